This is an optimization exercise on Yosys and OpenROAD, whose aim is small area and few clock cycles per item, not a production implementation.
Function was checked by simulation only, so behaviour that the tests miss may differ from the original.
The runs stand in the order in which they began. Some may have run side by side, so a run need not build on the results above it, and the first need not be the original design.
Not every run is shown, and edits may drop behaviour that the tests do not exercise.
Power is estimated from default activity; no workload was simulated.

`flow/config.mk`:
```
export PLATFORM = sky130hd
export DESIGN_NAME = feedback_paced_drop_tail_queue_top
export DESIGN_NICKNAME = feedback_paced_drop_tail_queue_top
export VERILOG_FILES = /design/flow/design.v
export SDC_FILE = /design/flow/constraint.sdc
export NUM_CORES = 4
export LEC_CHECK = 0
export CAP_MARGIN = 20
export CORE_MARGIN = 2
export CORE_UTILIZATION = 40
export SLEW_MARGIN = 20
```
`flow/constraint.sdc`:
```
create_clock -name core_clock -period 7.2 [get_ports {clk}]
set_input_delay 1.4400 -clock core_clock [delete_from_list [all_inputs] [get_ports {clk}]]
set_output_delay 1.4400 -clock core_clock [all_outputs]
set_load 0.01 [all_outputs]
```
`flow/design.v`:
```
package fpq_pkg;
	localparam int unsigned TAG_W       = 16;
	localparam int unsigned DUR_W       = 20;
	localparam int unsigned TIME_W      = 32;
	localparam int unsigned DELAY_W     = 25;
	localparam int unsigned LEN_W       = 7;
	localparam int unsigned SCALE_OUT_W = 8;
	typedef enum logic [1:0] {
		ACT_ARRIVAL     = 2'd0,
		ACT_FEEDBACK    = 2'd1,
		ACT_SERVICE_END = 2'd2,
		ACT_IGNORED     = 2'd3
	} action_t;
	localparam logic [1:0] REG_QUEUE_LIMIT = 2'd0;
	localparam logic [1:0] REG_BACKOFF     = 2'd1;
	localparam logic [1:0] REG_RAISE       = 2'd2;
	localparam logic [LEN_W-1:0]  QUEUE_LIMIT_RST = 7'd64;
	localparam logic [TIME_W-1:0] BACKOFF_RST     = 32'd200000;
	localparam logic [TIME_W-1:0] RAISE_RST       = 32'd100000;
	localparam int unsigned     DR_W        = 24;
	localparam int unsigned     QUOT_W      = 21;
	localparam int unsigned     DIV10_SHIFT = 27;
	localparam int unsigned     PROD_W      = 48;
	localparam logic [DR_W-1:0] DIV10_MUL   = 24'd13421773;
	typedef struct packed {
		logic                   sent;
		logic                   start_now;
		logic                   dropped;
		logic [LEN_W-1:0]       qlen;
		logic [SCALE_OUT_W-1:0] scale;
	} flags_t;
endpackage
module fpq_delay #(
	parameter int unsigned TENS_W = 5
) (
	input  logic                               clk,
	input  logic                               arst_n,
	input  logic                               adv,
	input  logic                               valid_s2,
	input  fpq_pkg::flags_t                    flags_s2,
	input  logic [fpq_pkg::TAG_W-1:0]          tag_s2,
	input  logic [fpq_pkg::DUR_W-1:0]          dur_s2,
	input  logic [TENS_W-1:0]                  tens_s2,
	input  logic [3:0]                         ones_s2,
	output logic                               valid_s4,
	output fpq_pkg::flags_t                    flags_s4,
	output logic [fpq_pkg::TAG_W-1:0]          tag_s4,
	output logic [fpq_pkg::DELAY_W-1:0]        base_s4,
	output logic [fpq_pkg::QUOT_W-1:0]         quot_s4
);
	localparam int unsigned DELAY_W = fpq_pkg::DELAY_W;
	localparam int unsigned DR_W    = fpq_pkg::DR_W;
	localparam int unsigned PROD_W  = fpq_pkg::PROD_W;
	logic                        valid_s3;
	fpq_pkg::flags_t             flags_s3;
	logic [fpq_pkg::TAG_W-1:0]   tag_s3;
	logic [fpq_pkg::DUR_W-1:0]   dur_s3;
	logic [DELAY_W-1:0]          dq_s3;
	logic [DR_W-1:0]             dr_s3;
	logic [DELAY_W-1:0]          dq;
	logic [DR_W-1:0]             dr;
	logic [DELAY_W-1:0]          base;
	logic [PROD_W-1:0]           prod;
	assign dq = DELAY_W'(dur_s2) * DELAY_W'(tens_s2);
	assign dr = DR_W'(dur_s2) * DR_W'(ones_s2);
	assign base = DELAY_W'(dur_s3) + dq_s3;
	assign prod = PROD_W'(dr_s3) * PROD_W'(fpq_pkg::DIV10_MUL);
	always_ff @(posedge clk or negedge arst_n) begin
		if (!arst_n) begin
			valid_s3 <= 1'b0;
			valid_s4 <= 1'b0;
		end else if (adv) begin
			valid_s3 <= valid_s2;
			valid_s4 <= valid_s3;
		end
	end
	always_ff @(posedge clk) begin
		if (adv) begin
			flags_s3 <= flags_s2;
			tag_s3   <= tag_s2;
			dur_s3   <= dur_s2;
			dq_s3    <= dq;
			dr_s3    <= dr;
			flags_s4 <= flags_s3;
			tag_s4   <= tag_s3;
			base_s4  <= base;
			quot_s4  <= prod[fpq_pkg::DIV10_SHIFT +: fpq_pkg::QUOT_W];
		end
	end
endmodule
module feedback_paced_drop_tail_queue_top #(
	parameter int unsigned QUEUE_DEPTH = 64,
	parameter int unsigned SCALE_MAX   = 255
) (
	input  logic        clk,
	input  logic        arst_n,
	input  logic        psel,
	input  logic        penable,
	input  logic        pwrite,
	input  logic [3:0]  paddr,
	input  logic [31:0] pwdata,
	output logic [31:0] prdata,
	output logic        pready,
	input  logic        item_valid,
	output logic        item_stall,
	input  logic [1:0]  action,
	input  logic [31:0] now_time,
	input  logic [15:0] packet_tag,
	input  logic [19:0] packet_duration,
	input  logic        queue_full_flag,
	input  logic        receiver_full_flag,
	output logic        result_valid,
	input  logic        result_stall,
	output logic        sent_valid,
	output logic [15:0] sent_tag,
	output logic [24:0] service_delay,
	output logic        start_service_now,
	output logic        dropped,
	output logic [6:0]  queue_length,
	output logic [7:0]  scale_tenths
);
	localparam int unsigned PTR_W    = (QUEUE_DEPTH > 1) ? $clog2(QUEUE_DEPTH) : 1;
	localparam int unsigned CNT_W    = $clog2(QUEUE_DEPTH + 1);
	localparam int unsigned CMP_W    = (CNT_W > fpq_pkg::LEN_W) ? CNT_W : fpq_pkg::LEN_W;
	localparam int unsigned SCALE_W  = $clog2(SCALE_MAX + 1);
	localparam int unsigned TENS_MAX = SCALE_MAX / 10;
	localparam int unsigned TENS_W   = (TENS_MAX > 0) ? $clog2(TENS_MAX + 1) : 1;
	localparam int unsigned LEN_W    = fpq_pkg::LEN_W;
	localparam int unsigned SOUT_W   = fpq_pkg::SCALE_OUT_W;
	localparam int unsigned TAG_W    = fpq_pkg::TAG_W;
	localparam int unsigned DUR_W    = fpq_pkg::DUR_W;
	localparam int unsigned TIME_W   = fpq_pkg::TIME_W;
	localparam int unsigned DELAY_W  = fpq_pkg::DELAY_W;
	localparam logic [PTR_W-1:0]   PTR_LAST  = PTR_W'(QUEUE_DEPTH - 1);
	localparam logic [CNT_W-1:0]   CNT_FULL  = CNT_W'(QUEUE_DEPTH);
	localparam logic [SCALE_W-1:0] SCALE_TOP = SCALE_W'(SCALE_MAX);
	logic [LEN_W-1:0]  limit_q;
	logic [TIME_W-1:0] backoff_q;
	logic [TIME_W-1:0] raise_q;
	logic              cfg_wr;
	logic [TAG_W-1:0]   tag_mem [QUEUE_DEPTH];
	logic [DUR_W-1:0]   dur_mem [QUEUE_DEPTH];
	logic [PTR_W-1:0]   head_q;
	logic [PTR_W-1:0]   tail_q;
	logic [CNT_W-1:0]   count_q;
	logic               busy_q;
	logic [SCALE_W-1:0] scale_q;
	logic [TENS_W-1:0]  tens_q;
	logic [3:0]         ones_q;
	logic [TIME_W-1:0]  last_q;
	logic              valid_s1;
	logic [1:0]        act_s1;
	logic [TIME_W-1:0] now_s1;
	logic [TAG_W-1:0]  tag_s1;
	logic [DUR_W-1:0]  dur_s1;
	logic              qf_s1;
	logic              rf_s1;
	logic               adv;
	logic               proc;
	logic [TIME_W-1:0]  elapsed;
	logic               act_live;
	logic               dec;
	logic               raise_hit;
	logic               inc;
	logic               pop;
	logic               go_idle;
	logic               push;
	logic               drop;
	logic               start;
	logic [SCALE_W-1:0] scale_d;
	logic [SCALE_W-1:0] scale_n;
	logic [TENS_W-1:0]  tens_d;
	logic [TENS_W-1:0]  tens_n;
	logic [3:0]         ones_d;
	logic [3:0]         ones_n;
	logic [CNT_W-1:0]   count_n;
	logic              valid_s2;
	fpq_pkg::flags_t   flags_s2;
	logic [TAG_W-1:0]  tag_s2;
	logic [DUR_W-1:0]  dur_s2;
	logic [TENS_W-1:0] tens_s2;
	logic [3:0]        ones_s2;
	logic                       valid_s4;
	fpq_pkg::flags_t            flags_s4;
	logic [TAG_W-1:0]           tag_s4;
	logic [DELAY_W-1:0]         base_s4;
	logic [fpq_pkg::QUOT_W-1:0] quot_s4;
	logic               result_valid_q;
	logic               sent_q;
	logic [TAG_W-1:0]   sent_tag_q;
	logic [DELAY_W-1:0] delay_q;
	logic               start_q;
	logic               dropped_q;
	logic [LEN_W-1:0]   qlen_q;
	logic [SOUT_W-1:0]  scale_out_q;
	assign pready = 1'b1;
	assign cfg_wr = psel && penable && pwrite;
	always_ff @(posedge clk or negedge arst_n) begin
		if (!arst_n) begin
			limit_q   <= fpq_pkg::QUEUE_LIMIT_RST;
			backoff_q <= fpq_pkg::BACKOFF_RST;
			raise_q   <= fpq_pkg::RAISE_RST;
		end else if (cfg_wr) begin
			unique case (paddr[3:2])
				fpq_pkg::REG_QUEUE_LIMIT: limit_q   <= pwdata[LEN_W-1:0];
				fpq_pkg::REG_BACKOFF:     backoff_q <= pwdata;
				fpq_pkg::REG_RAISE:       raise_q   <= pwdata;
				default: ;
			endcase
		end
	end
	always_comb begin
		unique case (paddr[3:2])
			fpq_pkg::REG_QUEUE_LIMIT: prdata = 32'(limit_q);
			fpq_pkg::REG_BACKOFF:     prdata = backoff_q;
			fpq_pkg::REG_RAISE:       prdata = raise_q;
			default:                  prdata = 32'd0;
		endcase
	end
	assign adv        = !result_valid_q || !result_stall;
	assign item_stall = !adv;
	assign proc       = valid_s1 && adv;
	always_ff @(posedge clk or negedge arst_n) begin
		if (!arst_n) begin
			valid_s1 <= 1'b0;
		end else if (adv) begin
			valid_s1 <= item_valid;
		end
	end
	always_ff @(posedge clk) begin
		if (adv) begin
			act_s1 <= action;
			now_s1 <= now_time;
			tag_s1 <= packet_tag;
			dur_s1 <= packet_duration;
			qf_s1  <= queue_full_flag;
			rf_s1  <= receiver_full_flag;
		end
	end
	always_comb begin
		elapsed   = now_s1 - last_q;
		act_live  = act_s1 != fpq_pkg::ACT_IGNORED;
		dec       = act_live && (elapsed >= backoff_q) && (scale_q > SCALE_W'(1));
		raise_hit = (act_s1 == fpq_pkg::ACT_FEEDBACK) && (qf_s1 || rf_s1) &&
			(elapsed >= raise_q);
		scale_d = scale_q;
		tens_d  = tens_q;
		ones_d  = ones_q;
		if (dec) begin
			scale_d = scale_q - SCALE_W'(1);
			if (ones_q == 4'd0) begin
				ones_d = 4'd9;
				tens_d = tens_q - TENS_W'(1);
			end else begin
				ones_d = ones_q - 4'd1;
			end
		end
		inc     = raise_hit && (scale_d < SCALE_TOP);
		scale_n = scale_d;
		tens_n  = tens_d;
		ones_n  = ones_d;
		if (inc) begin
			scale_n = scale_d + SCALE_W'(1);
			if (ones_d == 4'd9) begin
				ones_n = 4'd0;
				tens_n = tens_d + TENS_W'(1);
			end else begin
				ones_n = ones_d + 4'd1;
			end
		end
		pop     = (act_s1 == fpq_pkg::ACT_SERVICE_END) && (count_q != '0);
		go_idle = (act_s1 == fpq_pkg::ACT_SERVICE_END) && (count_q == '0);
		drop    = (act_s1 == fpq_pkg::ACT_ARRIVAL) &&
			((CMP_W'(count_q) >= CMP_W'(limit_q)) || (count_q == CNT_FULL));
		push    = (act_s1 == fpq_pkg::ACT_ARRIVAL) && !drop;
		start   = push && !busy_q;
		if (push) begin
			count_n = count_q + CNT_W'(1);
		end else if (pop) begin
			count_n = count_q - CNT_W'(1);
		end else begin
			count_n = count_q;
		end
	end
	always_ff @(posedge clk or negedge arst_n) begin
		if (!arst_n) begin
			head_q  <= '0;
			tail_q  <= '0;
			count_q <= '0;
			busy_q  <= 1'b0;
			scale_q <= '0;
			tens_q  <= '0;
			ones_q  <= 4'd0;
			last_q  <= '0;
		end else if (proc) begin
			count_q <= count_n;
			scale_q <= scale_n;
			tens_q  <= tens_n;
			ones_q  <= ones_n;
			if (raise_hit) begin
				last_q <= now_s1;
			end
			if (pop) begin
				head_q <= (head_q == PTR_LAST) ? '0 : head_q + PTR_W'(1);
				busy_q <= 1'b1;
			end else if (go_idle) begin
				busy_q <= 1'b0;
			end
			if (push) begin
				tail_q <= (tail_q == PTR_LAST) ? '0 : tail_q + PTR_W'(1);
				if (start) begin
					busy_q <= 1'b1;
				end
			end
		end
	end
	always_ff @(posedge clk) begin
		if (proc && push) begin
			tag_mem[tail_q] <= tag_s1;
			dur_mem[tail_q] <= dur_s1;
		end
		if (adv) begin
			tag_s2 <= tag_mem[head_q];
			dur_s2 <= dur_mem[head_q];
		end
	end
	always_ff @(posedge clk or negedge arst_n) begin
		if (!arst_n) begin
			valid_s2 <= 1'b0;
		end else if (adv) begin
			valid_s2 <= valid_s1;
		end
	end
	always_ff @(posedge clk) begin
		if (adv) begin
			flags_s2.sent      <= act_live && pop;
			flags_s2.start_now <= start;
			flags_s2.dropped   <= drop;
			flags_s2.qlen      <= LEN_W'(act_live ? count_n : count_q);
			flags_s2.scale     <= SOUT_W'(scale_n);
			tens_s2            <= tens_n;
			ones_s2            <= ones_n;
		end
	end
	fpq_delay #(
		.TENS_W(TENS_W)
	) u_delay (
		.clk      (clk),
		.arst_n   (arst_n),
		.adv      (adv),
		.valid_s2 (valid_s2),
		.flags_s2 (flags_s2),
		.tag_s2   (tag_s2),
		.dur_s2   (dur_s2),
		.tens_s2  (tens_s2),
		.ones_s2  (ones_s2),
		.valid_s4 (valid_s4),
		.flags_s4 (flags_s4),
		.tag_s4   (tag_s4),
		.base_s4  (base_s4),
		.quot_s4  (quot_s4)
	);
	always_ff @(posedge clk or negedge arst_n) begin
		if (!arst_n) begin
			result_valid_q <= 1'b0;
		end else if (adv) begin
			result_valid_q <= valid_s4;
		end
	end
	always_ff @(posedge clk) begin
		if (adv) begin
			sent_q      <= flags_s4.sent;
			sent_tag_q  <= flags_s4.sent ? tag_s4 : '0;
			delay_q     <= flags_s4.sent ? base_s4 + DELAY_W'(quot_s4) : '0;
			start_q     <= flags_s4.start_now;
			dropped_q   <= flags_s4.dropped;
			qlen_q      <= flags_s4.qlen;
			scale_out_q <= flags_s4.scale;
		end
	end
	assign result_valid      = result_valid_q;
	assign sent_valid        = sent_q;
	assign sent_tag          = sent_tag_q;
	assign service_delay     = delay_q;
	assign start_service_now = start_q;
	assign dropped           = dropped_q;
	assign queue_length      = qlen_q;
	assign scale_tenths      = scale_out_q;
endmodule
```
`flow/run.sh`:
```
#!/bin/bash
# synth_recipe.tcl (not shown) runs the flow's synth.tcl, then flattens the netlist and writes it again
# the make line also repeats each setting of config.mk as NAME=value (left out here)
make -C /OpenROAD-flow-scripts/flow DESIGN_CONFIG=/design/flow/config.mk WORK_HOME=/design/flow/orfs CLKGATE_MAP_FILE= SYNTH_SCRIPT=/design/flow/synth_recipe.tcl finish
```
==> results of run 1 <==
worst max-delay path: cells and delay by family (launching register included):
| family | cells | cell delay, ns |
|---|---|---|
| flops | 1 | 0.47 |
| fa+ha+maj | 8 | 3.56 |
| xor+xnor | 1 | 0.08 |
| simple gates | 4 | 0.41 |
| compound gates | 6 | 1.41 |
| buf+inv | 8 | 0.66 |
layout make-up:
cell class                 count  area (um2)
sequential                  2826       84200
multi-input combinational   3134       39500
timing repair buffer         488        4670
inverter                     601        2260
tap                         4160        5200
fill                       26300      169000
clock inverter               190        2230
clock buffer                 363        7870
antenna                        5        12.5
cell families (layout without fill, tap and decap cells):
| family | Yosys count | in the layout | share of synthesized area |
|---|---|---|---|
| multiplexers | 832 | 832 | 0.141 |
| XOR/XNOR | 157 | 157 | 0.0109 |
| AO/OA/AOI/OAI | 504 | 504 | 0.0262 |
| buffers and inverters | 862 | 1642 | 0.0259 |
| flip-flops | 2826 | 2826 | 0.666 |
| other | 1 | 6 | 0.0000297 |
| AND/OR/NAND/NOR | 852 | 852 | 0.0330 |
| adder cells (fa/ha/maj) | 788 | 788 | 0.0966 |
what timing repair did:
item	CTS	global route
setup endpoints to repair	0	28
hold buffers	0	0
resized for setup	0	11
setup buffers	0	7
through the flow:
step / utilization / worst slack [ns] / cell area [um2] / instances / hold WS [ns]
finish: 0.464 / 0.353 / 146000 / 11800 / 0.409
global route: 0.464 / 0.00966 / 146000 / 11800 / 0.409
CTS: 0.463 / 0.0809 / 146000 / 11800 / 0.402
detailed placement: 0.431 / 0.0758 / 136000 / 11200 / 0.405
global placement: 0.431 / 0.0712 / 136000 / 11200 / 0.401
floorplan: - / 0.608 / 126000 / 6822 / 0.400
routing by layer:
metal | vias to the layer above | routed length, um | GRT usage
li1 | 27600 | - | -
met1 | 34200 | 130000 | 0.264
met2 | 2114 | 164000 | 0.347
met3 | 435 | 19300 | 0.0290
met4 | 10 | 7990 | 0.0504
met5 | - | 63 | 0
worst max path at each step:
stage	start	cells past startpoint	endpoint	slack, ns
finish	u_delay.dr_s3[3]	27	u_delay.quot_s4[19]	0.35
CTS	u_delay.dr_s3[10]	26	u_delay.quot_s4[20]	0.08
global route	u_delay.dr_s3[14]	25	u_delay.quot_s4[19]	0.01
detailed placement	u_delay.dr_s3[10]	26	u_delay.quot_s4[20]	0.08
global placement	u_delay.dr_s3[11]	26	u_delay.quot_s4[19]	0.07
floorplan	u_delay.dr_s3[3]	25	u_delay.quot_s4[19]	0.61
cell usage in the layout (no fill, tap or decap), types with 22 or more instances in the layout:
master and count:
edfxtp_1 2681, mux4_2 756, inv_1 599, ha_1 473, fa_1 313, clkbuf_16 306, nand2_1 290, buf_4 245
clkdlybuf4s50_1 204, o21ai_0 135, dfrtp_1 126, xnor2_1 118, a21oi_1 117, and2_1 116, nor2_1 115, nor2_4 64
clkinv_1 58, clkbuf_1 57, nand3_1 55, nor3_1 54, mux2_2 54, clkinv_2 54, a21o_1 40, xor2_1 39
buf_12 36, bufinv_16 34, a22o_1 29, nor2b_1 24, and3_1 24, o21a_1 22
registers in the layout, summed over array words and instances (netlist names), 21 cells and up:
signal           count
now_s1              32
last_q              32
u_delay.dq_s3       25
u_delay.dr_s3       24
u_delay.base_s4     25
delay_q             25
tag_mem           1024
backoff_q           32
raise_q             32
dur_mem           1280
u_delay.quot_s4     21
==> results.py, run 1 <==
metrics = {
    "timing": {
        "rsz0062_at_grt": "no",
        "fin_skew_ns": 0.0716,
        "final.period_utilization": 0.951,
        "max_freq_mhz": 146,
        "slew_violations": 0,
        "finalSetupViolCount": 0,
        "hold_viol": 0,
        "relSlewSlack": 0.238,
        "finalCriticalPeriod_ns": 6.85,
        "tns_ns": 0,
        "worst_pin_slew_ns": 1.14,
    },
    "grt": {
        "first_global_vias": 66700,
        "antenna_found_initial": 9,
        "grt_max_degree": 143,
        "grt_overflow": 0,
        "grt_pass1_wl_um": 468000,
        "grtUsageTotal": 0.200,
    },
    "hold_path": {
        "hold_start": "tag_s2[11]",
        "min_to": "u_delay.tag_s3[11]",
        "holdPathStages": 0,
        "min_path_type": "reg -> reg",
    },
    "floorplan": {
        "num_io_pins": 209,
        "die_area_mm2": 0.320,
        "rows": 206,
        "die_y_um": 566,
        "die_w_um": 566,
        "core-area_mm2": 0.315,
        "start_util": 0.402,
    },
    "clock_tree": {
        "clkTransAtPathRegs_ns": 0.06,
        "cts_buffers": 305,
        "htreeDepth": 5,
        "cts_buffer_depth": 4,
        "cts_tree": "done",
        "cts_sinks": 2826,
        "insertion_delay_ns": 0.93,
        "clockRootBuffer": "clkbuf_16",
    },
    "setup_path": {
        "critical_path_class": "reg -> reg",
        "cp_data_required_time_ns": 7.82,
        "cp-start-kind": "flop",
        "r2r_slack_ns": 0.35,
        "worst-r2r-cell-count": 27,
        "cp_max_fo": 4,
        "cp_slowest_cell": "fa_1",
        "critPathMaxStageDelay_ns": 0.51,
        "cp.arrival_ns": 7.47,
        "r2r_end": "u_delay.quot_s4[19]",
        "timing.rr.start": "u_delay.dr_s3[3]",
        "endpoint_kind": "flop",
    },
    "synth": {
        "synthTopCellsByCount": "2681 x edfxtp_1, 756 x mux4_2, 600 x inv_1, 475 x ha_1, 313 x fa_1",
        "synth_top_cell_by_area": "edfxtp_1",
        "synth_ff_type": "edfxtp_1",
        "synthCells": 6822,
        "synth-edff-count": 2681,
        "synth-seq-cells": 2826,
        "yosys.cell_count.top_type": "edfxtp_1",
        "seq_area_frac_synth": 0.666,
        "synth_area_mm2": 0.126,
        "synth_warnings": 2,
        "ys_top_cells_by_area": "edfxtp_1 64%, mux4_2 13%, fa_1 5.0%",
        "async_flop_share": 0.0513,
        "yosysUniqueCellTypes": 98,
        "syn_area_per_cell_um2": 18.5,
        "synthesis.nets": 7725,
        "synth_top_area_frac": 0.637,
    },
    "drt": {
        "vias": 64400,
        "drtIter0Drc": 6412,
        "wire_per_inst_um": 27.3,
        "detail-route-antenna-nets": 0,
        "drc": 0,
        "drt-total-wl_um": 321000,
        "vias_per_cell": 5.47,
        "dr.pass1.iters": 6,
    },
    "placed_design": {
        "gp_congestion": 0.857,
        "dpl.hpwl_um": 196000,
        "portBuffers": 205,
    },
    "final_layout": {
        "areaGrowthSynthToFinish_pct": 15.5,
        "drive_gt1_frac": 0.220,
        "nets": 8259,
    },
    "run": {
        "drv_cap": 0,
    },
    "outcome": {
        "status": "complete, no violations",
    },
}
Testbench counts, summed over its fixed seeds: cycles 24,040, items 24,000.
Power of run 1 is left out: the tool's default activity adds up to more than one toggle a clock period on the data nets, which glitch-free logic cannot reach.
==> run 2: changes to the inputs <==
==> flow/design.v (replaced) <==
package fpq_pkg;
	localparam int unsigned TAG_W       = 16;
	localparam int unsigned DUR_W       = 20;
	localparam int unsigned TIME_W      = 32;
	localparam int unsigned DELAY_W     = 25;
	localparam int unsigned LEN_W       = 7;
	localparam int unsigned SCALE_OUT_W = 8;
	localparam logic [1:0] ACT_ARRIVAL     = 2'd0;
	localparam logic [1:0] ACT_FEEDBACK    = 2'd1;
	localparam logic [1:0] ACT_SERVICE_END = 2'd2;
	localparam logic [1:0] ACT_IGNORED     = 2'd3;
	localparam logic [1:0] REG_QUEUE_LIMIT = 2'd0;
	localparam logic [1:0] REG_BACKOFF     = 2'd1;
	localparam logic [1:0] REG_RAISE       = 2'd2;
	localparam logic [LEN_W-1:0]  QUEUE_LIMIT_RST = 7'd64;
	localparam logic [TIME_W-1:0] BACKOFF_RST     = 32'd200000;
	localparam logic [TIME_W-1:0] RAISE_RST       = 32'd100000;
endpackage
module fpq_mul (
	input  logic [19:0] dur,
	input  logic [7:0]  scale,
	output logic [29:0] y
);
	logic [9:0] t;
	assign t = 10'd30 + 10'(scale) + 10'({scale, 1'b0});
	assign y = 30'(dur) * 30'(t);
endmodule
module fpq_delay (
	input  logic [29:0] y,
	output logic [24:0] delay
);
	logic [31:0] sum;
	assign sum = {y, 2'b00} + 32'(y >> 2) + 32'(y >> 6) + 32'(y >> 10) +
		32'(y >> 14) + 32'(y >> 18) + 32'(y >> 22) + 32'(y >> 26) + 32'd10;
	assign delay = sum[31:7];
endmodule
module feedback_paced_drop_tail_queue_top #(
	parameter int unsigned QUEUE_DEPTH = 64,
	parameter int unsigned SCALE_MAX   = 255
) (
	input  logic        clk,
	input  logic        arst_n,
	input  logic        psel,
	input  logic        penable,
	input  logic        pwrite,
	input  logic [3:0]  paddr,
	input  logic [31:0] pwdata,
	output logic [31:0] prdata,
	output logic        pready,
	input  logic        item_valid,
	output logic        item_stall,
	input  logic [1:0]  action,
	input  logic [31:0] now_time,
	input  logic [15:0] packet_tag,
	input  logic [19:0] packet_duration,
	input  logic        queue_full_flag,
	input  logic        receiver_full_flag,
	output logic        result_valid,
	input  logic        result_stall,
	output logic        sent_valid,
	output logic [15:0] sent_tag,
	output logic [24:0] service_delay,
	output logic        start_service_now,
	output logic        dropped,
	output logic [6:0]  queue_length,
	output logic [7:0]  scale_tenths
);
	localparam int unsigned TAG_W  = fpq_pkg::TAG_W;
	localparam int unsigned DUR_W  = fpq_pkg::DUR_W;
	localparam int unsigned TIME_W = fpq_pkg::TIME_W;
	localparam int unsigned LEN_W  = fpq_pkg::LEN_W;
	localparam int unsigned ENT_W  = TAG_W + DUR_W;
	logic [LEN_W-1:0]  limit_q;
	logic [TIME_W-1:0] backoff_q;
	logic [TIME_W-1:0] raise_q;
	logic              cfg_wr;
	logic [QUEUE_DEPTH-1:0][ENT_W-1:0] mem_q;
	logic [5:0]        last_pop_q;
	logic [6:0]        count_q;
	logic              busy_q;
	logic [7:0]        scale_q;
	logic [TIME_W-1:0] last_q;
	logic              valid0_q;
	logic              sent0_q;
	logic              start0_q;
	logic              dropped0_q;
	logic              result_valid_q;
	logic              sent_q;
	logic              start_q;
	logic              dropped_q;
	logic [6:0]        qlen_q;
	logic [7:0]        scale_out_q;
	logic [TAG_W-1:0]  tag_q;
	logic [29:0]       y_q;
	logic              adv;
	logic              acc;
	logic [TIME_W-1:0] elapsed;
	logic              dec;
	logic              raise_hit;
	logic              inc;
	logic              pop;
	logic              go_idle;
	logic              drop;
	logic              push;
	logic              start;
	logic [5:0]        tail;
	logic [ENT_W-1:0]  rd;
	assign pready = 1'b1;
	assign cfg_wr = psel && penable && pwrite;
	always_ff @(posedge clk or negedge arst_n) begin
		if (!arst_n) begin
			limit_q   <= fpq_pkg::QUEUE_LIMIT_RST;
			backoff_q <= fpq_pkg::BACKOFF_RST;
			raise_q   <= fpq_pkg::RAISE_RST;
		end else if (cfg_wr) begin
			case (paddr[3:2])
				fpq_pkg::REG_QUEUE_LIMIT: limit_q   <= pwdata[LEN_W-1:0];
				fpq_pkg::REG_BACKOFF:     backoff_q <= pwdata;
				fpq_pkg::REG_RAISE:       raise_q   <= pwdata;
				default: ;
			endcase
		end
	end
	always_comb begin
		case (paddr[3:2])
			fpq_pkg::REG_QUEUE_LIMIT: prdata = 32'(limit_q);
			fpq_pkg::REG_BACKOFF:     prdata = backoff_q;
			fpq_pkg::REG_RAISE:       prdata = raise_q;
			default:                  prdata = 32'd0;
		endcase
	end
	assign adv        = !result_valid_q || !result_stall;
	assign item_stall = !adv;
	assign acc        = item_valid && adv;
	always_comb begin
		elapsed   = now_time - last_q;
		dec       = (action != fpq_pkg::ACT_IGNORED) && (elapsed >= backoff_q) &&
			(scale_q > 8'd1);
		raise_hit = (action == fpq_pkg::ACT_FEEDBACK) &&
			(queue_full_flag || receiver_full_flag) && (elapsed >= raise_q);
		inc       = raise_hit && (dec || scale_q != 8'd255);
		pop       = (action == fpq_pkg::ACT_SERVICE_END) && (count_q != 7'd0);
		go_idle   = (action == fpq_pkg::ACT_SERVICE_END) && (count_q == 7'd0);
		drop      = (action == fpq_pkg::ACT_ARRIVAL) &&
			((count_q >= limit_q) || count_q[6]);
		push      = (action == fpq_pkg::ACT_ARRIVAL) && !drop;
		start     = push && !busy_q;
		tail      = last_pop_q + 6'd1 + count_q[5:0];
	end
	always_ff @(posedge clk or negedge arst_n) begin
		if (!arst_n) begin
			last_pop_q <= '0;
			count_q    <= '0;
			busy_q     <= 1'b0;
			scale_q    <= '0;
			last_q     <= '0;
		end else if (acc) begin
			if (push) begin
				count_q <= count_q + 7'd1;
			end else if (pop) begin
				count_q <= count_q - 7'd1;
			end
			if (inc && !dec) begin
				scale_q <= scale_q + 8'd1;
			end else if (dec && !inc) begin
				scale_q <= scale_q - 8'd1;
			end
			if (raise_hit) begin
				last_q <= now_time;
			end
			if (pop) begin
				last_pop_q <= last_pop_q + 6'd1;
			end
			if (pop || start) begin
				busy_q <= 1'b1;
			end else if (go_idle) begin
				busy_q <= 1'b0;
			end
		end
	end
	always_ff @(posedge clk) begin
		for (int i = 0; i < QUEUE_DEPTH; i++) begin
			if (acc && push && tail == 6'(i)) begin
				mem_q[i] <= {packet_tag, packet_duration};
			end
		end
	end
	always_ff @(posedge clk or negedge arst_n) begin
		if (!arst_n) begin
			valid0_q   <= 1'b0;
			sent0_q    <= 1'b0;
			start0_q   <= 1'b0;
			dropped0_q <= 1'b0;
		end else if (adv) begin
			valid0_q   <= acc;
			sent0_q    <= acc && pop;
			start0_q   <= start;
			dropped0_q <= drop;
		end
	end
	always_comb begin
		rd = '0;
		for (int i = 0; i < QUEUE_DEPTH; i++) begin
			rd = rd | (mem_q[i] & {ENT_W{sent0_q && last_pop_q == 6'(i)}});
		end
	end
	logic [29:0] y;
	fpq_mul u_mul (
		.dur   (rd[DUR_W-1:0]),
		.scale (scale_q),
		.y     (y)
	);
	always_ff @(posedge clk or negedge arst_n) begin
		if (!arst_n) begin
			result_valid_q <= 1'b0;
		end else if (adv) begin
			result_valid_q <= valid0_q;
		end
	end
	always_ff @(posedge clk) begin
		if (adv) begin
			sent_q      <= sent0_q;
			start_q     <= start0_q;
			dropped_q   <= dropped0_q;
			qlen_q      <= count_q;
			scale_out_q <= scale_q;
			tag_q       <= rd[ENT_W-1:DUR_W];
			y_q         <= y;
		end
	end
	logic [24:0] delay;
	fpq_delay u_delay (
		.y     (y_q),
		.delay (delay)
	);
	assign result_valid      = result_valid_q;
	assign sent_valid        = sent_q;
	assign sent_tag          = tag_q;
	assign service_delay     = delay;
	assign start_service_now = start_q;
	assign dropped           = dropped_q;
	assign queue_length      = qlen_q;
	assign scale_tenths      = scale_out_q;
endmodule
==> results.py, run 2 <==
metrics = {
    "outcome": {
        "status": "complete, but fails checks",
        "so.violations": "negative setup slack",
    },
    "placed_design": {
        "dpl.hpwl_um": 255000,
        "dpl.cell_count": 10500,
        "gp_congestion": 0.915,
        "portBuffers": 205,
        "dpl_cell_area_mm2": 0.117,
    },
    "synth": {
        "synth_warnings": 1,
        "synthesis.nets": 6991,
        "synth_top_area_frac": 0.684,
        "syn_area_per_cell_um2": 16.3,
        "ys_top_cells_by_area": "edfxtp_1 68%, fa_1 4.1%, a22o_1 4.0%",
        "synth-seq-cells": 2498,
        "synth_ff_type": "edfxtp_1",
        "yosys.cell_count.top_type": "edfxtp_1",
        "synth-edff-count": 2368,
        "synthTopCellsByCount": "2368 x edfxtp_1, 475 x a22o_1, 451 x a221oi_1, 412 x inv_1, 275 x ha_1",
        "synthCells": 6390,
        "async_flop_share": 0.0520,
        "seq_area_frac_synth": 0.715,
        "synth_area_mm2": 0.104,
        "yosysUniqueCellTypes": 76,
        "synth_top_cell_by_area": "edfxtp_1",
    },
    "final_layout": {
        "largest_reg_flops": 2304,
        "regArea_mm2": 0.0744,
        "finalInstanceArea_mm2": 0.128,
        "regMostFlops": "mem_q",
        "fill_cells": 21400,
        "final_cell_mix": "2368 x edfxtp_1, 676 x buf_4, 473 x a22o_1",
        "nets": 8056,
        "layout.cells.non_filler": 11100,
        "mostFrequentLayoutCell": "edfxtp_1",
        "multiInputGateArea_mm2": 0.0289,
        "areaGrowthSynthToFinish_pct": 23.0,
        "drive_gt1_frac": 0.225,
    },
    "setup_path": {
        "endpoint_kind": "flop",
        "timing.rr.start": "last_pop_q[1]",
        "critPathMaxStageDelay_ns": 0.61,
        "cp.arrival_ns": 8.54,
        "cp_max_fo": 11,
        "cp_slowest_cell": "or4_4",
        "cp-start-kind": "flop",
        "timing.critical_path.mode_cell": "fa_1",
        "worstSetupStartpoint": "last_pop_q[1]",
        "critical_path_class": "reg -> reg",
        "cp_data_required_time_ns": 7.88,
    },
    "grt": {
        "antenna_found_initial": 22,
        "grtUsageTotal": 0.316,
        "grt_max_degree": 75,
        "grt_pass1_wl_um": 570000,
        "first_global_vias": 67800,
        "grt_overflow": 0,
    },
    "drt": {
        "drt-total-wl_um": 425000,
        "detail-route-antenna-nets": 0,
        "dr.pass1.iters": 6,
        "vias_per_cell": 6.51,
        "drtIter0Drc": 13300,
        "vias": 72000,
        "wire_per_inst_um": 38.5,
        "drc": 0,
    },
    "floorplan": {
        "rows": 187,
        "die_w_um": 514,
        "die_y_um": 514,
        "start_util": 0.401,
        "die_area_mm2": 0.264,
        "core-area_mm2": 0.259,
        "num_io_pins": 209,
    },
    "clock_tree": {
        "cts_tree": "done",
        "clkTransAtPathRegs_ns": 0.06,
        "htreeDepth": 5,
        "clockRootBuffer": "clkbuf_16",
        "cts_sinks": 2498,
        "cts_buffers": 274,
        "cts_buffer_depth": 4,
        "insertion_delay_ns": 0.96,
    },
    "pwr": {
        "p_leak_nw": 45.3,
        "power_density_mw_per_mm2": 406,
        "ir_worst_vdd_mv": 2.22,
    },
    "timing": {
        "fin_skew_ns": 0.0834,
        "max_freq_mhz": 127,
        "setup_ws_ns": -0.657,
        "slew_violations": 0,
        "final.period_utilization": 1.09,
        "worst_pin_slew_ns": 1.29,
        "rsz0062_at_grt": "yes",
        "finalCriticalPeriod_ns": 7.86,
        "relSlewSlack": 0.141,
        "hold_viol": 0,
        "finalSetupViolCount": 24,
    },
    "run": {
        "drv_cap": 0,
    },
    "hold_path": {
        "hold_start": "dropped0_q",
        "min_path_type": "reg -> reg",
    },
}
==> run 2: changes by cell type after synthesis, sizes merged, moves of 188 or more <==
cell,before,now
a22o,30,475
edfxtp,2681,2368
inv,600,412
mux4,756,0
a221oi,3,453
a22oi,6,253
ha,475,275
==> run 2: per-stage QoR <==
stage / hold WS [ns] / power [mW] / TNS (ns) / setup slack [ns] / util
4_1_cts: 0.447 / 50.7 / -6.00 / -0.559 / 0.491
6_report: 0.450 / 51.9 / -8.90 / -0.657 / 0.494
3_3_place_gp: 0.433 / 35.9 / -18.86 / -1.36 / 0.453
3_5_place_dp: 0.433 / 36.3 / -17.05 / -1.24 / 0.453
5_1_grt: 0.465 / 54.6 / -13.01 / -0.914 / 0.494
2_1_floorplan: 0.425 / 27.9 / 0 / 0.0118 / -
==> run 2: repair_timing <==
action / in CTS / in global routing
cloned: 0 / 0
endpoints found under the hold margin: 0 / 0
endpoints found under the setup margin: 43 / 38
resized for setup: 211 / 121
pin swaps: 99 / 83
setup buffers: 80 / 28
hold buffers: 0 / 0
==> run 2: path summary, 6_finish.rpt <==
path	slack, ns	depth (start not counted)	to
setup / recovery	-0.66	33	y_q[29]
max in group asynchronous	5.49	2	last_pop_q[3]
setup reg to reg	-0.66	33	y_q[29]
min in group asynchronous	0.47	1	raise_q[13]
hold / removal	0.45	0	dropped_q
hold reg to reg	0.45	0	dropped_q
==> run 2: worst max-delay path, delay by kind of cell, from the launching register on <==
kind	cells	cell delay, ns
buf+inv	10	1.26
fa+ha+maj	7	2.82
simple gates	10	2.00
flops	1	0.46
xor+xnor	1	0.08
compound gates	5	0.99
==> run 2: kinds of logic (layout without fill, tap and decap cells) <==
logic type | Yosys count | after routing | synth area share
other | 1 | 23 | 0.0000361
buffers and inverters | 691 | 1940 | 0.0259
muxes | 24 | 24 | 0.00248
DFF | 2498 | 2498 | 0.715
and+or+nand+nor | 945 | 945 | 0.0490
AOI/OAI and AO/OA | 1630 | 1630 | 0.124
adders and majority gates | 486 | 486 | 0.0737
xor gates and xnor gates | 115 | 115 | 0.00969
==> run 2: area by class of cell <==
cell class | count | area share
inverter | 413 | 0.0121
clock inverter | 111 | 0.00777
tap | 3402 | 0.0333
clock buffer | 349 | 0.0573
timing repair buffer | 1067 | 0.0810
multi-input combinational | 3201 | 0.226
sequential | 2498 | 0.582
antenna | 22 | 0.000431
==> run 2: metal layers <==
metal	GRT usage	share of wire
met3	0.0953	0.15
met4	0.172	0.068
met2	0.480	0.44
met1	0.405	0.35
met5	0	0.00041
==> run 2: where the power goes <==
part | switching (mW) | internal [mW] | total (mW)
Combinational | 11.9 | 9.81 | 21.7
Sequential | 0.342 | 16.4 | 16.7
Clock | 5.71 | 7.78 | 13.5
Testbench counts for the RTL of run 2, summed over its fixed seeds: cycles 24,016, items 24,000.
==> run 3: changes to the inputs <==
--- a/flow/design.v
+++ b/flow/design.v
@@ -18,20 +18,979 @@
 endpackage
 module fpq_mul (
-	input  logic [19:0] dur,
-	input  logic [7:0]  scale,
-	output logic [29:0] y
+	input  logic [24:0] d17,
+	input  logic [9:0]  t,
+	output logic [30:0] z
 );
-	logic [9:0] t;
-	assign t = 10'd30 + 10'(scale) + 10'({scale, 1'b0});
-	assign y = 30'(dur) * 30'(t);
+	logic [9:0][24:0] pp;
+	logic [33:0] p;
+	always_comb begin
+		for (int j = 0; j < 10; j++) begin
+			pp[j] = d17 & {25{t[j]}};
+		end
+	end
+	logic m1;
+	logic m2;
+	assign m1 = pp[9][0] ^ pp[8][1];
+	assign m2 = pp[9][0] & pp[8][1];
+	logic m3;
+	logic m4;
+	assign m3 = pp[9][1] ^ pp[8][2] ^ pp[7][3];
+	assign m4 = (pp[9][1] & pp[8][2]) | (pp[9][1] & pp[7][3]) | (pp[8][2] & pp[7][3]);
+	logic m5;
+	logic m6;
+	assign m5 = pp[9][2] ^ pp[8][3] ^ pp[7][4];
+	assign m6 = (pp[9][2] & pp[8][3]) | (pp[9][2] & pp[7][4]) | (pp[8][3] & pp[7][4]);
+	logic m7;
+	logic m8;
+	assign m7 = pp[9][3] ^ pp[8][4] ^ pp[7][5];
+	assign m8 = (pp[9][3] & pp[8][4]) | (pp[9][3] & pp[7][5]) | (pp[8][4] & pp[7][5]);
+	logic m9;
+	logic m10;
+	assign m9 = pp[9][4] ^ pp[8][5] ^ pp[7][6];
+	assign m10 = (pp[9][4] & pp[8][5]) | (pp[9][4] & pp[7][6]) | (pp[8][5] & pp[7][6]);
+	logic m11;
+	logic m12;
+	assign m11 = pp[9][5] ^ pp[8][6] ^ pp[7][7];
+	assign m12 = (pp[9][5] & pp[8][6]) | (pp[9][5] & pp[7][7]) | (pp[8][6] & pp[7][7]);
+	logic m13;
+	logic m14;
+	assign m13 = pp[9][6] ^ pp[8][7] ^ pp[7][8];
+	assign m14 = (pp[9][6] & pp[8][7]) | (pp[9][6] & pp[7][8]) | (pp[8][7] & pp[7][8]);
+	logic m15;
+	logic m16;
+	assign m15 = pp[9][7] ^ pp[8][8] ^ pp[7][9];
+	assign m16 = (pp[9][7] & pp[8][8]) | (pp[9][7] & pp[7][9]) | (pp[8][8] & pp[7][9]);
+	logic m17;
+	logic m18;
+	assign m17 = pp[9][8] ^ pp[8][9] ^ pp[7][10];
+	assign m18 = (pp[9][8] & pp[8][9]) | (pp[9][8] & pp[7][10]) | (pp[8][9] & pp[7][10]);
+	logic m19;
+	logic m20;
+	assign m19 = pp[9][9] ^ pp[8][10] ^ pp[7][11];
+	assign m20 = (pp[9][9] & pp[8][10]) | (pp[9][9] & pp[7][11]) | (pp[8][10] & pp[7][11]);
+	logic m21;
+	logic m22;
+	assign m21 = pp[9][10] ^ pp[8][11] ^ pp[7][12];
+	assign m22 = (pp[9][10] & pp[8][11]) | (pp[9][10] & pp[7][12]) | (pp[8][11] & pp[7][12]);
+	logic m23;
+	logic m24;
+	assign m23 = pp[9][11] ^ pp[8][12] ^ pp[7][13];
+	assign m24 = (pp[9][11] & pp[8][12]) | (pp[9][11] & pp[7][13]) | (pp[8][12] & pp[7][13]);
+	logic m25;
+	logic m26;
+	assign m25 = pp[9][12] ^ pp[8][13] ^ pp[7][14];
+	assign m26 = (pp[9][12] & pp[8][13]) | (pp[9][12] & pp[7][14]) | (pp[8][13] & pp[7][14]);
+	logic m27;
+	logic m28;
+	assign m27 = pp[9][13] ^ pp[8][14] ^ pp[7][15];
+	assign m28 = (pp[9][13] & pp[8][14]) | (pp[9][13] & pp[7][15]) | (pp[8][14] & pp[7][15]);
+	logic m29;
+	logic m30;
+	assign m29 = pp[9][14] ^ pp[8][15] ^ pp[7][16];
+	assign m30 = (pp[9][14] & pp[8][15]) | (pp[9][14] & pp[7][16]) | (pp[8][15] & pp[7][16]);
+	logic m31;
+	logic m32;
+	assign m31 = pp[9][15] ^ pp[8][16] ^ pp[7][17];
+	assign m32 = (pp[9][15] & pp[8][16]) | (pp[9][15] & pp[7][17]) | (pp[8][16] & pp[7][17]);
+	logic m33;
+	logic m34;
+	assign m33 = pp[9][16] ^ pp[8][17];
+	assign m34 = pp[9][16] & pp[8][17];
+	logic m35;
+	logic m36;
+	assign m35 = pp[6][0] ^ pp[5][1];
+	assign m36 = pp[6][0] & pp[5][1];
+	logic m37;
+	logic m38;
+	assign m37 = pp[7][0] ^ pp[6][1] ^ pp[5][2];
+	assign m38 = (pp[7][0] & pp[6][1]) | (pp[7][0] & pp[5][2]) | (pp[6][1] & pp[5][2]);
+	logic m39;
+	logic m40;
+	assign m39 = pp[4][3] ^ pp[3][4];
+	assign m40 = pp[4][3] & pp[3][4];
+	logic m41;
+	logic m42;
+	assign m41 = pp[8][0] ^ pp[7][1] ^ pp[6][2];
+	assign m42 = (pp[8][0] & pp[7][1]) | (pp[8][0] & pp[6][2]) | (pp[7][1] & pp[6][2]);
+	logic m43;
+	logic m44;
+	assign m43 = pp[5][3] ^ pp[4][4] ^ pp[3][5];
+	assign m44 = (pp[5][3] & pp[4][4]) | (pp[5][3] & pp[3][5]) | (pp[4][4] & pp[3][5]);
+	logic m45;
+	logic m46;
+	assign m45 = pp[2][6] ^ pp[1][7];
+	assign m46 = pp[2][6] & pp[1][7];
+	logic m47;
+	logic m48;
+	assign m47 = m1 ^ pp[7][2] ^ pp[6][3];
+	assign m48 = (m1 & pp[7][2]) | (m1 & pp[6][3]) | (pp[7][2] & pp[6][3]);
+	logic m49;
+	logic m50;
+	assign m49 = pp[5][4] ^ pp[4][5] ^ pp[3][6];
+	assign m50 = (pp[5][4] & pp[4][5]) | (pp[5][4] & pp[3][6]) | (pp[4][5] & pp[3][6]);
+	logic m51;
+	logic m52;
+	assign m51 = pp[2][7] ^ pp[1][8] ^ pp[0][9];
+	assign m52 = (pp[2][7] & pp[1][8]) | (pp[2][7] & pp[0][9]) | (pp[1][8] & pp[0][9]);
+	logic m53;
+	logic m54;
+	assign m53 = m3 ^ pp[6][4] ^ pp[5][5];
+	assign m54 = (m3 & pp[6][4]) | (m3 & pp[5][5]) | (pp[6][4] & pp[5][5]);
+	logic m55;
+	logic m56;
+	assign m55 = pp[4][6] ^ pp[3][7] ^ pp[2][8];
+	assign m56 = (pp[4][6] & pp[3][7]) | (pp[4][6] & pp[2][8]) | (pp[3][7] & pp[2][8]);
+	logic m57;
+	logic m58;
+	assign m57 = pp[1][9] ^ pp[0][10] ^ m2;
+	assign m58 = (pp[1][9] & pp[0][10]) | (pp[1][9] & m2) | (pp[0][10] & m2);
+	logic m59;
+	logic m60;
+	assign m59 = m5 ^ pp[6][5] ^ pp[5][6];
+	assign m60 = (m5 & pp[6][5]) | (m5 & pp[5][6]) | (pp[6][5] & pp[5][6]);
+	logic m61;
+	logic m62;
+	assign m61 = pp[4][7] ^ pp[3][8] ^ pp[2][9];
+	assign m62 = (pp[4][7] & pp[3][8]) | (pp[4][7] & pp[2][9]) | (pp[3][8] & pp[2][9]);
+	logic m63;
+	logic m64;
+	assign m63 = pp[1][10] ^ pp[0][11] ^ m4;
+	assign m64 = (pp[1][10] & pp[0][11]) | (pp[1][10] & m4) | (pp[0][11] & m4);
+	logic m65;
+	logic m66;
+	assign m65 = m7 ^ pp[6][6] ^ pp[5][7];
+	assign m66 = (m7 & pp[6][6]) | (m7 & pp[5][7]) | (pp[6][6] & pp[5][7]);
+	logic m67;
+	logic m68;
+	assign m67 = pp[4][8] ^ pp[3][9] ^ pp[2][10];
+	assign m68 = (pp[4][8] & pp[3][9]) | (pp[4][8] & pp[2][10]) | (pp[3][9] & pp[2][10]);
+	logic m69;
+	logic m70;
+	assign m69 = pp[1][11] ^ pp[0][12] ^ m6;
+	assign m70 = (pp[1][11] & pp[0][12]) | (pp[1][11] & m6) | (pp[0][12] & m6);
+	logic m71;
+	logic m72;
+	assign m71 = m9 ^ pp[6][7] ^ pp[5][8];
+	assign m72 = (m9 & pp[6][7]) | (m9 & pp[5][8]) | (pp[6][7] & pp[5][8]);
+	logic m73;
+	logic m74;
+	assign m73 = pp[4][9] ^ pp[3][10] ^ pp[2][11];
+	assign m74 = (pp[4][9] & pp[3][10]) | (pp[4][9] & pp[2][11]) | (pp[3][10] & pp[2][11]);
+	logic m75;
+	logic m76;
+	assign m75 = pp[1][12] ^ pp[0][13] ^ m8;
+	assign m76 = (pp[1][12] & pp[0][13]) | (pp[1][12] & m8) | (pp[0][13] & m8);
+	logic m77;
+	logic m78;
+	assign m77 = m11 ^ pp[6][8] ^ pp[5][9];
+	assign m78 = (m11 & pp[6][8]) | (m11 & pp[5][9]) | (pp[6][8] & pp[5][9]);
+	logic m79;
+	logic m80;
+	assign m79 = pp[4][10] ^ pp[3][11] ^ pp[2][12];
+	assign m80 = (pp[4][10] & pp[3][11]) | (pp[4][10] & pp[2][12]) | (pp[3][11] & pp[2][12]);
+	logic m81;
+	logic m82;
+	assign m81 = pp[1][13] ^ pp[0][14] ^ m10;
+	assign m82 = (pp[1][13] & pp[0][14]) | (pp[1][13] & m10) | (pp[0][14] & m10);
+	logic m83;
+	logic m84;
+	assign m83 = m13 ^ pp[6][9] ^ pp[5][10];
+	assign m84 = (m13 & pp[6][9]) | (m13 & pp[5][10]) | (pp[6][9] & pp[5][10]);
+	logic m85;
+	logic m86;
+	assign m85 = pp[4][11] ^ pp[3][12] ^ pp[2][13];
+	assign m86 = (pp[4][11] & pp[3][12]) | (pp[4][11] & pp[2][13]) | (pp[3][12] & pp[2][13]);
+	logic m87;
+	logic m88;
+	assign m87 = pp[1][14] ^ pp[0][15] ^ m12;
+	assign m88 = (pp[1][14] & pp[0][15]) | (pp[1][14] & m12) | (pp[0][15] & m12);
+	logic m89;
+	logic m90;
+	assign m89 = m15 ^ pp[6][10] ^ pp[5][11];
+	assign m90 = (m15 & pp[6][10]) | (m15 & pp[5][11]) | (pp[6][10] & pp[5][11]);
+	logic m91;
+	logic m92;
+	assign m91 = pp[4][12] ^ pp[3][13] ^ pp[2][14];
+	assign m92 = (pp[4][12] & pp[3][13]) | (pp[4][12] & pp[2][14]) | (pp[3][13] & pp[2][14]);
+	logic m93;
+	logic m94;
+	assign m93 = pp[1][15] ^ pp[0][16] ^ m14;
+	assign m94 = (pp[1][15] & pp[0][16]) | (pp[1][15] & m14) | (pp[0][16] & m14);
+	logic m95;
+	logic m96;
+	assign m95 = m17 ^ pp[6][11] ^ pp[5][12];
+	assign m96 = (m17 & pp[6][11]) | (m17 & pp[5][12]) | (pp[6][11] & pp[5][12]);
+	logic m97;
+	logic m98;
+	assign m97 = pp[4][13] ^ pp[3][14] ^ pp[2][15];
+	assign m98 = (pp[4][13] & pp[3][14]) | (pp[4][13] & pp[2][15]) | (pp[3][14] & pp[2][15]);
+	logic m99;
+	logic m100;
+	assign m99 = pp[1][16] ^ pp[0][17] ^ m16;
+	assign m100 = (pp[1][16] & pp[0][17]) | (pp[1][16] & m16) | (pp[0][17] & m16);
+	logic m101;
+	logic m102;
+	assign m101 = m19 ^ pp[6][12] ^ pp[5][13];
+	assign m102 = (m19 & pp[6][12]) | (m19 & pp[5][13]) | (pp[6][12] & pp[5][13]);
+	logic m103;
+	logic m104;
+	assign m103 = pp[4][14] ^ pp[3][15] ^ pp[2][16];
+	assign m104 = (pp[4][14] & pp[3][15]) | (pp[4][14] & pp[2][16]) | (pp[3][15] & pp[2][16]);
+	logic m105;
+	logic m106;
+	assign m105 = pp[1][17] ^ pp[0][18] ^ m18;
+	assign m106 = (pp[1][17] & pp[0][18]) | (pp[1][17] & m18) | (pp[0][18] & m18);
+	logic m107;
+	logic m108;
+	assign m107 = m21 ^ pp[6][13] ^ pp[5][14];
+	assign m108 = (m21 & pp[6][13]) | (m21 & pp[5][14]) | (pp[6][13] & pp[5][14]);
+	logic m109;
+	logic m110;
+	assign m109 = pp[4][15] ^ pp[3][16] ^ pp[2][17];
+	assign m110 = (pp[4][15] & pp[3][16]) | (pp[4][15] & pp[2][17]) | (pp[3][16] & pp[2][17]);
+	logic m111;
+	logic m112;
+	assign m111 = pp[1][18] ^ pp[0][19] ^ m20;
+	assign m112 = (pp[1][18] & pp[0][19]) | (pp[1][18] & m20) | (pp[0][19] & m20);
+	logic m113;
+	logic m114;
+	assign m113 = m23 ^ pp[6][14] ^ pp[5][15];
+	assign m114 = (m23 & pp[6][14]) | (m23 & pp[5][15]) | (pp[6][14] & pp[5][15]);
+	logic m115;
+	logic m116;
+	assign m115 = pp[4][16] ^ pp[3][17] ^ pp[2][18];
+	assign m116 = (pp[4][16] & pp[3][17]) | (pp[4][16] & pp[2][18]) | (pp[3][17] & pp[2][18]);
+	logic m117;
+	logic m118;
+	assign m117 = pp[1][19] ^ pp[0][20] ^ m22;
+	assign m118 = (pp[1][19] & pp[0][20]) | (pp[1][19] & m22) | (pp[0][20] & m22);
+	logic m119;
+	logic m120;
+	assign m119 = m25 ^ pp[6][15] ^ pp[5][16];
+	assign m120 = (m25 & pp[6][15]) | (m25 & pp[5][16]) | (pp[6][15] & pp[5][16]);
+	logic m121;
+	logic m122;
+	assign m121 = pp[4][17] ^ pp[3][18] ^ pp[2][19];
+	assign m122 = (pp[4][17] & pp[3][18]) | (pp[4][17] & pp[2][19]) | (pp[3][18] & pp[2][19]);
+	logic m123;
+	logic m124;
+	assign m123 = pp[1][20] ^ pp[0][21] ^ m24;
+	assign m124 = (pp[1][20] & pp[0][21]) | (pp[1][20] & m24) | (pp[0][21] & m24);
+	logic m125;
+	logic m126;
+	assign m125 = m27 ^ pp[6][16] ^ pp[5][17];
+	assign m126 = (m27 & pp[6][16]) | (m27 & pp[5][17]) | (pp[6][16] & pp[5][17]);
+	logic m127;
+	logic m128;
+	assign m127 = pp[4][18] ^ pp[3][19] ^ pp[2][20];
+	assign m128 = (pp[4][18] & pp[3][19]) | (pp[4][18] & pp[2][20]) | (pp[3][19] & pp[2][20]);
+	logic m129;
+	logic m130;
+	assign m129 = pp[1][21] ^ pp[0][22] ^ m26;
+	assign m130 = (pp[1][21] & pp[0][22]) | (pp[1][21] & m26) | (pp[0][22] & m26);
+	logic m131;
+	logic m132;
+	assign m131 = m29 ^ pp[6][17] ^ pp[5][18];
+	assign m132 = (m29 & pp[6][17]) | (m29 & pp[5][18]) | (pp[6][17] & pp[5][18]);
+	logic m133;
+	logic m134;
+	assign m133 = pp[4][19] ^ pp[3][20] ^ pp[2][21];
+	assign m134 = (pp[4][19] & pp[3][20]) | (pp[4][19] & pp[2][21]) | (pp[3][20] & pp[2][21]);
+	logic m135;
+	logic m136;
+	assign m135 = pp[1][22] ^ pp[0][23] ^ m28;
+	assign m136 = (pp[1][22] & pp[0][23]) | (pp[1][22] & m28) | (pp[0][23] & m28);
+	logic m137;
+	logic m138;
+	assign m137 = m31 ^ pp[6][18] ^ pp[5][19];
+	assign m138 = (m31 & pp[6][18]) | (m31 & pp[5][19]) | (pp[6][18] & pp[5][19]);
+	logic m139;
+	logic m140;
+	assign m139 = pp[4][20] ^ pp[3][21] ^ pp[2][22];
+	assign m140 = (pp[4][20] & pp[3][21]) | (pp[4][20] & pp[2][22]) | (pp[3][21] & pp[2][22]);
+	logic m141;
+	logic m142;
+	assign m141 = pp[1][23] ^ pp[0][24] ^ m30;
+	assign m142 = (pp[1][23] & pp[0][24]) | (pp[1][23] & m30) | (pp[0][24] & m30);
+	logic m143;
+	logic m144;
+	assign m143 = m33 ^ pp[7][18] ^ pp[6][19];
+	assign m144 = (m33 & pp[7][18]) | (m33 & pp[6][19]) | (pp[7][18] & pp[6][19]);
+	logic m145;
+	logic m146;
+	assign m145 = pp[5][20] ^ pp[4][21] ^ pp[3][22];
+	assign m146 = (pp[5][20] & pp[4][21]) | (pp[5][20] & pp[3][22]) | (pp[4][21] & pp[3][22]);
+	logic m147;
+	logic m148;
+	assign m147 = pp[2][23] ^ pp[1][24] ^ m32;
+	assign m148 = (pp[2][23] & pp[1][24]) | (pp[2][23] & m32) | (pp[1][24] & m32);
+	logic m149;
+	logic m150;
+	assign m149 = pp[9][17] ^ pp[8][18] ^ pp[7][19];
+	assign m150 = (pp[9][17] & pp[8][18]) | (pp[9][17] & pp[7][19]) | (pp[8][18] & pp[7][19]);
+	logic m151;
+	logic m152;
+	assign m151 = pp[6][20] ^ pp[5][21] ^ pp[4][22];
+	assign m152 = (pp[6][20] & pp[5][21]) | (pp[6][20] & pp[4][22]) | (pp[5][21] & pp[4][22]);
+	logic m153;
+	logic m154;
+	assign m153 = pp[3][23] ^ pp[2][24] ^ m34;
+	assign m154 = (pp[3][23] & pp[2][24]) | (pp[3][23] & m34) | (pp[2][24] & m34);
+	logic m155;
+	logic m156;
+	assign m155 = pp[9][18] ^ pp[8][19] ^ pp[7][20];
+	assign m156 = (pp[9][18] & pp[8][19]) | (pp[9][18] & pp[7][20]) | (pp[8][19] & pp[7][20]);
+	logic m157;
+	logic m158;
+	assign m157 = pp[6][21] ^ pp[5][22] ^ pp[4][23];
+	assign m158 = (pp[6][21] & pp[5][22]) | (pp[6][21] & pp[4][23]) | (pp[5][22] & pp[4][23]);
+	logic m159;
+	logic m160;
+	assign m159 = pp[9][19] ^ pp[8][20] ^ pp[7][21];
+	assign m160 = (pp[9][19] & pp[8][20]) | (pp[9][19] & pp[7][21]) | (pp[8][20] & pp[7][21]);
+	logic m161;
+	logic m162;
+	assign m161 = pp[4][0] ^ pp[3][1];
+	assign m162 = pp[4][0] & pp[3][1];
+	logic m163;
+	logic m164;
+	assign m163 = pp[5][0] ^ pp[4][1] ^ pp[3][2];
+	assign m164 = (pp[5][0] & pp[4][1]) | (pp[5][0] & pp[3][2]) | (pp[4][1] & pp[3][2]);
+	logic m165;
+	logic m166;
+	assign m165 = pp[2][3] ^ pp[1][4];
+	assign m166 = pp[2][3] & pp[1][4];
+	logic m167;
+	logic m168;
+	assign m167 = m35 ^ pp[4][2] ^ pp[3][3];
+	assign m168 = (m35 & pp[4][2]) | (m35 & pp[3][3]) | (pp[4][2] & pp[3][3]);
+	logic m169;
+	logic m170;
+	assign m169 = pp[2][4] ^ pp[1][5] ^ pp[0][6];
+	assign m170 = (pp[2][4] & pp[1][5]) | (pp[2][4] & pp[0][6]) | (pp[1][5] & pp[0][6]);
+	logic m171;
+	logic m172;
+	assign m171 = m37 ^ m39 ^ pp[2][5];
+	assign m172 = (m37 & m39) | (m37 & pp[2][5]) | (m39 & pp[2][5]);
+	logic m173;
+	logic m174;
+	assign m173 = pp[1][6] ^ pp[0][7] ^ m36;
+	assign m174 = (pp[1][6] & pp[0][7]) | (pp[1][6] & m36) | (pp[0][7] & m36);
+	logic m175;
+	logic m176;
+	assign m175 = m41 ^ m43 ^ m45;
+	assign m176 = (m41 & m43) | (m41 & m45) | (m43 & m45);
+	logic m177;
+	logic m178;
+	assign m177 = pp[0][8] ^ m38 ^ m40;
+	assign m178 = (pp[0][8] & m38) | (pp[0][8] & m40) | (m38 & m40);
+	logic m179;
+	logic m180;
+	assign m179 = m47 ^ m49 ^ m51;
+	assign m180 = (m47 & m49) | (m47 & m51) | (m49 & m51);
+	logic m181;
+	logic m182;
+	assign m181 = m42 ^ m44 ^ m46;
+	assign m182 = (m42 & m44) | (m42 & m46) | (m44 & m46);
+	logic m183;
+	logic m184;
+	assign m183 = m53 ^ m55 ^ m57;
+	assign m184 = (m53 & m55) | (m53 & m57) | (m55 & m57);
+	logic m185;
+	logic m186;
+	assign m185 = m48 ^ m50 ^ m52;
+	assign m186 = (m48 & m50) | (m48 & m52) | (m50 & m52);
+	logic m187;
+	logic m188;
+	assign m187 = m59 ^ m61 ^ m63;
+	assign m188 = (m59 & m61) | (m59 & m63) | (m61 & m63);
+	logic m189;
+	logic m190;
+	assign m189 = m54 ^ m56 ^ m58;
+	assign m190 = (m54 & m56) | (m54 & m58) | (m56 & m58);
+	logic m191;
+	logic m192;
+	assign m191 = m65 ^ m67 ^ m69;
+	assign m192 = (m65 & m67) | (m65 & m69) | (m67 & m69);
+	logic m193;
+	logic m194;
+	assign m193 = m60 ^ m62 ^ m64;
+	assign m194 = (m60 & m62) | (m60 & m64) | (m62 & m64);
+	logic m195;
+	logic m196;
+	assign m195 = m71 ^ m73 ^ m75;
+	assign m196 = (m71 & m73) | (m71 & m75) | (m73 & m75);
+	logic m197;
+	logic m198;
+	assign m197 = m66 ^ m68 ^ m70;
+	assign m198 = (m66 & m68) | (m66 & m70) | (m68 & m70);
+	logic m199;
+	logic m200;
+	assign m199 = m77 ^ m79 ^ m81;
+	assign m200 = (m77 & m79) | (m77 & m81) | (m79 & m81);
+	logic m201;
+	logic m202;
+	assign m201 = m72 ^ m74 ^ m76;
+	assign m202 = (m72 & m74) | (m72 & m76) | (m74 & m76);
+	logic m203;
+	logic m204;
+	assign m203 = m83 ^ m85 ^ m87;
+	assign m204 = (m83 & m85) | (m83 & m87) | (m85 & m87);
+	logic m205;
+	logic m206;
+	assign m205 = m78 ^ m80 ^ m82;
+	assign m206 = (m78 & m80) | (m78 & m82) | (m80 & m82);
+	logic m207;
+	logic m208;
+	assign m207 = m89 ^ m91 ^ m93;
+	assign m208 = (m89 & m91) | (m89 & m93) | (m91 & m93);
+	logic m209;
+	logic m210;
+	assign m209 = m84 ^ m86 ^ m88;
+	assign m210 = (m84 & m86) | (m84 & m88) | (m86 & m88);
+	logic m211;
+	logic m212;
+	assign m211 = m95 ^ m97 ^ m99;
+	assign m212 = (m95 & m97) | (m95 & m99) | (m97 & m99);
+	logic m213;
+	logic m214;
+	assign m213 = m90 ^ m92 ^ m94;
+	assign m214 = (m90 & m92) | (m90 & m94) | (m92 & m94);
+	logic m215;
+	logic m216;
+	assign m215 = m101 ^ m103 ^ m105;
+	assign m216 = (m101 & m103) | (m101 & m105) | (m103 & m105);
+	logic m217;
+	logic m218;
+	assign m217 = m96 ^ m98 ^ m100;
+	assign m218 = (m96 & m98) | (m96 & m100) | (m98 & m100);
+	logic m219;
+	logic m220;
+	assign m219 = m107 ^ m109 ^ m111;
+	assign m220 = (m107 & m109) | (m107 & m111) | (m109 & m111);
+	logic m221;
+	logic m222;
+	assign m221 = m102 ^ m104 ^ m106;
+	assign m222 = (m102 & m104) | (m102 & m106) | (m104 & m106);
+	logic m223;
+	logic m224;
+	assign m223 = m113 ^ m115 ^ m117;
+	assign m224 = (m113 & m115) | (m113 & m117) | (m115 & m117);
+	logic m225;
+	logic m226;
+	assign m225 = m108 ^ m110 ^ m112;
+	assign m226 = (m108 & m110) | (m108 & m112) | (m110 & m112);
+	logic m227;
+	logic m228;
+	assign m227 = m119 ^ m121 ^ m123;
+	assign m228 = (m119 & m121) | (m119 & m123) | (m121 & m123);
+	logic m229;
+	logic m230;
+	assign m229 = m114 ^ m116 ^ m118;
+	assign m230 = (m114 & m116) | (m114 & m118) | (m116 & m118);
+	logic m231;
+	logic m232;
+	assign m231 = m125 ^ m127 ^ m129;
+	assign m232 = (m125 & m127) | (m125 & m129) | (m127 & m129);
+	logic m233;
+	logic m234;
+	assign m233 = m120 ^ m122 ^ m124;
+	assign m234 = (m120 & m122) | (m120 & m124) | (m122 & m124);
+	logic m235;
+	logic m236;
+	assign m235 = m131 ^ m133 ^ m135;
+	assign m236 = (m131 & m133) | (m131 & m135) | (m133 & m135);
+	logic m237;
+	logic m238;
+	assign m237 = m126 ^ m128 ^ m130;
+	assign m238 = (m126 & m128) | (m126 & m130) | (m128 & m130);
+	logic m239;
+	logic m240;
+	assign m239 = m137 ^ m139 ^ m141;
+	assign m240 = (m137 & m139) | (m137 & m141) | (m139 & m141);
+	logic m241;
+	logic m242;
+	assign m241 = m132 ^ m134 ^ m136;
+	assign m242 = (m132 & m134) | (m132 & m136) | (m134 & m136);
+	logic m243;
+	logic m244;
+	assign m243 = m143 ^ m145 ^ m147;
+	assign m244 = (m143 & m145) | (m143 & m147) | (m145 & m147);
+	logic m245;
+	logic m246;
+	assign m245 = m138 ^ m140 ^ m142;
+	assign m246 = (m138 & m140) | (m138 & m142) | (m140 & m142);
+	logic m247;
+	logic m248;
+	assign m247 = m149 ^ m151 ^ m153;
+	assign m248 = (m149 & m151) | (m149 & m153) | (m151 & m153);
+	logic m249;
+	logic m250;
+	assign m249 = m144 ^ m146 ^ m148;
+	assign m250 = (m144 & m146) | (m144 & m148) | (m146 & m148);
+	logic m251;
+	logic m252;
+	assign m251 = m155 ^ m157 ^ pp[3][24];
+	assign m252 = (m155 & m157) | (m155 & pp[3][24]) | (m157 & pp[3][24]);
+	logic m253;
+	logic m254;
+	assign m253 = m150 ^ m152 ^ m154;
+	assign m254 = (m150 & m152) | (m150 & m154) | (m152 & m154);
+	logic m255;
+	logic m256;
+	assign m255 = m159 ^ pp[6][22] ^ pp[5][23];
+	assign m256 = (m159 & pp[6][22]) | (m159 & pp[5][23]) | (pp[6][22] & pp[5][23]);
+	logic m257;
+	logic m258;
+	assign m257 = pp[4][24] ^ m156 ^ m158;
+	assign m258 = (pp[4][24] & m156) | (pp[4][24] & m158) | (m156 & m158);
+	logic m259;
+	logic m260;
+	assign m259 = pp[9][20] ^ pp[8][21] ^ pp[7][22];
+	assign m260 = (pp[9][20] & pp[8][21]) | (pp[9][20] & pp[7][22]) | (pp[8][21] & pp[7][22]);
+	logic m261;
+	logic m262;
+	assign m261 = pp[6][23] ^ pp[5][24] ^ m160;
+	assign m262 = (pp[6][23] & pp[5][24]) | (pp[6][23] & m160) | (pp[5][24] & m160);
+	logic m263;
+	logic m264;
+	assign m263 = pp[9][21] ^ pp[8][22] ^ pp[7][23];
+	assign m264 = (pp[9][21] & pp[8][22]) | (pp[9][21] & pp[7][23]) | (pp[8][22] & pp[7][23]);
+	logic m265;
+	logic m266;
+	assign m265 = pp[3][0] ^ pp[2][1];
+	assign m266 = pp[3][0] & pp[2][1];
+	logic m267;
+	logic m268;
+	assign m267 = m161 ^ pp[2][2] ^ pp[1][3];
+	assign m268 = (m161 & pp[2][2]) | (m161 & pp[1][3]) | (pp[2][2] & pp[1][3]);
+	logic m269;
+	logic m270;
+	assign m269 = m163 ^ m165 ^ pp[0][5];
+	assign m270 = (m163 & m165) | (m163 & pp[0][5]) | (m165 & pp[0][5]);
+	logic m271;
+	logic m272;
+	assign m271 = m167 ^ m169 ^ m164;
+	assign m272 = (m167 & m169) | (m167 & m164) | (m169 & m164);
+	logic m273;
+	logic m274;
+	assign m273 = m171 ^ m173 ^ m168;
+	assign m274 = (m171 & m173) | (m171 & m168) | (m173 & m168);
+	logic m275;
+	logic m276;
+	assign m275 = m175 ^ m177 ^ m172;
+	assign m276 = (m175 & m177) | (m175 & m172) | (m177 & m172);
+	logic m277;
+	logic m278;
+	assign m277 = m179 ^ m181 ^ m176;
+	assign m278 = (m179 & m181) | (m179 & m176) | (m181 & m176);
+	logic m279;
+	logic m280;
+	assign m279 = m183 ^ m185 ^ m180;
+	assign m280 = (m183 & m185) | (m183 & m180) | (m185 & m180);
+	logic m281;
+	logic m282;
+	assign m281 = m187 ^ m189 ^ m184;
+	assign m282 = (m187 & m189) | (m187 & m184) | (m189 & m184);
+	logic m283;
+	logic m284;
+	assign m283 = m191 ^ m193 ^ m188;
+	assign m284 = (m191 & m193) | (m191 & m188) | (m193 & m188);
+	logic m285;
+	logic m286;
+	assign m285 = m195 ^ m197 ^ m192;
+	assign m286 = (m195 & m197) | (m195 & m192) | (m197 & m192);
+	logic m287;
+	logic m288;
+	assign m287 = m199 ^ m201 ^ m196;
+	assign m288 = (m199 & m201) | (m199 & m196) | (m201 & m196);
+	logic m289;
+	logic m290;
+	assign m289 = m203 ^ m205 ^ m200;
+	assign m290 = (m203 & m205) | (m203 & m200) | (m205 & m200);
+	logic m291;
+	logic m292;
+	assign m291 = m207 ^ m209 ^ m204;
+	assign m292 = (m207 & m209) | (m207 & m204) | (m209 & m204);
+	logic m293;
+	logic m294;
+	assign m293 = m211 ^ m213 ^ m208;
+	assign m294 = (m211 & m213) | (m211 & m208) | (m213 & m208);
+	logic m295;
+	logic m296;
+	assign m295 = m215 ^ m217 ^ m212;
+	assign m296 = (m215 & m217) | (m215 & m212) | (m217 & m212);
+	logic m297;
+	logic m298;
+	assign m297 = m219 ^ m221 ^ m216;
+	assign m298 = (m219 & m221) | (m219 & m216) | (m221 & m216);
+	logic m299;
+	logic m300;
+	assign m299 = m223 ^ m225 ^ m220;
+	assign m300 = (m223 & m225) | (m223 & m220) | (m225 & m220);
+	logic m301;
+	logic m302;
+	assign m301 = m227 ^ m229 ^ m224;
+	assign m302 = (m227 & m229) | (m227 & m224) | (m229 & m224);
+	logic m303;
+	logic m304;
+	assign m303 = m231 ^ m233 ^ m228;
+	assign m304 = (m231 & m233) | (m231 & m228) | (m233 & m228);
+	logic m305;
+	logic m306;
+	assign m305 = m235 ^ m237 ^ m232;
+	assign m306 = (m235 & m237) | (m235 & m232) | (m237 & m232);
+	logic m307;
+	logic m308;
+	assign m307 = m239 ^ m241 ^ m236;
+	assign m308 = (m239 & m241) | (m239 & m236) | (m241 & m236);
+	logic m309;
+	logic m310;
+	assign m309 = m243 ^ m245 ^ m240;
+	assign m310 = (m243 & m245) | (m243 & m240) | (m245 & m240);
+	logic m311;
+	logic m312;
+	assign m311 = m247 ^ m249 ^ m244;
+	assign m312 = (m247 & m249) | (m247 & m244) | (m249 & m244);
+	logic m313;
+	logic m314;
+	assign m313 = m251 ^ m253 ^ m248;
+	assign m314 = (m251 & m253) | (m251 & m248) | (m253 & m248);
+	logic m315;
+	logic m316;
+	assign m315 = m255 ^ m257 ^ m252;
+	assign m316 = (m255 & m257) | (m255 & m252) | (m257 & m252);
+	logic m317;
+	logic m318;
+	assign m317 = m259 ^ m261 ^ m256;
+	assign m318 = (m259 & m261) | (m259 & m256) | (m261 & m256);
+	logic m319;
+	logic m320;
+	assign m319 = m263 ^ pp[6][24] ^ m260;
+	assign m320 = (m263 & pp[6][24]) | (m263 & m260) | (pp[6][24] & m260);
+	logic m321;
+	logic m322;
+	assign m321 = pp[9][22] ^ pp[8][23] ^ pp[7][24];
+	assign m322 = (pp[9][22] & pp[8][23]) | (pp[9][22] & pp[7][24]) | (pp[8][23] & pp[7][24]);
+	logic m323;
+	logic m324;
+	assign m323 = pp[2][0] ^ pp[1][1];
+	assign m324 = pp[2][0] & pp[1][1];
+	logic m325;
+	logic m326;
+	assign m325 = m265 ^ pp[1][2] ^ pp[0][3];
+	assign m326 = (m265 & pp[1][2]) | (m265 & pp[0][3]) | (pp[1][2] & pp[0][3]);
+	logic m327;
+	logic m328;
+	assign m327 = m267 ^ pp[0][4] ^ m266;
+	assign m328 = (m267 & pp[0][4]) | (m267 & m266) | (pp[0][4] & m266);
+	logic m329;
+	logic m330;
+	assign m329 = m269 ^ m162 ^ m268;
+	assign m330 = (m269 & m162) | (m269 & m268) | (m162 & m268);
+	logic m331;
+	logic m332;
+	assign m331 = m271 ^ m166 ^ m270;
+	assign m332 = (m271 & m166) | (m271 & m270) | (m166 & m270);
+	logic m333;
+	logic m334;
+	assign m333 = m273 ^ m170 ^ m272;
+	assign m334 = (m273 & m170) | (m273 & m272) | (m170 & m272);
+	logic m335;
+	logic m336;
+	assign m335 = m275 ^ m174 ^ m274;
+	assign m336 = (m275 & m174) | (m275 & m274) | (m174 & m274);
+	logic m337;
+	logic m338;
+	assign m337 = m277 ^ m178 ^ m276;
+	assign m338 = (m277 & m178) | (m277 & m276) | (m178 & m276);
+	logic m339;
+	logic m340;
+	assign m339 = m279 ^ m182 ^ m278;
+	assign m340 = (m279 & m182) | (m279 & m278) | (m182 & m278);
+	logic m341;
+	logic m342;
+	assign m341 = m281 ^ m186 ^ m280;
+	assign m342 = (m281 & m186) | (m281 & m280) | (m186 & m280);
+	logic m343;
+	logic m344;
+	assign m343 = m283 ^ m190 ^ m282;
+	assign m344 = (m283 & m190) | (m283 & m282) | (m190 & m282);
+	logic m345;
+	logic m346;
+	assign m345 = m285 ^ m194 ^ m284;
+	assign m346 = (m285 & m194) | (m285 & m284) | (m194 & m284);
+	logic m347;
+	logic m348;
+	assign m347 = m287 ^ m198 ^ m286;
+	assign m348 = (m287 & m198) | (m287 & m286) | (m198 & m286);
+	logic m349;
+	logic m350;
+	assign m349 = m289 ^ m202 ^ m288;
+	assign m350 = (m289 & m202) | (m289 & m288) | (m202 & m288);
+	logic m351;
+	logic m352;
+	assign m351 = m291 ^ m206 ^ m290;
+	assign m352 = (m291 & m206) | (m291 & m290) | (m206 & m290);
+	logic m353;
+	logic m354;
+	assign m353 = m293 ^ m210 ^ m292;
+	assign m354 = (m293 & m210) | (m293 & m292) | (m210 & m292);
+	logic m355;
+	logic m356;
+	assign m355 = m295 ^ m214 ^ m294;
+	assign m356 = (m295 & m214) | (m295 & m294) | (m214 & m294);
+	logic m357;
+	logic m358;
+	assign m357 = m297 ^ m218 ^ m296;
+	assign m358 = (m297 & m218) | (m297 & m296) | (m218 & m296);
+	logic m359;
+	logic m360;
+	assign m359 = m299 ^ m222 ^ m298;
+	assign m360 = (m299 & m222) | (m299 & m298) | (m222 & m298);
+	logic m361;
+	logic m362;
+	assign m361 = m301 ^ m226 ^ m300;
+	assign m362 = (m301 & m226) | (m301 & m300) | (m226 & m300);
+	logic m363;
+	logic m364;
+	assign m363 = m303 ^ m230 ^ m302;
+	assign m364 = (m303 & m230) | (m303 & m302) | (m230 & m302);
+	logic m365;
+	logic m366;
+	assign m365 = m305 ^ m234 ^ m304;
+	assign m366 = (m305 & m234) | (m305 & m304) | (m234 & m304);
+	logic m367;
+	logic m368;
+	assign m367 = m307 ^ m238 ^ m306;
+	assign m368 = (m307 & m238) | (m307 & m306) | (m238 & m306);
+	logic m369;
+	logic m370;
+	assign m369 = m309 ^ m242 ^ m308;
+	assign m370 = (m309 & m242) | (m309 & m308) | (m242 & m308);
+	logic m371;
+	logic m372;
+	assign m371 = m311 ^ m246 ^ m310;
+	assign m372 = (m311 & m246) | (m311 & m310) | (m246 & m310);
+	logic m373;
+	logic m374;
+	assign m373 = m313 ^ m250 ^ m312;
+	assign m374 = (m313 & m250) | (m313 & m312) | (m250 & m312);
+	logic m375;
+	logic m376;
+	assign m375 = m315 ^ m254 ^ m314;
+	assign m376 = (m315 & m254) | (m315 & m314) | (m254 & m314);
+	logic m377;
+	logic m378;
+	assign m377 = m317 ^ m258 ^ m316;
+	assign m378 = (m317 & m258) | (m317 & m316) | (m258 & m316);
+	logic m379;
+	logic m380;
+	assign m379 = m319 ^ m262 ^ m318;
+	assign m380 = (m319 & m262) | (m319 & m318) | (m262 & m318);
+	logic m381;
+	logic m382;
+	assign m381 = m321 ^ m264 ^ m320;
+	assign m382 = (m321 & m264) | (m321 & m320) | (m264 & m320);
+	logic m383;
+	logic m384;
+	assign m383 = pp[9][23] ^ pp[8][24] ^ m322;
+	assign m384 = (pp[9][23] & pp[8][24]) | (pp[9][23] & m322) | (pp[8][24] & m322);
+	logic [33:0] mr0, mr1;
+	assign mr0 = {pp[9][24], m383, m381, m379, m377, m375, m373, m371, m369, m367, m365, m363, m361, m359, m357, m355, m353, m351, m349, m347, m345, m343, m341, m339, m337, m335, m333, m331, m329, m327, m325, m323, pp[1][0], pp[0][0]};
+	assign mr1 = {m384, m382, m380, m378, m376, m374, m372, m370, m368, m366, m364, m362, m360, m358, m356, m354, m352, m350, m348, m346, m344, m342, m340, m338, m336, m334, m332, m330, m328, m326, m324, pp[0][2], pp[0][1], 1'b0};
+	assign p = mr0 + mr1;
+	assign z = p[33:3];
 endmodule
 module fpq_delay (
-	input  logic [29:0] y,
+	input  logic [30:0] z,
 	output logic [24:0] delay
 );
-	logic [31:0] sum;
-	assign sum = {y, 2'b00} + 32'(y >> 2) + 32'(y >> 6) + 32'(y >> 10) +
-		32'(y >> 14) + 32'(y >> 18) + 32'(y >> 22) + 32'(y >> 26) + 32'd10;
-	assign delay = sum[31:7];
+	logic [30:0] sum;
+	logic s1;
+	logic s2;
+	assign s1 = z[0] ^ z[8];
+	assign s2 = z[0] & z[8];
+	logic s3;
+	logic s4;
+	assign s3 = z[1] ^ z[9];
+	assign s4 = z[1] & z[9];
+	logic s5;
+	logic s6;
+	assign s5 = z[2] ^ z[10] ^ z[18];
+	assign s6 = (z[2] & z[10]) | (z[2] & z[18]) | (z[10] & z[18]);
+	logic s7;
+	logic s8;
+	assign s7 = z[3] ^ z[11];
+	assign s8 = z[3] & z[11];
+	logic s9;
+	logic s10;
+	assign s9 = z[4] ^ z[12];
+	assign s10 = z[4] & z[12];
+	logic s11;
+	logic s12;
+	assign s11 = z[5] ^ z[13];
+	assign s12 = z[5] & z[13];
+	logic s13;
+	logic s14;
+	assign s13 = z[6] ^ z[14];
+	assign s14 = z[6] & z[14];
+	logic s15;
+	logic s16;
+	assign s15 = s1 ^ z[16];
+	assign s16 = s1 & z[16];
+	logic s17;
+	logic s18;
+	assign s17 = s3 ^ z[17] ^ z[25];
+	assign s18 = (s3 & z[17]) | (s3 & z[25]) | (z[17] & z[25]);
+	logic s19;
+	logic s20;
+	assign s19 = s5 ^ z[26] ^ 1'b1;
+	assign s20 = (s5 & z[26]) | (s5 & 1'b1) | (z[26] & 1'b1);
+	logic s21;
+	logic s22;
+	assign s21 = s7 ^ z[19] ^ z[27];
+	assign s22 = (s7 & z[19]) | (s7 & z[27]) | (z[19] & z[27]);
+	logic s23;
+	logic s24;
+	assign s23 = s9 ^ z[20] ^ z[28];
+	assign s24 = (s9 & z[20]) | (s9 & z[28]) | (z[20] & z[28]);
+	logic s25;
+	logic s26;
+	assign s25 = s11 ^ z[21] ^ z[29];
+	assign s26 = (s11 & z[21]) | (s11 & z[29]) | (z[21] & z[29]);
+	logic s27;
+	logic s28;
+	assign s27 = s13 ^ z[22] ^ z[30];
+	assign s28 = (s13 & z[22]) | (s13 & z[30]) | (z[22] & z[30]);
+	logic s29;
+	logic s30;
+	assign s29 = z[7] ^ z[15] ^ z[23];
+	assign s30 = (z[7] & z[15]) | (z[7] & z[23]) | (z[15] & z[23]);
+	logic s31;
+	logic s32;
+	assign s31 = z[8] ^ z[16];
+	assign s32 = z[8] & z[16];
+	logic s33;
+	logic s34;
+	assign s33 = z[9] ^ z[17];
+	assign s34 = z[9] & z[17];
+	logic s35;
+	logic s36;
+	assign s35 = z[10] ^ z[18];
+	assign s36 = z[10] & z[18];
+	logic s37;
+	logic s38;
+	assign s37 = z[11] ^ z[19];
+	assign s38 = z[11] & z[19];
+	logic s39;
+	logic s40;
+	assign s39 = z[12] ^ z[20];
+	assign s40 = z[12] & z[20];
+	logic s41;
+	logic s42;
+	assign s41 = z[13] ^ z[21];
+	assign s42 = z[13] & z[21];
+	logic s43;
+	logic s44;
+	assign s43 = z[14] ^ z[22];
+	assign s44 = z[14] & z[22];
+	logic s45;
+	logic s46;
+	assign s45 = s15 ^ z[24];
+	assign s46 = s15 & z[24];
+	logic s47;
+	logic s48;
+	assign s47 = s17 ^ s2 ^ s16;
+	assign s48 = (s17 & s2) | (s17 & s16) | (s2 & s16);
+	logic s49;
+	logic s50;
+	assign s49 = s19 ^ s4 ^ s18;
+	assign s50 = (s19 & s4) | (s19 & s18) | (s4 & s18);
+	logic s51;
+	logic s52;
+	assign s51 = s21 ^ s6 ^ s20;
+	assign s52 = (s21 & s6) | (s21 & s20) | (s6 & s20);
+	logic s53;
+	logic s54;
+	assign s53 = s23 ^ s8 ^ s22;
+	assign s54 = (s23 & s8) | (s23 & s22) | (s8 & s22);
+	logic s55;
+	logic s56;
+	assign s55 = s25 ^ s10 ^ s24;
+	assign s56 = (s25 & s10) | (s25 & s24) | (s10 & s24);
+	logic s57;
+	logic s58;
+	assign s57 = s27 ^ s12 ^ s26;
+	assign s58 = (s27 & s12) | (s27 & s26) | (s12 & s26);
+	logic s59;
+	logic s60;
+	assign s59 = s29 ^ s14 ^ s28;
+	assign s60 = (s29 & s14) | (s29 & s28) | (s14 & s28);
+	logic s61;
+	logic s62;
+	assign s61 = s31 ^ z[24] ^ s30;
+	assign s62 = (s31 & z[24]) | (s31 & s30) | (z[24] & s30);
+	logic s63;
+	logic s64;
+	assign s63 = s33 ^ z[25] ^ s32;
+	assign s64 = (s33 & z[25]) | (s33 & s32) | (z[25] & s32);
+	logic s65;
+	logic s66;
+	assign s65 = s35 ^ z[26] ^ s34;
+	assign s66 = (s35 & z[26]) | (s35 & s34) | (z[26] & s34);
+	logic s67;
+	logic s68;
+	assign s67 = s37 ^ z[27] ^ s36;
+	assign s68 = (s37 & z[27]) | (s37 & s36) | (z[27] & s36);
+	logic s69;
+	logic s70;
+	assign s69 = s39 ^ z[28] ^ s38;
+	assign s70 = (s39 & z[28]) | (s39 & s38) | (z[28] & s38);
+	logic s71;
+	logic s72;
+	assign s71 = s41 ^ z[29] ^ s40;
+	assign s72 = (s41 & z[29]) | (s41 & s40) | (z[29] & s40);
+	logic s73;
+	logic s74;
+	assign s73 = s43 ^ z[30] ^ s42;
+	assign s74 = (s43 & z[30]) | (s43 & s42) | (z[30] & s42);
+	logic s75;
+	logic s76;
+	assign s75 = z[15] ^ z[23] ^ s44;
+	assign s76 = (z[15] & z[23]) | (z[15] & s44) | (z[23] & s44);
+	logic s77;
+	logic s78;
+	assign s77 = z[16] ^ z[24];
+	assign s78 = z[16] & z[24];
+	logic s79;
+	logic s80;
+	assign s79 = z[17] ^ z[25];
+	assign s80 = z[17] & z[25];
+	logic s81;
+	logic s82;
+	assign s81 = z[18] ^ z[26];
+	assign s82 = z[18] & z[26];
+	logic s83;
+	logic s84;
+	assign s83 = z[19] ^ z[27];
+	assign s84 = z[19] & z[27];
+	logic s85;
+	logic s86;
+	assign s85 = z[20] ^ z[28];
+	assign s86 = z[20] & z[28];
+	logic s87;
+	logic s88;
+	assign s87 = z[21] ^ z[29];
+	assign s88 = z[21] & z[29];
+	logic s89;
+	logic s90;
+	assign s89 = z[22] ^ z[30];
+	assign s90 = z[22] & z[30];
+	logic [30:0] sr0, sr1;
+	assign sr0 = {z[30], z[29], z[28], z[27], z[26], z[25], z[24], z[23], s89, s87, s85, s83, s81, s79, s77, s75, s73, s71, s69, s67, s65, s63, s61, s59, s57, s55, s53, s51, s49, s47, s45};
+	assign sr1 = {1'b0, 1'b0, 1'b0, 1'b0, 1'b0, 1'b0, 1'b0, s90, s88, s86, s84, s82, s80, s78, s76, s74, s72, s70, s68, s66, s64, s62, s60, s58, s56, s54, s52, s50, s48, s46, 1'b1};
+	assign sum = sr0 + sr1;
+	assign delay = sum[30:6];
 endmodule
 module feedback_paced_drop_tail_queue_top #(
@@ -80,4 +1039,5 @@
 	logic              busy_q;
 	logic [7:0]        scale_q;
+	logic [9:0]        t_q;
 	logic [TIME_W-1:0] last_q;
 	logic              valid0_q;
@@ -92,5 +1052,5 @@
 	logic [7:0]        scale_out_q;
 	logic [TAG_W-1:0]  tag_q;
-	logic [29:0]       y_q;
+	logic [30:0]       z_q;
 	logic              adv;
 	logic              acc;
@@ -105,5 +1065,9 @@
 	logic              start;
 	logic [5:0]        tail;
-	logic [ENT_W-1:0]  rd;
+	logic [QUEUE_DEPTH-1:0] at_last;
+	logic [DUR_W-1:0]  head_dur;
+	logic [24:0]       d17;
+	logic [24:0]       d17_q;
+	logic [TAG_W-1:0]  rd_tag;
 	assign pready = 1'b1;
 	assign cfg_wr = psel && penable && pwrite;
@@ -154,4 +1118,5 @@
 			busy_q     <= 1'b0;
 			scale_q    <= '0;
+			t_q        <= 10'd30;
 			last_q     <= '0;
 		end else if (acc) begin
@@ -163,6 +1128,8 @@
 			if (inc && !dec) begin
 				scale_q <= scale_q + 8'd1;
+				t_q     <= t_q + 10'd3;
 			end else if (dec && !inc) begin
 				scale_q <= scale_q - 8'd1;
+				t_q     <= t_q - 10'd3;
 			end
 			if (raise_hit) begin
@@ -200,14 +1167,32 @@
 	end
 	always_comb begin
-		rd = '0;
 		for (int i = 0; i < QUEUE_DEPTH; i++) begin
-			rd = rd | (mem_q[i] & {ENT_W{sent0_q && last_pop_q == 6'(i)}});
+			at_last[i] = last_pop_q == 6'(i);
+		end
+	end
+	always_comb begin
+		head_dur = '0;
+		for (int i = 0; i < QUEUE_DEPTH; i++) begin
+			head_dur = head_dur | (mem_q[i][DUR_W-1:0] &
+				{DUR_W{acc && pop && at_last[(i + QUEUE_DEPTH - 1) % QUEUE_DEPTH]}});
+		end
+		d17 = 25'(head_dur) + {head_dur, 4'b0000};
+	end
+	always_ff @(posedge clk) begin
+		if (adv) begin
+			d17_q <= d17;
+		end
+	end
+	always_comb begin
+		rd_tag = '0;
+		for (int i = 0; i < QUEUE_DEPTH; i++) begin
+			rd_tag = rd_tag | (mem_q[i][ENT_W-1:DUR_W] & {TAG_W{sent0_q && at_last[i]}});
 		end
 	end
-	logic [29:0] y;
+	logic [30:0] z;
 	fpq_mul u_mul (
-		.dur   (rd[DUR_W-1:0]),
-		.scale (scale_q),
-		.y     (y)
+		.d17   (d17_q),
+		.t     (t_q),
+		.z     (z)
 	);
 	always_ff @(posedge clk or negedge arst_n) begin
@@ -225,11 +1210,11 @@
 			qlen_q      <= count_q;
 			scale_out_q <= scale_q;
-			tag_q       <= rd[ENT_W-1:DUR_W];
-			y_q         <= y;
+			tag_q       <= rd_tag;
+			z_q         <= z;
 		end
 	end
 	logic [24:0] delay;
 	fpq_delay u_delay (
-		.y     (y_q),
+		.z     (z_q),
 		.delay (delay)
 	);
==> results.py, run 3 <==
metrics = {
    "floorplan": {
        "rows": 188,
        "num_io_pins": 209,
        "core-area_mm2": 0.262,
        "die_w_um": 516,
        "die_area_mm2": 0.266,
        "die_y_um": 516,
        "start_util": 0.401,
    },
    "timing": {
        "holdWs_ns": 0.456,
        "rsz0062_at_grt": "yes",
        "fin_skew_ns": 0.103,
        "finalSetupViolCount": 0,
        "max_freq_mhz": 145,
        "slew_violations": 0,
        "finalCriticalPeriod_ns": 6.89,
        "hold_viol": 0,
        "relSlewSlack": 0.181,
        "worst_pin_slew_ns": 1.23,
        "final.period_utilization": 0.958,
        "tns_ns": 0,
    },
    "setup_path": {
        "cp_data_required_time_ns": 5.76,
        "worst-r2r-cell-count": 37,
        "endpoint": "service_delay[15]",
        "cp.arrival_ns": 5.45,
        "r2r_slack_ns": 0.78,
        "worstSetupStartpoint": "z_q[25]",
        "cp_max_fo": 5,
        "critical_path_class": "reg -> out",
        "timing.rr.start": "last_q[0]",
        "cp-start-kind": "flop",
        "endpoint_kind": "primary output",
        "r2r_end": "t_q[9]",
    },
    "synth": {
        "synth_warnings": 2,
        "synthesis.nets": 7104,
        "synth_top_area_frac": 0.685,
        "synthTopCellsByCount": "2394 x edfxtp_1, 458 x a22oi_1, 374 x a22o_1, 334 x inv_1, 314 x a221oi_1",
        "seq_area_frac_synth": 0.719,
        "yosys.cell_count.top_type": "edfxtp_1",
        "synth-seq-cells": 2534,
        "async_flop_share": 0.0552,
        "syn_area_per_cell_um2": 16.0,
        "yosysUniqueCellTypes": 70,
        "ys_top_cells_by_area": "edfxtp_1 68%, fa_1 4.0%, a22oi_1 3.3%",
        "synth_area_mm2": 0.105,
        "synthCells": 6549,
        "synth_ff_type": "edfxtp_1",
        "synth-edff-count": 2394,
        "synth_top_cell_by_area": "edfxtp_1",
    },
    "placed_design": {
        "portBuffers": 205,
        "gp_congestion": 0.893,
        "dpl.hpwl_um": 246000,
        "dpl.cell_count": 10500,
    },
    "pwr": {
        "power_density_mw_per_mm2": 372,
        "ir_worst_vdd_mv": 1.11,
        "p_total_mw": 46.6,
        "p_leak_nw": 44.0,
    },
    "grt": {
        "antenna_found_initial": 26,
        "grt_pass1_wl_um": 561000,
        "first_global_vias": 67500,
        "grt_max_degree": 94,
        "grt_overflow": 0,
        "grtUsageTotal": 0.307,
    },
    "drt": {
        "wire_per_inst_um": 37.7,
        "vias": 71100,
        "dr.pass1.iters": 6,
        "vias_per_cell": 6.43,
        "drtIter0Drc": 13200,
        "drc": 0,
        "detail-route-antenna-nets": 0,
        "drt-total-wl_um": 416000,
    },
    "final_layout": {
        "nets": 7869,
        "final_core_util": 0.479,
        "regMostFlops": "mem_q",
        "fill_cells": 22200,
        "largest_reg_flops": 2304,
        "final_cell_mix": "2394 x edfxtp_1, 460 x buf_4, 458 x a22oi_1",
        "mostFrequentLayoutCell": "edfxtp_1",
        "layout.cells.non_filler": 11000,
        "drive_gt1_frac": 0.172,
        "areaGrowthSynthToFinish_pct": 19.5,
    },
    "clock_tree": {
        "cts_tree": "done",
        "insertion_delay_ns": 1.00,
        "cts_buffers": 281,
        "clockRootBuffer": "clkbuf_16",
        "cts_buffer_depth": 4,
        "cts_sinks": 2534,
        "htreeDepth": 5,
        "clkTransAtPathRegs_ns": 0.07,
    },
    "run": {
        "drv_cap": 0,
    },
    "outcome": {
        "status": "complete, no violations",
    },
    "hold_path": {
        "min_path_type": "reg -> reg",
    },
}
==> run 3: cell types whose count changed in the layout (fill, tap and decap cells not counted), sizes merged, moves of 101 or more <==
| cell | change |
|---|---|
| buf | -323 |
| a22oi | +205 |
| and2 | +198 |
| nand2 | +142 |
| a221oi | -139 |
| a22o | -101 |
==> run 3: cell type report <==
| type | count | area, um2 | share of cell area |
|---|---|---|---|
| Timing Repair Buffer | 755 | 7220 | 0.0576 |
| Multi-Input combinational cell | 3407 | 28500 | 0.227 |
| Tap cell | 3515 | 4400 | 0.0351 |
| Antenna cell | 21 | 52.6 | 0.000419 |
| Clock buffer | 344 | 7440 | 0.0593 |
| Inverter | 335 | 1260 | 0.0100 |
| Clock inverter | 135 | 1080 | 0.00860 |
| Sequential cell | 2534 | 75400 | 0.602 |
==> run 3: how the worst min path moves through the flow <==
stage / start / end / slack [ns] / cells after the start
2_1_floorplan: scale_q[4] / scale_out_q[4] / 0.42 / 0
3_3_place_gp: start0_q / start_q / 0.44 / 0
3_5_place_dp: start0_q / start_q / 0.44 / 0
4_1_cts: start0_q / start_q / 0.46 / 0
5_1_grt: start0_q / start_q / 0.49 / 0
6_report: start0_q / start_q / 0.46 / 0
==> run 3: cells by family after synthesis <==
group / count (synthesis) / share of synthesized area
mux: 75 / 0.00795
buf+inv: 608 / 0.0223
fa+ha+maj: 440 / 0.0675
xor+xnor: 122 / 0.0102
flops: 2534 / 0.719
other cells: 1 / 0.0000357
simple gates: 1238 / 0.0596
compound gates: 1531 / 0.114
==> run 3: critical path: stages (launching register included) <==
cell,delay (ns)
edfxtp_1,0.49
inv_1,0.21
fa_1,0.47
fa_1,0.49
inv_1,0.04
ha_1,0.26
a21o_1,0.10
a21oi_1,0.09
o211ai_1,0.26
nand4_1,0.18
a211oi_1,0.37
o21ai_0,0.17
a21boi_0,0.31
o21ai_0,0.17
a21oi_1,0.18
xor2_1,0.16
clkdlybuf4s50_1,0.55
==> run 3: repair_timing <==
item	CTS	global route
endpoints found under the hold margin	0	0
pin swaps	3	31
hold buffers	0	0
gates resized for setup	9	37
setup buffers	0	4
endpoints found under the setup margin	4	8
==> run 3: where the power goes <==
group          internal (mW)  switching, mW  leakage [nW]
Sequential              17.0          0.778          23.3
Combinational           6.85           8.24          16.4
Clock                   7.86           5.87          4.17
==> run 3: stage by stage <==
stage	setup WS, ns	cell area (um2)
3_3_place_gp	-1.38	116000
2_1_floorplan	0.00451	105000
4_1_cts	0.0387	125000
6_report	0.306	125000
3_5_place_dp	-1.31	116000
5_1_grt	-0.0704	125000
==> run 3: layer usage <==
layer  up-vias  track usage  routed length, um
met1     36000        0.395             146000
met2      6083        0.464             182000
met4        16        0.171              29100
li1      27500            -                  -
met3      1491       0.0915              59500
met5         -            0                156
Testbench counts for the RTL of run 3, summed over its fixed seeds: cycles 24,016, items 24,000.
==> run 4: changes to the inputs <==
==> flow/flow/run.sh (new file) <==
#!/bin/bash
# Own layout flow: the standard synthesis unchanged, then the standard
# layout steps with different settings for port buffering, clock tree and
# area recovery. Each step's output goes to a log file of its own here.
set -euo pipefail
bash standard.sh synth > synth.log 2>&1
CTS="-sink_clustering_enable -repair_clock_nets -dont_use_dummy_load"
CTS="$CTS -buf_list {sky130_fd_sc_hd__clkbuf_4 sky130_fd_sc_hd__clkbuf_8}"
bash standard.sh \
	"BUFFER_PORTS_ARGS=-buffer_cell sky130_fd_sc_hd__buf_2" \
	"CTS_ARGS=$CTS" \
	"RECOVER_POWER=100" \
	finish > layout.log 2>&1
==> flow/standard.sh (new file) <==
#!/bin/bash
# synth_recipe.tcl (not shown) runs the flow's synth.tcl, then flattens the netlist and writes it again
# the make line also repeats each setting of config.mk as NAME=value (left out here)
make -C /OpenROAD-flow-scripts/flow DESIGN_CONFIG=/design/flow/config.mk WORK_HOME=/design/flow/orfs CLKGATE_MAP_FILE= SYNTH_SCRIPT=/design/flow/synth_recipe.tcl "${@:-finish}"
--- a/flow/config.mk
+++ b/flow/config.mk
@@ -6,6 +6,7 @@
 export NUM_CORES = 4
 export LEC_CHECK = 0
-export CAP_MARGIN = 20
+export CAP_MARGIN = 5
 export CORE_MARGIN = 2
 export CORE_UTILIZATION = 40
-export SLEW_MARGIN = 20
+export GPL_TIMING_DRIVEN = 0
+export SLEW_MARGIN = 5
removed: flow/run.sh
==> results.py, run 4 <==
metrics = {
    "outcome": {
        "status": "complete, but fails checks",
        "so.violations": "max-capacitance violations, max-slew violations, negative setup slack",
    },
    "grt": {
        "first_global_vias": 67300,
        "grt_max_degree": 87,
        "antenna_found_initial": 34,
        "grt_pass1_wl_um": 571000,
        "grtUsageTotal": 0.316,
        "grt_overflow": 0,
    },
    "drt": {
        "drt-total-wl_um": 431000,
        "vias_per_cell": 6.55,
        "detail-route-antenna-nets": 0,
        "drtIter0Drc": 13100,
        "wire_per_inst_um": 39.4,
        "dr.pass1.iters": 7,
        "vias": 71600,
        "drc": 0,
    },
    "final_layout": {
        "finalInstanceArea_mm2": 0.118,
        "largest_reg_flops": 2304,
        "regMostFlops": "mem_q",
        "final_core_util": 0.452,
        "final_cell_mix": "2394 x edfxtp_1, 458 x a22oi_1, 411 x clkbuf_8",
        "nets": 7947,
        "regArea_mm2": 0.0754,
        "fill_cells": 22900,
        "mostFrequentLayoutCell": "edfxtp_1",
        "drive_gt1_frac": 0.117,
        "areaGrowthSynthToFinish_pct": 12.6,
        "multiInputGateArea_mm2": 0.0275,
    },
    "setup_path": {
        "timing.critical_path.mode_cell": "clkbuf_1",
        "r2r_end": "mem_q[1883]",
        "r2r_slack_ns": -0.33,
        "worstSetupStartpoint": "last_pop_q[0]",
        "critPathMaxStageDelay_ns": 1.94,
        "worst-r2r-cell-count": 11,
        "endpoint": "mem_q[1883]",
        "crit_chain": "ha_1 -> clkbuf_1 -> nand3_1 -> xnor2_1 -> ha_1 -> a21oi_1 -> xnor2_1 -> nand2_1 -> clkbuf_1 -> nor2_1 -> clkbuf_1",
        "critical_path_class": "reg -> reg",
        "timing.rr.start": "last_pop_q[0]",
        "cp_data_required_time_ns": 7.79,
        "cp.arrival_ns": 8.13,
        "critPathBufInv": 3,
        "cp_max_fo": 13,
        "endpoint_kind": "flop",
        "cp_top_family": "simple AND/OR/NAND/NOR gates",
        "cp_slowest_cell": "nor2_1",
        "cp-start-kind": "flop",
        "cp_num_cells": 11,
    },
    "synth": {
        "synth_top_cell_by_area": "edfxtp_1",
        "synth_area_mm2": 0.105,
        "synth-edff-count": 2394,
        "ys_top_cells_by_area": "edfxtp_1 68%, fa_1 4.0%, a22oi_1 3.3%",
        "synth_warnings": 2,
        "synth_top_area_frac": 0.685,
        "yosysUniqueCellTypes": 70,
        "synth-seq-cells": 2534,
        "async_flop_share": 0.0552,
        "synth_ff_type": "edfxtp_1",
        "yosys.cell_count.top_type": "edfxtp_1",
        "synthesis.nets": 7104,
        "synthCells": 6549,
        "synthTopCellsByCount": "2394 x edfxtp_1, 458 x a22oi_1, 374 x a22o_1, 334 x inv_1, 314 x a221oi_1",
        "seq_area_frac_synth": 0.719,
        "syn_area_per_cell_um2": 16.0,
    },
    "placed_design": {
        "gp_congestion": 0.905,
        "dpl.hpwl_um": 287000,
        "dpl_cell_area_mm2": 0.115,
        "portBuffers": 205,
        "place_ws_ns": -1.33,
    },
    "floorplan": {
        "core-area_mm2": 0.262,
        "num_io_pins": 209,
        "rows": 188,
        "start_util": 0.401,
        "die_area_mm2": 0.266,
        "die_w_um": 516,
        "die_y_um": 516,
    },
    "hold_path": {
        "holdPathStages": 0,
        "min_path_type": "reg -> reg",
        "hold_start": "scale_q[4]",
        "min_to": "scale_out_q[4]",
    },
    "clock_tree": {
        "cts_tree": "done",
        "insertion_delay_ns": 1.17,
        "htreeDepth": 5,
        "clkTransAtPathRegs_ns": 0.06,
        "clockRootBuffer": "clkbuf_8",
        "hold_buffers": 0,
        "cts_buffers": 411,
        "cts_buffer_depth": 4,
        "cts_sinks": 2534,
    },
    "timing": {
        "rsz0062_at_grt": "no",
        "slew_violations": 4306,
        "worst_pin_slew_ns": 3.48,
        "tns_ns": -9.71,
        "relSlewSlack": -1.32,
        "hold_viol": 0,
        "finalSetupViolCount": 86,
        "setup_ws_ns": -0.332,
        "finalCriticalPeriod_ns": 7.53,
        "final.period_utilization": 1.05,
        "max_freq_mhz": 133,
        "fin_skew_ns": 0.171,
    },
    "run": {
        "drv_cap": 178,
    },
}
-- run 4: stage by stage --
step           cells  hold WS [ns]
5_1_grt        10900         0.454
3_5_place_dp   10500         0.436
3_3_place_gp   10300         0.430
6_report       10900         0.447
2_1_floorplan   6549         0.423
4_1_cts        10900         0.236
-- run 4: how the worst min path moves through the flow --
stage / cells past startpoint / slack, ns / startpoint / to
floorplan: 0 / 0.42 / scale_q[4] / scale_out_q[4]
global placement: 0 / 0.43 / scale_q[4] / scale_out_q[4]
detailed placement: 0 / 0.44 / scale_q[4] / scale_out_q[4]
CTS: 1 / 0.24 / arst_n / raise_q[20]
-- run 4: cell type report --
class,instances,share of cell area
tap,3515,0.0372
multi-input combinational,3407,0.233
antenna,21,0.000445
timing repair buffer,434,0.0229
clock buffer,411,0.0479
sequential,2534,0.638
inverter,335,0.0107
buffer,269,0.0100
-- run 4: per-layer routing --
layer	vias up	track usage	wire (um)
met5	-	0	256
met4	34	0.187	33500
met3	1694	0.107	67300
met2	6551	0.471	183000
met1	36000	0.400	147000
li1	27400	-	-
-- run 4: cells by family after synthesis --
family                   count (synthesis)  share of synthesized area
flip-flops                            2534                      0.719
AO/OA/AOI/OAI                         1531                      0.114
AND/OR/NAND/NOR                       1238                     0.0596
buffers and inverters                  608                     0.0223
adder cells (fa/ha/maj)                440                     0.0675
XOR/XNOR                               122                     0.0102
multiplexers                            75                    0.00795
other                                    1                  0.0000357
-- run 4: repair_timing --
action                     CTS  global route
pin swaps                    1            22
cloned                       0             0
resized for setup           19            55
setup buffers                2            11
setup endpoints to repair   12            16
Power of run 4 is not shown: the default activity estimate is doubtful for this run.
==> run 5: changes to the inputs <==
--- a/flow/design.v
+++ b/flow/design.v
@@ -1055,5 +1055,7 @@
 	logic              adv;
 	logic              acc;
-	logic [TIME_W-1:0] elapsed;
+	logic              wrapped;
+	logic              past_backoff;
+	logic              past_raise;
 	logic              dec;
 	logic              raise_hit;
@@ -1070,4 +1072,16 @@
 	logic [24:0]       d17_q;
 	logic [TAG_W-1:0]  rd_tag;
+	function automatic logic elapsed_ge(input logic [TIME_W-1:0] now,
+			input logic [TIME_W-1:0] last, input logic [TIME_W-1:0] lim,
+			input logic wrap);
+		logic [33:0] a, b, c, sum, carry, d;
+		a     = {2'b00, now};
+		b     = {2'b11, ~last};
+		c     = {2'b11, ~lim};
+		sum   = a ^ b ^ c;
+		carry = {(a[32:0] & b[32:0]) | (a[32:0] & c[32:0]) | (b[32:0] & c[32:0]), 1'b0};
+		d     = sum + carry + 34'd2;
+		elapsed_ge = wrap ? (!d[33] || d[32]) : !d[33];
+	endfunction
 	assign pready = 1'b1;
 	assign cfg_wr = psel && penable && pwrite;
@@ -1098,9 +1112,11 @@
 	assign acc        = item_valid && adv;
 	always_comb begin
-		elapsed   = now_time - last_q;
-		dec       = (action != fpq_pkg::ACT_IGNORED) && (elapsed >= backoff_q) &&
+		wrapped      = now_time < last_q;
+		past_backoff = elapsed_ge(now_time, last_q, backoff_q, wrapped);
+		past_raise   = elapsed_ge(now_time, last_q, raise_q, wrapped);
+		dec       = (action != fpq_pkg::ACT_IGNORED) && past_backoff &&
 			(scale_q > 8'd1);
 		raise_hit = (action == fpq_pkg::ACT_FEEDBACK) &&
-			(queue_full_flag || receiver_full_flag) && (elapsed >= raise_q);
+			(queue_full_flag || receiver_full_flag) && past_raise;
 		inc       = raise_hit && (dec || scale_q != 8'd255);
 		pop       = (action == fpq_pkg::ACT_SERVICE_END) && (count_q != 7'd0);
@@ -1175,7 +1191,7 @@
 		for (int i = 0; i < QUEUE_DEPTH; i++) begin
 			head_dur = head_dur | (mem_q[i][DUR_W-1:0] &
-				{DUR_W{acc && pop && at_last[(i + QUEUE_DEPTH - 1) % QUEUE_DEPTH]}});
+				{DUR_W{at_last[(i + QUEUE_DEPTH - 1) % QUEUE_DEPTH]}});
 		end
-		d17 = 25'(head_dur) + {head_dur, 4'b0000};
+		d17 = (25'(head_dur) + {head_dur, 4'b0000}) & {25{acc && pop}};
 	end
 	always_ff @(posedge clk) begin
==> flow/flow/run.sh (replaced) <==
#!/bin/bash
# Own layout flow: the standard synthesis unchanged, then the standard
# layout steps with different settings for port buffering, high-fanout
# buffering before placement repair, clock tree. Each
# step's output goes to a log file of its own here.
set -euo pipefail
bash standard.sh synth > synth.log 2>&1
CTS="-sink_clustering_enable -repair_clock_nets -dont_use_dummy_load"
CTS="$CTS -sink_clustering_size 16 -sink_clustering_max_diameter 60"
CTS="$CTS -buf_list {sky130_fd_sc_hd__clkbuf_16}"
bash standard.sh \
	"BUFFER_PORTS_ARGS=-buffer_cell sky130_fd_sc_hd__buf_2" \
	"PRE_RESIZE_TCL=$PWD/flow/pre_resize.tcl" \
	"CTS_ARGS=$CTS" \
	finish > layout.log 2>&1
==> flow/flow/pre_resize.tcl (new file) <==
# Buffer high-fanout nets before clock tree synthesis with small buffers
# only: the write enables and the write data of the packet store.
set_dont_use {sky130_fd_sc_hd__buf_6 sky130_fd_sc_hd__buf_8 sky130_fd_sc_hd__buf_12
	sky130_fd_sc_hd__buf_16 sky130_fd_sc_hd__bufbuf_8 sky130_fd_sc_hd__bufbuf_16
	sky130_fd_sc_hd__clkbuf_8 sky130_fd_sc_hd__clkbuf_16}
--- a/flow/config.mk
+++ b/flow/config.mk
@@ -6,7 +6,8 @@
 export NUM_CORES = 4
 export LEC_CHECK = 0
-export CAP_MARGIN = 5
+export CAP_MARGIN = 10
 export CORE_MARGIN = 2
 export CORE_UTILIZATION = 40
 export GPL_TIMING_DRIVEN = 0
-export SLEW_MARGIN = 5
+export SETUP_SLACK_MARGIN = 0.1
+export SLEW_MARGIN = 10
==> results.py, run 5 <==
metrics = {
    "outcome": {
        "status": "complete, no violations",
    },
    "setup_path": {
        "cp-start-kind": "flop",
        "cp_data_required_time_ns": 7.82,
        "endpoint_kind": "flop",
        "critical_path_class": "reg -> reg",
        "timing.rr.start": "last_pop_q[0]",
        "worstSetupStartpoint": "last_pop_q[0]",
        "cp_max_fo": 10,
        "cp.arrival_ns": 7.66,
    },
    "drt": {
        "drt-total-wl_um": 431000,
        "detail-route-antenna-nets": 0,
        "drtIter0Drc": 13300,
        "vias": 70900,
        "wire_per_inst_um": 40.1,
        "vias_per_cell": 6.60,
        "dr.pass1.iters": 6,
        "drc": 0,
    },
    "clock_tree": {
        "cts_buffer_depth": 4,
        "cts_tree": "done",
        "clockRootBuffer": "clkbuf_16",
        "cts_sinks": 2534,
        "clkTransAtPathRegs_ns": 0.07,
        "cts_buffers": 201,
        "insertion_delay_ns": 0.95,
        "htreeDepth": 4,
    },
    "synth": {
        "synthesis.nets": 7261,
        "synthCells": 6589,
        "synthTopCellsByCount": "2394 x edfxtp_1, 405 x a22o_1, 380 x a221oi_1, 379 x a22oi_1, 343 x inv_1",
        "synth_top_cell_by_area": "edfxtp_1",
        "seq_area_frac_synth": 0.708,
        "yosysUniqueCellTypes": 75,
        "synth_warnings": 2,
        "syn_area_per_cell_um2": 16.2,
        "yosys.cell_count.top_type": "edfxtp_1",
        "synth_top_area_frac": 0.675,
        "async_flop_share": 0.0552,
        "synth_area_mm2": 0.106,
        "ys_top_cells_by_area": "edfxtp_1 68%, fa_1 5.1%, ha_1 3.4%",
        "synth-edff-count": 2394,
        "synth-seq-cells": 2534,
        "synth_ff_type": "edfxtp_1",
    },
    "timing": {
        "finalSetupViolCount": 0,
        "finalCriticalPeriod_ns": 7.04,
        "holdWs_ns": 0.458,
        "hold_viol": 0,
        "tns_ns": 0,
        "relSlewSlack": 0.0250,
        "setup_ws_ns": 0.156,
        "slew_violations": 0,
        "rsz0062_at_grt": "no",
        "final.period_utilization": 0.978,
        "fin_skew_ns": 0.142,
        "worst_pin_slew_ns": 1.46,
        "max_freq_mhz": 142,
    },
    "floorplan": {
        "die_w_um": 520,
        "start_util": 0.402,
        "rows": 189,
        "die_y_um": 520,
        "die_area_mm2": 0.270,
        "num_io_pins": 209,
        "core-area_mm2": 0.265,
    },
    "final_layout": {
        "layout.cells.non_filler": 10700,
        "fill_cells": 23200,
        "finalInstanceArea_mm2": 0.119,
        "regMostFlops": "mem_q",
        "mostFrequentLayoutCell": "edfxtp_1",
        "areaGrowthSynthToFinish_pct": 12.0,
        "final_core_util": 0.450,
        "largest_reg_flops": 2304,
        "final_cell_mix": "2394 x edfxtp_1, 405 x a22o_1, 379 x a221oi_1, 379 x a22oi_1, 342 x inv_1",
        "nets": 7848,
        "drive_gt1_frac": 0.127,
    },
    "placed_design": {
        "dpl.hpwl_um": 284000,
        "dpl_cell_area_mm2": 0.114,
        "gp_congestion": 0.904,
        "dpl.cell_count": 10500,
        "portBuffers": 203,
        "place_ws_ns": -0.900,
    },
    "pwr": {
        "power_density_mw_per_mm2": 371,
        "p_leak_nw": 41.1,
        "p_total_mw": 44.3,
        "ir_worst_vdd_mv": 0.978,
    },
    "hold_path": {
        "min_path_type": "reg -> reg",
        "hold_start": "scale_q[2]",
    },
    "grt": {
        "grt_pass1_wl_um": 574000,
        "antenna_found_initial": 35,
        "first_global_vias": 66800,
        "grt_max_degree": 65,
        "grt_overflow": 0,
        "grtUsageTotal": 0.311,
    },
    "run": {
        "drv_cap": 0,
    },
}
==> run 5: cell count changes after synthesis, sizes merged, moves of 31 or more <==
cell    change
nand4      +53
nor3       -67
ha         +56
nand2      -74
and2       +66
fa         +61
a22oi      -79
a22o       +31
a221o      -34
a221oi     +66
clkbuf     +48
==> run 5: critical path: stages, from the launching register on <==
cell and delay (ns):
dfrtp_1 0.44, inv_1 0.36, ha_1 0.43, nand2_1 0.28
nor2_1 0.29, buf_2 0.58, buf_2 0.71, a221oi_1 0.20
nand4_1 0.19, nor3_1 0.08, nand2_1 0.17, ha_1 0.20
inv_1 0.06, fa_1 0.43, nor2b_1 0.15, o21ai_0 0.11
a21boi_0 0.32, o221ai_1 0.29, o21ai_1 0.31, nor4_1 0.12
o31a_1 0.38, nor3_1 0.24, and4_1 0.39
==> run 5: worst paths after layout <==
| check | endpoint | slack [ns] | cells past startpoint |
|---|---|---|---|
| min in group asynchronous | sent0_q | 0.53 | 1 |
| worst min register to register | scale_out_q[2] | 0.46 | 0 |
| worst min-delay path | scale_out_q[2] | 0.46 | 0 |
| worst max-delay path | d17_q[24] | 0.16 | 22 |
| worst max register to register | d17_q[24] | 0.16 | 22 |
| max in group asynchronous | t_q[7] | 5.35 | 2 |
==> run 5: cells by family (layout without fill, tap and decap cells) <==
group                      count (synthesis)  after routing  synth area share
and+or+nand+nor                         1139           1139            0.0563
xor gates and xnor gates                  94             94           0.00773
other                                      1             40         0.0000352
AOI/OAI and AO/OA                       1521           1521             0.112
muxes                                     56             56           0.00577
adders and majority gates                557            557            0.0846
DFF                                     2534           2534             0.708
buffers and inverters                    687           1272            0.0253
==> run 5: power breakdown <==
group,switching [mW],internal [mW],leakage (nW)
logic,10.4,6.45,15.3
clock network,5.02,4.90,2.48
registers,0.563,17.0,23.3
==> run 5: layer usage <==
metal,vias to the layer above,track usage,share of wire
li1,27000,-,-
met1,36000,0.390,0.34
met2,6318,0.471,0.44
met3,1579,0.0949,0.14
met4,22,0.197,0.077
met5,-,0,0.00049
==> run 5: layout make-up <==
class                      count  area (um2)  share of cell area
inverter                     344        1290              0.0109
sequential                  2534       75400               0.632
multi-input combinational   3368       28900               0.243
timing repair buffer         389        2410              0.0202
antenna                       39        97.6            0.000818
clock buffer                 201        5030              0.0422
tap                         3533        4420              0.0371
buffer                       338        1660              0.0139
==> run 5: timing repair <==
item                       in CTS  in global routing
hold endpoints to repair        0                  0
resized for setup              45                 65
setup endpoints to repair      10                 11
hold buffers                    0                  0
setup buffers                   0                  3
Testbench counts for the RTL of run 5, summed over its fixed seeds: cycles 24,016, items 24,000.

port drivers added, routing unchanged:
The results above use ideal ports. As a check the final layouts listed here were re-extracted and re-timed, cells and wires unchanged. Step 1 sets driving cells, clkbuf_16 on the clock port and buf_2 on the other inputs (assumed; they add their load-dependent delay and slew). Step 2 moves the port delays by t, midway between the first and last clock arrival at a register: inputs arrive t later, outputs are due t later. That takes back most of the time a late clock gives input paths. Three values: no drivers, after step 1, after step 2; two values: the first two.
| run | t (ns) | setup slack, ns | worst setup path at the end |
|---|---|---|---|
| run 1 | 0.990 | 0.353 / 0.353 / 0.353 | register to register |
| run 2 | 1.026 | -0.657 / -0.657 / -0.657 | register to register |
| run 3 | 1.025 | 0.306 / 0.213 / -0.577 | input to register |
| run 4 | 1.177 | -0.332 / -0.332 / -0.866 | input to register |
| run 5 | 0.976 | 0.156 / 0.156 / -0.136 | input to register |
Met with ideal ports but missed after step 2: setup timing in run 3 and run 5. The setup slack of run 3, which loses most, moves by -0.093 ns with the drivers and by -0.883 ns with both steps.
